This design comes from an exercise in tuning for a short achievable clock period and few clock cycles on the open sky130 flow, not from production work.
Where RTL was checked, it was by simulation tests only, not by an equivalence proof against the original.
Runs are listed by start time; runs that overlapped did not see each other's results, and the first one shown may already differ from the original design.
Some runs may be left out. An edit can pass the tests and still lose a function that they never use.
The RTL of runs 2 and 3 was laid out without a check of its function.
Power is estimated from default activity; no workload was simulated.

File: flow/config.mk
export PLATFORM = sky130hd
export DESIGN_NAME = riscvCore
export DESIGN_NICKNAME = riscvCore
export VERILOG_FILES = /design/flow/design.v
export SDC_FILE = /design/flow/constraint.sdc
export NUM_CORES = 4
export LEC_CHECK = 0
export CAP_MARGIN = 20
export CORE_MARGIN = 2
export CORE_UTILIZATION = 45
export PLACE_DENSITY = 0.6
export SLEW_MARGIN = 20
File: flow/design.v
package riscvPkg;
    localparam int XLEN        = 32;
    localparam int REG_ADDR_W  = 5;
    localparam logic [XLEN-1:0] INITIAL_PC  = 32'h0040_0000;
    localparam logic [XLEN-1:0] INSTR_BYTES = 32'd4;
    localparam logic [XLEN-1:0] NOP_INSTR = 32'h0000_0013;
    localparam logic [6:0] OP_RTYPE  = 7'b0110011;
    localparam logic [6:0] OP_ITYPE  = 7'b0010011;
    localparam logic [6:0] OP_LOAD   = 7'b0000011;
    localparam logic [6:0] OP_STORE  = 7'b0100011;
    localparam logic [6:0] OP_BRANCH = 7'b1100011;
    localparam logic [2:0] F3_ADD = 3'b000;
    localparam logic [2:0] F3_SLL = 3'b001;
    localparam logic [2:0] F3_SLT = 3'b010;
    localparam logic [2:0] F3_XOR = 3'b100;
    localparam logic [2:0] F3_SR  = 3'b101;
    localparam logic [2:0] F3_OR  = 3'b110;
    localparam logic [2:0] F3_AND = 3'b111;
    localparam logic [2:0] F3_BEQ = 3'b000;
    localparam logic [2:0] F3_BNE = 3'b001;
    localparam logic [2:0] F3_BLT = 3'b100;
    localparam logic [2:0] F3_BGE = 3'b101;
    localparam logic [6:0] F7_ALT = 7'b0100000;
    typedef enum logic [3:0] {
        aluAdd,
        aluSub,
        aluAnd,
        aluOr,
        aluXor,
        aluSll,
        aluSrl,
        aluSra,
        aluSlt
    } aluOp_t;
    typedef enum logic [1:0] {
        none,
        fromMem,
        fromWb
    } fwdSel_t;
    typedef struct packed {
        logic [XLEN-1:0]       pc;
        logic [REG_ADDR_W-1:0] rs1;
        logic [REG_ADDR_W-1:0] rs2;
        logic [REG_ADDR_W-1:0] rd;
        logic [XLEN-1:0]       rs1Data;
        logic [XLEN-1:0]       rs2Data;
        logic [XLEN-1:0]       imm;
        logic                  useImm;
        aluOp_t                aluOp;
        logic [2:0]            funct3;
        logic                  regWrite;
        logic                  memRead;
        logic                  memWrite;
        logic                  isBranch;
    } idExBus_t;
    typedef struct packed {
        logic [XLEN-1:0]       aluResult;
        logic [XLEN-1:0]       storeData;
        logic [REG_ADDR_W-1:0] rd;
        logic                  regWrite;
        logic                  memRead;
        logic                  memWrite;
        logic                  branchTaken;
        logic [XLEN-1:0]       branchTarget;
    } exMemBus_t;
    typedef struct packed {
        logic [XLEN-1:0]       aluResult;
        logic [REG_ADDR_W-1:0] rd;
        logic                  regWrite;
        logic                  memToReg;
    } memWbBus_t;
    typedef struct packed {
        logic [XLEN-1:0] addr;
        logic [XLEN-1:0] writeData;
        logic            read;
        logic            write;
    } dataMemReq_t;
endpackage
import riscvPkg::*;
module fetchUnit (
    input  logic            clk,
    input  logic            rst,
    input  logic            stall,
    input  logic            flush,
    input  logic            redirect,
    input  logic [XLEN-1:0] redirectPc,
    input  logic [XLEN-1:0] instr,
    output logic [XLEN-1:0] pc,
    output logic [XLEN-1:0] ifInstr,
    output logic [XLEN-1:0] ifPc
);
    always_ff @(posedge clk) begin
        if (rst) begin
            pc <= INITIAL_PC;
        end else if (redirect) begin
            pc <= redirectPc;
        end else if (!stall) begin
            pc <= pc + INSTR_BYTES;
        end
    end
    always_ff @(posedge clk) begin
        if (rst || flush) begin
            ifInstr <= NOP_INSTR;
        end else if (!stall) begin
            ifInstr <= instr;
        end
    end
    always_ff @(posedge clk) begin
        if (!stall) begin
            ifPc <= pc;
        end
    end
endmodule
import riscvPkg::*;
module instrDecoder (
    input  logic                  clk,
    input  logic                  rst,
    input  logic [XLEN-1:0]       ifInstr,
    input  logic [XLEN-1:0]       ifPc,
    input  logic                  stall,
    input  logic                  flush,
    output logic [REG_ADDR_W-1:0] rs1,
    output logic [REG_ADDR_W-1:0] rs2,
    output logic                  rs1Used,
    output logic                  rs2Used,
    input  logic [XLEN-1:0]       rdData1,
    input  logic [XLEN-1:0]       rdData2,
    output riscvPkg::idExBus_t              idEx
);
    logic [6:0] opcode;
    logic [2:0] funct3;
    logic [6:0] funct7;
    riscvPkg::idExBus_t   decoded;
    assign opcode = ifInstr[6:0];
    assign funct3 = ifInstr[14:12];
    assign funct7 = ifInstr[31:25];
    assign rs1Used = (opcode == OP_RTYPE || opcode == OP_ITYPE || opcode == OP_LOAD || opcode == OP_STORE || opcode == OP_BRANCH);
    assign rs2Used = (opcode == OP_RTYPE || opcode == OP_STORE || opcode == OP_BRANCH);
    assign rs1     = rs1Used ? ifInstr[19:15] : '0;
    assign rs2     = rs2Used ? ifInstr[24:20] : '0;
    always_comb begin
        decoded          = '0;
        decoded.pc       = ifPc;
        decoded.rs1      = rs1;
        decoded.rs2      = rs2;
        decoded.rs1Data  = rdData1;
        decoded.rs2Data  = rdData2;
        decoded.funct3   = funct3;
        decoded.regWrite = (opcode == OP_RTYPE || opcode == OP_ITYPE || opcode == OP_LOAD);
        decoded.memRead  = (opcode == OP_LOAD);
        decoded.memWrite = (opcode == OP_STORE);
        decoded.isBranch = (opcode == OP_BRANCH);
        decoded.useImm   = (opcode == OP_ITYPE || opcode == OP_LOAD || opcode == OP_STORE);
        decoded.rd       = decoded.regWrite ? ifInstr[11:7] : '0;
        case (opcode)
            OP_STORE:
                decoded.imm = {{20{ifInstr[31]}}, ifInstr[31:25], ifInstr[11:7]};
            OP_BRANCH:
                decoded.imm = {{19{ifInstr[31]}}, ifInstr[31], ifInstr[7],
                               ifInstr[30:25], ifInstr[11:8], 1'b0};
            default:
                decoded.imm = {{20{ifInstr[31]}}, ifInstr[31:20]};
        endcase
        decoded.aluOp = aluAdd;
        if (opcode == OP_RTYPE || opcode == OP_ITYPE) begin
            case (funct3)
                F3_ADD: begin
                    if (opcode == OP_RTYPE && funct7 == F7_ALT) begin
                        decoded.aluOp = aluSub;
                    end
                end
                F3_SLL: decoded.aluOp = aluSll;
                F3_SLT: decoded.aluOp = aluSlt;
                F3_XOR: decoded.aluOp = aluXor;
                F3_SR:  decoded.aluOp = (funct7 == F7_ALT) ? aluSra : aluSrl;
                F3_OR:  decoded.aluOp = aluOr;
                F3_AND: decoded.aluOp = aluAnd;
                default: decoded.aluOp = aluAdd;
            endcase
        end
    end
    always_ff @(posedge clk) begin
        idEx <= decoded;
        if (rst || stall || flush) begin
            idEx.regWrite <= 1'b0;
            idEx.memRead  <= 1'b0;
            idEx.memWrite <= 1'b0;
            idEx.isBranch <= 1'b0;
        end
    end
endmodule
import riscvPkg::*;
module regFile (
    input  logic                  clk,
    input  logic [REG_ADDR_W-1:0] rs1,
    input  logic [REG_ADDR_W-1:0] rs2,
    output logic [XLEN-1:0]       rdData1,
    output logic [XLEN-1:0]       rdData2,
    input  riscvPkg::memWbBus_t             wb,
    input  logic [XLEN-1:0]       wbData
);
    logic [XLEN-1:0] regs [2**REG_ADDR_W];
    logic            writeEn;
    assign writeEn = wb.regWrite && (wb.rd != '0);
    always_ff @(posedge clk) begin
        if (writeEn) begin
            regs[wb.rd] <= wbData;
        end
    end
    always_comb begin
        rdData1 = (rs1 == '0) ? '0 : (writeEn && wb.rd == rs1) ? wbData : regs[rs1];
        rdData2 = (rs2 == '0) ? '0 : (writeEn && wb.rd == rs2) ? wbData : regs[rs2];
    end
endmodule
import riscvPkg::*;
module hazardControl (
    input  logic [REG_ADDR_W-1:0] rs1,
    input  logic [REG_ADDR_W-1:0] rs2,
    input  logic                  rs1Used,
    input  logic                  rs2Used,
    input  riscvPkg::idExBus_t              idEx,
    input  riscvPkg::exMemBus_t             exMem,
    input  riscvPkg::memWbBus_t             memWb,
    input  logic                  redirect,
    output logic                  stall,
    output logic                  flush,
    output logic                  iMemRead,
    output riscvPkg::fwdSel_t               fwdA,
    output riscvPkg::fwdSel_t               fwdB
);
    logic loadUse;
    function automatic riscvPkg::fwdSel_t pickSource(input logic [REG_ADDR_W-1:0] src,
                                                     input logic memRegWrite,
                                                     input logic memMemRead,
                                                     input logic [REG_ADDR_W-1:0] memRd,
                                                     input logic wbRegWrite,
                                                     input logic [REG_ADDR_W-1:0] wbRd);
        pickSource = none;
        if (src != '0) begin
            if (memRegWrite && !memMemRead && memRd == src) begin
                pickSource = fromMem;
            end else if (wbRegWrite && wbRd == src) begin
                pickSource = fromWb;
            end
        end
    endfunction
    assign loadUse = idEx.memRead && (idEx.rd != '0) &&
                     ((rs1Used && rs1 == idEx.rd) || (rs2Used && rs2 == idEx.rd));
    assign flush    = redirect;
    assign stall    = loadUse && !redirect;
    assign iMemRead = !stall;
    assign fwdA = pickSource(idEx.rs1, exMem.regWrite, exMem.memRead, exMem.rd,
                             memWb.regWrite, memWb.rd);
    assign fwdB = pickSource(idEx.rs2, exMem.regWrite, exMem.memRead, exMem.rd,
                             memWb.regWrite, memWb.rd);
endmodule
import riscvPkg::*;
module executeUnit (
    input  logic            clk,
    input  logic            rst,
    input  riscvPkg::idExBus_t        idEx,
    input  riscvPkg::fwdSel_t         fwdA,
    input  riscvPkg::fwdSel_t         fwdB,
    input  logic [XLEN-1:0] memResult,
    input  logic [XLEN-1:0] wbData,
    input  logic            flush,
    output riscvPkg::exMemBus_t       exMem
);
    logic [XLEN-1:0] opA;
    logic [XLEN-1:0] opB;
    logic [XLEN-1:0] aluB;
    logic [XLEN-1:0] aluResult;
    logic            condMet;
    function automatic logic [XLEN-1:0] fwdMux(riscvPkg::fwdSel_t sel, logic [XLEN-1:0] regVal,
                                               logic [XLEN-1:0] memVal,
                                               logic [XLEN-1:0] wbVal);
        case (sel)
            fromMem: fwdMux = memVal;
            fromWb:  fwdMux = wbVal;
            default: fwdMux = regVal;
        endcase
    endfunction
    assign opA  = fwdMux(fwdA, idEx.rs1Data, memResult, wbData);
    assign opB  = fwdMux(fwdB, idEx.rs2Data, memResult, wbData);
    assign aluB = idEx.useImm ? idEx.imm : opB;
    always_comb begin
        case (idEx.aluOp)
            aluSub:  aluResult = opA - aluB;
            aluAnd:  aluResult = opA & aluB;
            aluOr:   aluResult = opA | aluB;
            aluXor:  aluResult = opA ^ aluB;
            aluSll:  aluResult = opA << aluB[4:0];
            aluSrl:  aluResult = opA >> aluB[4:0];
            aluSra:  aluResult = $unsigned($signed(opA) >>> aluB[4:0]);
            aluSlt:  aluResult = {{(XLEN-1){1'b0}}, $signed(opA) < $signed(aluB)};
            default: aluResult = opA + aluB;
        endcase
    end
    always_comb begin
        case (idEx.funct3)
            F3_BEQ:  condMet = (opA == opB);
            F3_BNE:  condMet = (opA != opB);
            F3_BLT:  condMet = ($signed(opA) < $signed(opB));
            F3_BGE:  condMet = ($signed(opA) >= $signed(opB));
            default: condMet = 1'b0;
        endcase
    end
    always_ff @(posedge clk) begin
        exMem.aluResult    <= aluResult;
        exMem.storeData    <= opB;
        exMem.rd           <= idEx.rd;
        exMem.branchTarget <= idEx.pc + idEx.imm;
        if (rst || flush) begin
            exMem.regWrite    <= 1'b0;
            exMem.memRead     <= 1'b0;
            exMem.memWrite    <= 1'b0;
            exMem.branchTaken <= 1'b0;
        end else begin
            exMem.regWrite    <= idEx.regWrite;
            exMem.memRead     <= idEx.memRead;
            exMem.memWrite    <= idEx.memWrite;
            exMem.branchTaken <= idEx.isBranch && condMet;
        end
    end
endmodule
import riscvPkg::*;
module memWriteback (
    input  logic            clk,
    input  logic            rst,
    input  riscvPkg::exMemBus_t       exMem,
    input  logic [XLEN-1:0] dReadData,
    output riscvPkg::dataMemReq_t     dataReq,
    output logic            redirect,
    output logic [XLEN-1:0] redirectPc,
    output riscvPkg::memWbBus_t       memWb,
    output logic [XLEN-1:0] wbData
);
    always_comb begin
        dataReq.addr      = exMem.aluResult;
        dataReq.writeData = exMem.storeData;
        dataReq.read      = exMem.memRead;
        dataReq.write     = exMem.memWrite;
    end
    assign redirect   = exMem.branchTaken;
    assign redirectPc = exMem.branchTarget;
    always_ff @(posedge clk) begin
        memWb.aluResult <= exMem.aluResult;
        memWb.rd        <= exMem.rd;
        if (rst) begin
            memWb.regWrite <= 1'b0;
            memWb.memToReg <= 1'b0;
        end else begin
            memWb.regWrite <= exMem.regWrite;
            memWb.memToReg <= exMem.memRead;
        end
    end
    assign wbData = memWb.memToReg ? dReadData : memWb.aluResult;
endmodule
import riscvPkg::*;
module riscvCore (
    input  logic            clk,
    input  logic            rst,
    input  logic [XLEN-1:0] instr,
    input  logic [XLEN-1:0] dReadData,
    output logic [XLEN-1:0] pc,
    output logic            iMemRead,
    output logic [XLEN-1:0] dAddr,
    output logic [XLEN-1:0] dWriteData,
    output logic            dRead,
    output logic            dWrite
);
    riscvPkg::dataMemReq_t dataReq;
    logic [XLEN-1:0]       ifInstr;
    logic [XLEN-1:0]       ifPc;
    logic [REG_ADDR_W-1:0] rs1;
    logic [REG_ADDR_W-1:0] rs2;
    logic                  rs1Used;
    logic                  rs2Used;
    logic [XLEN-1:0]       rdData1;
    logic [XLEN-1:0]       rdData2;
    riscvPkg::idExBus_t              idEx;
    riscvPkg::exMemBus_t             exMem;
    riscvPkg::memWbBus_t             memWb;
    logic [XLEN-1:0]       wbData;
    logic                  stall;
    logic                  flush;
    logic                  redirect;
    logic [XLEN-1:0]       redirectPc;
    riscvPkg::fwdSel_t               fwdA;
    riscvPkg::fwdSel_t               fwdB;
    fetchUnit u_fetch (
        .clk       (clk),
        .rst       (rst),
        .stall     (stall),
        .flush     (flush),
        .redirect  (redirect),
        .redirectPc(redirectPc),
        .instr     (instr),
        .pc        (pc),
        .ifInstr   (ifInstr),
        .ifPc      (ifPc)
    );
    instrDecoder u_decode (
        .clk    (clk),
        .rst    (rst),
        .ifInstr(ifInstr),
        .ifPc   (ifPc),
        .stall  (stall),
        .flush  (flush),
        .rs1    (rs1),
        .rs2    (rs2),
        .rs1Used(rs1Used),
        .rs2Used(rs2Used),
        .rdData1(rdData1),
        .rdData2(rdData2),
        .idEx   (idEx)
    );
    regFile u_regs (
        .clk    (clk),
        .rs1    (rs1),
        .rs2    (rs2),
        .rdData1(rdData1),
        .rdData2(rdData2),
        .wb     (memWb),
        .wbData (wbData)
    );
    hazardControl u_hazard (
        .rs1     (rs1),
        .rs2     (rs2),
        .rs1Used (rs1Used),
        .rs2Used (rs2Used),
        .idEx    (idEx),
        .exMem   (exMem),
        .memWb   (memWb),
        .redirect(redirect),
        .stall   (stall),
        .flush   (flush),
        .iMemRead(iMemRead),
        .fwdA    (fwdA),
        .fwdB    (fwdB)
    );
    executeUnit u_execute (
        .clk      (clk),
        .rst      (rst),
        .idEx     (idEx),
        .fwdA     (fwdA),
        .fwdB     (fwdB),
        .memResult(exMem.aluResult),
        .wbData   (wbData),
        .flush    (flush),
        .exMem    (exMem)
    );
    memWriteback u_memWb (
        .clk       (clk),
        .rst       (rst),
        .exMem     (exMem),
        .dReadData (dReadData),
        .dataReq   (dataReq),
        .redirect  (redirect),
        .redirectPc(redirectPc),
        .memWb     (memWb),
        .wbData    (wbData)
    );
    assign dAddr      = dataReq.addr;
    assign dWriteData = dataReq.writeData;
    assign dRead      = dataReq.read;
    assign dWrite     = dataReq.write;
endmodule
File: flow/constraint.sdc
create_clock -name core_clock -period 7.5 [get_ports {clk}]
set_input_delay 1.5000 -clock core_clock [delete_from_list [all_inputs] [get_ports {clk}]]
set_output_delay 1.5000 -clock core_clock [all_outputs]
set_load 0.01 [all_outputs]
File: flow/run.sh
#!/bin/bash
# synth_recipe.tcl (not shown) runs the flow's synth.tcl, then flattens the netlist and writes it again
# the make line also repeats each setting of config.mk as NAME=value (left out here)
make -C /OpenROAD-flow-scripts/flow DESIGN_CONFIG=/design/flow/config.mk WORK_HOME=/design/flow/orfs CLKGATE_MAP_FILE= SYNTH_SCRIPT=/design/flow/synth_recipe.tcl finish
==> results.sh, run 1 <==
export IMPL_outcome="complete, no violations"
export IMPL_fin_setup_tns_ps=0
export IMPL_path_class="reg -> reg"
export IMPL_grt_overflow=0
export IMPL_synth_comb_area_leader="compound AO/OA/AOI/OAI gates"
export IMPL_muxShareOfSynthArea_pct=7.60
export IMPL_synth_xor_area_share_pct=1.16
export IMPL_async_flop_share_pct=0
export IMPL_vias=61700
export IMPL_synth_commonest_cells="nand2_1, edfxtp_1, a21oi_1"
export IMPL_rows=147
export IMPL_ant_nets=0
export IMPL_io_pins=165
export IMPL_synth_top_area_share_pct=43.7
export IMPL_relSlewSlack_pct=13.7
export IMPL_clock_skew_final_ps=29.4
export IMPL_groute_layer_met2_usage_pct=52.1
export IMPL_grt_pass1_vias=58100
export IMPL_syn_area_per_cell_um2=10.2
export IMPL_grt_max_degree=117
export IMPL_holdBufCountCts=0
export IMPL_clkSinkCount=1400
export IMPL_synth_compound_area_share_pct=17.9
export IMPL_cts_buffers=151
export IMPL_powerDensity_mw_per_mm2=240
export IMPL_worstSetupStartpointType="flip-flop"
export IMPL_multi_input_area_mm2=0.0312
export IMPL_tritoncts="done"
export IMPL_antenna_found_initial=8
export IMPL_tightest_slew_ps=1270
export IMPL_die_y_um=406
export IMPL_vias_per_cell=6.61
export IMPL_drv_slew=0
export IMPL_worst_ep_required_time_ps=8190
export IMPL_dieArea_mm2=0.165
export IMPL_grtUsageMet1_pct=47.0
export IMPL_cts_clk_slew_worst_paths_ps=60
export IMPL_setup_viol=0
export IMPL_area_growth_pct=12.5
export IMPL_postCtsResizedCells=0
export IMPL_top_usage_layer="met2"
export IMPL_grt_usage_pct=34.6
export IMPL_hold_viol=0
export IMPL_syn_area_mm2=0.0726
export IMPL_core_area_mm2=0.160
export IMPL_drtIter0Drc=8948
export IMPL_fp_dieW_um=406
export IMPL_wl_per_cell_um=31.4
export IMPL_synth_most_common_cell="nand2_1"
export IMPL_yosysWarnings=6
export IMPL_wl_mm=293
export IMPL_min_period_ps=6780
export IMPL_htreeDepth=4
export IMPL_ir_worst_vdd_mv=0.222
export IMPL_synth_main_ff_cell="edfxtp_1"
export IMPL_syn_instance_count=7107
export IMPL_drc=0
export IMPL_end_kind="flip-flop"
export IMPL_ys_ff_latch=1400
export IMPL_synth_cell_types=82
export IMPL_grt_first_pass_wirelength_mm=414
export IMPL_hp_class="reg -> reg"
export IMPL_num_fill_cells=14300
export IMPL_drt_first_pass_iters=8
export IMPL_crit_arrival_ps=7470
export IMPL_ctsLongestPathBuffers=3
export IMPL_gp_congestion=0.997
export IMPL_dp_worst_setup_slack_ps=631
export IMPL_synth_edf_count=1056
export IMPL_seq_area_frac_synth_pct=53.1
export IMPL_start_util_pct=45.3
export IMPL_met3_usage_pct=6.69
export IMPL_leakage_uw=0.0283
export IMPL_synthAdderAreaFrac_pct=2.94
export IMPL_fin_ws_ps=720
export IMPL_clock_latency_ps=810
export IMPL_post_cts_setup_buffer_count=0
export IMPL_drive_above_1_share_pct=9.08
export IMPL_grt_setup_unrepaired="no"
export IMPL_cts_root_buf="clkbuf_16"
export IMPL_hpwl_mm=178
export IMPL_post_route_period_util_pct=90.4
export IMPL_synthSimpleGateAreaFrac_pct=12.6
export IMPL_synth_largest_area_cell="edfxtp_1"
export IMPL_cap_viol_max_count=0
export IMPL_regArea_mm2=0.0386
export IMPL_fin_nets=7279
export IMPL_fmax_ghz=0.147
export IMPL_synth_area_leaders="edfxtp_1, dfxtp_1, nand2_1, mux2i_1, a21oi_1"
export IMPL_path_max_fanout=32
export IMPL_io_buffers=164
report_power, final:
part / total (µW) / switching [µW] / leakage, µW / internal [µW]
Sequential: 9050 / 217 / 0.0126 / 8840
Clock: 7620 / 3280 / 0.00244 / 4340
Combinational: 2960 / 2080 / 0.0132 / 879
critical path: stages, from the launching register on:
cell and delay (ps):
dfxtp_1 590, xnor2_1 170, nand2_1 70, nor4_1 380
ha_2 890, a22oi_1 150, o21ai_0 530, inv_1 210
ha_1 270, inv_1 80, fa_1 260, a211oi_1 120
o21a_1 250, o211ai_1 340, a31oi_1 140, buf_4 180
o311ai_0 730, nand2_1 260, o31a_1 350, nand2_1 90
mux2_2 150, a21oi_1 60, or3_1 390
state kept, by name (all words and copies together), names as in the netlist:
signal / cells
u_decode.idEx: 136
u_regs.regs: 1024
u_fetch.pc: 32
u_execute.exMem: 105
u_fetch.ifInstr: 32
u_fetch.ifPc: 32
u_memWb.memWb: 39
through the flow:
| step | instances | hold WS, ps | power, µW | util [%] | area [µm²] |
|---|---|---|---|---|---|
| 2_1_floorplan | 7138 | 323 | 10800 | - | 72700 |
| 3_3_place_gp | 9050 | 324 | 12100 | 47.8 | 76600 |
| 3_5_place_dp | 9051 | 327 | 12100 | 47.8 | 76700 |
| 4_1_cts | 9329 | 323 | 19600 | 50.9 | 81700 |
| 5_1_grt | 9329 | 345 | 20200 | 50.9 | 81700 |
| 6_report | 9330 | 326 | 19600 | 51.0 | 81700 |
cell usage in the layout (no fill, tap or decap), drive strengths merged, types with 15 or more instances in the layout:
cell type / synthesis / final
a211oi: 235 / 235
a21o: 33 / 33
a21oi: 453 / 453
a22oi: 76 / 76
a31oi: 145 / 145
a32oi: 123 / 123
and3: 20 / 20
buf: 168 / 202
clkbuf: 445 / 199
clkdlybuf4s50: 0 / 164
clkinv: 1 / 61
conb: 1 / 32
dfxtp: 344 / 344
edfxtp: 1056 / 1056
ha: 166 / 166
inv: 185 / 190
mux2: 134 / 134
mux2i: 396 / 396
nand2: 1195 / 1195
nand2b: 24 / 24
nand3: 312 / 312
nand4: 27 / 27
nor2: 340 / 340
nor2b: 83 / 83
nor3: 62 / 62
o211ai: 56 / 56
o21a: 35 / 35
o21ai: 351 / 351
o221ai: 83 / 83
o22ai: 129 / 129
o311ai: 60 / 60
o31ai: 15 / 15
o32ai: 76 / 76
or3: 17 / 17
xnor2: 62 / 62
xor2: 34 / 34
cell families after synthesis:
group                      after synthesis
adders and majority gates              169
DFF                                   1400
xor gates and xnor gates                96
other                                    1
and+or+nand+nor                       2144
muxes                                  531
AOI/OAI and AO/OA                     1967
buffers and inverters                  799
layer usage:
metal | wire [µm] | part of all wire (%) | up-vias
met5 | 51 | 0.017 | -
met4 | 18000 | 6.1 | 8
met3 | 32400 | 11 | 902
met2 | 127000 | 43 | 4224
met1 | 116000 | 40 | 30200
li1 | - | - | 26400
final timing paths:
check	start	endpoint	slack, ps	depth (start not counted)
worst max register to register	u_memWb.memWb[6]$_DFF_P_	u_execute.exMem[101]$_DFF_P_	720	22
worst min-delay path	u_fetch.ifPc[0]$_DFFE_PN_	u_decode.idEx[123]$_DFF_P_	330	0
worst min register to register	u_fetch.ifPc[0]$_DFFE_PN_	u_decode.idEx[123]$_DFF_P_	330	0
worst max-delay path	u_memWb.memWb[6]$_DFF_P_	u_execute.exMem[101]$_DFF_P_	720	22
area by class of cell:
| class | instances | share of cell area (%) |
|---|---|---|
| clock buffers | 199 | 5.06 |
| inverters | 186 | 0.906 |
| multi-input cells | 4939 | 38.2 |
| well taps | 2160 | 3.31 |
| diodes | 1 | 0.00306 |
| flip-flops and latches | 1400 | 47.3 |
| repair buffers | 366 | 4.17 |
| clock inverters | 79 | 1.11 |
Testbench counts, summed over its fixed seeds: cycles 309,733.
==> run 2: changes to the inputs <==
==> flow/design.v (replaced) <==
module ksAdd #(
    parameter int W = 32
) (
    input  logic [W-1:0] a,
    input  logic [W-1:0] b,
    input  logic         cin,
    output logic [W-1:0] sum,
    output logic         cout
);
    localparam int L = $clog2(W);
    logic [L:0][W-1:0] g;
    logic [L:0][W-1:0] p;
    assign p[0]    = a ^ b;
    assign g[0][0] = (a[0] & b[0]) | ((a[0] ^ b[0]) & cin);
    for (genvar i = 1; i < W; i++) begin : gen0
        assign g[0][i] = a[i] & b[i];
    end
    for (genvar l = 0; l < L; l++) begin : genL
        for (genvar i = 0; i < W; i++) begin : genI
            if (i >= (1 << l)) begin : genC
                assign g[l+1][i] = g[l][i] | (p[l][i] & g[l][i-(1<<l)]);
                assign p[l+1][i] = p[l][i] & p[l][i-(1<<l)];
            end else begin : genP
                assign g[l+1][i] = g[l][i];
                assign p[l+1][i] = p[l][i];
            end
        end
    end
    assign sum  = p[0] ^ {g[L][W-2:0], cin};
    assign cout = g[L][W-1];
endmodule
module riscvCore (
    input  logic        clk,
    input  logic        rst,
    input  logic [31:0] instr,
    input  logic [31:0] dReadData,
    output logic [31:0] pc,
    output logic        iMemRead,
    output logic [31:0] dAddr,
    output logic [31:0] dWriteData,
    output logic        dRead,
    output logic        dWrite
);
    localparam logic [31:0] INITIAL_PC = 32'h0040_0000;
    localparam logic [6:0] OP_RTYPE  = 7'b0110011;
    localparam logic [6:0] OP_ITYPE  = 7'b0010011;
    localparam logic [6:0] OP_LOAD   = 7'b0000011;
    localparam logic [6:0] OP_STORE  = 7'b0100011;
    localparam logic [6:0] OP_BRANCH = 7'b1100011;
    localparam int BHT_BITS = 6;
    logic [31:0] pcF;
    logic        dValid;
    logic [31:0] dInstr;
    logic [31:0] dPc;
    logic        dPredT;
    logic        stall;
    logic        redirect;
    logic [31:0] redirPc;
    logic [31:0] eA, eB, eS;
    logic        eFwdA, eFwdB, eFwdS;
    logic        eAdd, eSub, eAnd, eOr, eXor, eSll, eSrl, eSra, eSlt;
    logic        eWr, eLd, eSt;
    logic [4:0]  eRd;
    logic        eBeq, eBne, eBlt, eBge, ePredT, eStatic;
    logic [BHT_BITS-1:0] eIdx;
    logic [31:0] eRedirPc;
    logic        mWr, mLd, mSt;
    logic [4:0]  mRd;
    logic [31:0] mRes, mStData;
    logic        mBr, mAgree;
    logic [BHT_BITS-1:0] mIdx;
    logic        wWr, wLd;
    logic [4:0]  wRd;
    logic [31:0] wRes;
    logic [31:0] wData;
    logic [31:0] rf [1:31];
    logic [1:0]  bht [2**BHT_BITS];
    logic [1:0]  fAgree;
    logic        fPredT;
    logic [31:0] pcN;
    assign fAgree = bht[pcF[BHT_BITS+1:2]];
    assign fPredT = (instr[6:0] == OP_BRANCH) && !instr[13] && (instr[31] ^ !fAgree[1]);
    fetchNext u_next (
        .pcF     (pcF),
        .instr   (instr),
        .predT   (fPredT),
        .hold    (stall),
        .redirect(redirect),
        .redirPc (redirPc),
        .pcN     (pcN)
    );
    always_ff @(posedge clk) begin
        if (rst) begin
            pcF <= INITIAL_PC;
        end else begin
            pcF <= pcN;
        end
    end
    assign pc       = pcF;
    assign iMemRead = !stall;
    always_ff @(posedge clk) begin
        if (rst || redirect) begin
            dValid <= 1'b0;
        end else if (!stall) begin
            dValid <= 1'b1;
        end
        if (!stall) begin
            dInstr <= instr;
            dPc    <= pcF;
            dPredT <= fPredT;
        end
    end
    logic [6:0]  opcode;
    logic [2:0]  funct3;
    logic [4:0]  rs1, rs2, rd;
    logic        isR, isI, isLd, isSt, isBr;
    logic        rs1Used, rs2Used, dWr;
    logic [31:0] immI, immS, immB;
    logic [31:0] rv1, rv2;
    logic        alt;
    assign opcode  = dInstr[6:0];
    assign funct3  = dInstr[14:12];
    assign rs1     = dInstr[19:15];
    assign rs2     = dInstr[24:20];
    assign rd      = dInstr[11:7];
    assign isR     = dValid && opcode == OP_RTYPE;
    assign isI     = dValid && opcode == OP_ITYPE;
    assign isLd    = dValid && opcode == OP_LOAD;
    assign isSt    = dValid && opcode == OP_STORE;
    assign isBr    = dValid && opcode == OP_BRANCH;
    assign rs1Used = isR || isI || isLd || isSt || isBr;
    assign rs2Used = isR || isSt || isBr;
    assign dWr     = (isR || isI || isLd) && rd != 5'd0;
    assign alt     = dInstr[31:25] == 7'b0100000;
    assign immI = {{20{dInstr[31]}}, dInstr[31:20]};
    assign immS = {{20{dInstr[31]}}, dInstr[31:25], dInstr[11:7]};
    assign immB = {{20{dInstr[31]}}, dInstr[7], dInstr[30:25], dInstr[11:8], 1'b0};
    assign wData = wLd ? dReadData : wRes;
    always_comb begin
        if (rs1 == 5'd0) begin
            rv1 = 32'd0;
        end else if (mWr && !mLd && mRd == rs1) begin
            rv1 = mRes;
        end else if (wWr && wRd == rs1) begin
            rv1 = wData;
        end else begin
            rv1 = rf[rs1];
        end
        if (rs2 == 5'd0) begin
            rv2 = 32'd0;
        end else if (mWr && !mLd && mRd == rs2) begin
            rv2 = mRes;
        end else if (wWr && wRd == rs2) begin
            rv2 = wData;
        end else begin
            rv2 = rf[rs2];
        end
    end
    logic        dValidN;
    logic [31:0] dInstrN;
    logic        nLdE, nLdM;
    logic [4:0]  nRdE, nRdM;
    logic        nUse1, nUse2, stallN;
    logic [6:0]  nOp;
    assign dValidN = !rst && !redirect && (stall ? dValid : 1'b1);
    assign dInstrN = stall ? dInstr : instr;
    assign nLdE    = !(rst || redirect || stall) && isLd && dWr;
    assign nRdE    = rd;
    assign nLdM    = !(rst || redirect) && eLd && eWr;
    assign nRdM    = eRd;
    assign nOp     = dInstrN[6:0];
    assign nUse1   = nOp == OP_RTYPE || nOp == OP_ITYPE || nOp == OP_LOAD || nOp == OP_STORE || nOp == OP_BRANCH;
    assign nUse2   = nOp == OP_RTYPE || nOp == OP_STORE || nOp == OP_BRANCH;
    assign stallN  = dValidN && (
        (nLdE && ((nUse1 && dInstrN[19:15] == nRdE) || (nUse2 && dInstrN[24:20] == nRdE))) ||
        (nLdM && ((nUse1 && dInstrN[19:15] == nRdM) || (nUse2 && dInstrN[24:20] == nRdM))));
    always_ff @(posedge clk) begin
        stall <= stallN;
    end
    logic fwd1, fwd2, bubble;
    assign fwd1   = eWr && !eLd && eRd == rs1;
    assign fwd2   = eWr && !eLd && eRd == rs2;
    assign bubble = rst || redirect || stall;
    always_ff @(posedge clk) begin
        eA    <= rv1;
        eB    <= (isI || isLd) ? immI : isSt ? immS : rv2;
        eS    <= rv2;
        eFwdA <= fwd1 && rs1Used;
        eFwdB <= fwd2 && (isR || isBr);
        eFwdS <= fwd2 && rs2Used;
        eSub <= isR && funct3 == 3'b000 && alt;
        eAdd <= !((isR || isI) && funct3 != 3'b000 && funct3 != 3'b011) && !(isR && funct3 == 3'b000 && alt);
        eSll <= (isR || isI) && funct3 == 3'b001;
        eSlt <= (isR || isI) && funct3 == 3'b010;
        eXor <= (isR || isI) && funct3 == 3'b100;
        eSrl <= (isR || isI) && funct3 == 3'b101 && !alt;
        eSra <= (isR || isI) && funct3 == 3'b101 && alt;
        eOr  <= (isR || isI) && funct3 == 3'b110;
        eAnd <= (isR || isI) && funct3 == 3'b111;
        eRd      <= rd;
        ePredT   <= dPredT;
        eStatic  <= dInstr[31];
        eIdx     <= dPc[BHT_BITS+1:2];
        eRedirPc <= dPredT ? dPc + 32'd4 : dPc + immB;
        if (bubble) begin
            eWr  <= 1'b0;
            eLd  <= 1'b0;
            eSt  <= 1'b0;
            eBeq <= 1'b0;
            eBne <= 1'b0;
            eBlt <= 1'b0;
            eBge <= 1'b0;
        end else begin
            eWr  <= dWr;
            eLd  <= isLd;
            eSt  <= isSt;
            eBeq <= isBr && funct3 == 3'b000;
            eBne <= isBr && funct3 == 3'b001;
            eBlt <= isBr && funct3 == 3'b100;
            eBge <= isBr && funct3 == 3'b101;
        end
    end
    logic [31:0] opA, opB, opS, res;
    logic        eq, lt, taken, isCondBr;
    assign opA = eFwdA ? mRes : eA;
    assign opB = eFwdB ? mRes : eB;
    assign opS = eFwdS ? mRes : eS;
    aluCore u_alu (
        .a    (opA),
        .b    (opB),
        .opAdd(eAdd),
        .opSub(eSub),
        .opAnd(eAnd),
        .opOr (eOr),
        .opXor(eXor),
        .opSll(eSll),
        .opSrl(eSrl),
        .opSra(eSra),
        .opSlt(eSlt),
        .res  (res)
    );
    branchCompare u_cmp (
        .a (opA),
        .b (opS),
        .eq(eq),
        .lt(lt)
    );
    assign isCondBr = eBeq || eBne || eBlt || eBge;
    assign taken    = (eBeq && eq) || (eBne && !eq) || (eBlt && lt) || (eBge && !lt);
    always_ff @(posedge clk) begin
        mRes    <= res;
        mStData <= opS;
        mRd     <= eRd;
        mIdx    <= eIdx;
        mAgree  <= taken == eStatic;
        redirPc <= eRedirPc;
        if (rst || redirect) begin
            mWr      <= 1'b0;
            mLd      <= 1'b0;
            mSt      <= 1'b0;
            mBr      <= 1'b0;
            redirect <= 1'b0;
        end else begin
            mWr      <= eWr;
            mLd      <= eLd;
            mSt      <= eSt;
            mBr      <= isCondBr;
            redirect <= isCondBr && (taken != ePredT);
        end
    end
    assign dAddr      = mRes;
    assign dWriteData = mStData;
    assign dRead      = mLd;
    assign dWrite     = mSt;
    always_ff @(posedge clk) begin
        for (int i = 0; i < 2**BHT_BITS; i++) begin
            if (rst) begin
                bht[i] <= 2'b10;
            end else if (mBr && mIdx == i) begin
                if (mAgree && bht[i] != 2'b11) begin
                    bht[i] <= bht[i] + 2'd1;
                end else if (!mAgree && bht[i] != 2'b00) begin
                    bht[i] <= bht[i] - 2'd1;
                end
            end
        end
    end
    always_ff @(posedge clk) begin
        wRes <= mRes;
        wRd  <= mRd;
        if (rst) begin
            wWr <= 1'b0;
            wLd <= 1'b0;
        end else begin
            wWr <= mWr;
            wLd <= mLd;
        end
    end
    always_ff @(posedge clk) begin
        if (wWr) begin
            rf[wRd] <= wData;
        end
    end
endmodule
module fetchNext (
    input  logic [31:0] pcF,
    input  logic [31:0] instr,
    input  logic        predT,
    input  logic        hold,
    input  logic        redirect,
    input  logic [31:0] redirPc,
    output logic [31:0] pcN
);
    logic [12:0] lowSum;
    logic        lowCarry;
    logic [18:0] hiInc, hiDec, hi;
    logic        selP1, selM1, sel0;
    logic [31:0] target, plus4;
    logic        selRedir, selHold, selT, selInc;
    ksAdd #(.W(13)) u_low (
        .a   (pcF[12:0]),
        .b   ({instr[31], instr[7], instr[30:25], instr[11:8], 1'b0}),
        .cin (1'b0),
        .sum (lowSum),
        .cout(lowCarry)
    );
    assign hiInc = pcF[31:13] + 19'd1;
    assign hiDec = pcF[31:13] - 19'd1;
    assign selP1 = !instr[31] && lowCarry;
    assign selM1 = instr[31] && !lowCarry;
    assign sel0  = instr[31] == lowCarry;
    assign hi    = ({19{selP1}} & hiInc) | ({19{selM1}} & hiDec) | ({19{sel0}} & pcF[31:13]);
    assign target = {hi, lowSum};
    assign plus4  = pcF + 32'd4;
    assign selRedir = redirect;
    assign selHold  = !redirect && hold;
    assign selT     = !redirect && !hold && predT;
    assign selInc   = !redirect && !hold && !predT;
    assign pcN = ({32{selRedir}} & redirPc) | ({32{selHold}} & pcF) |
                 ({32{selT}} & target) | ({32{selInc}} & plus4);
endmodule
module aluCore (
    input  logic [31:0] a,
    input  logic [31:0] b,
    input  logic        opAdd,
    input  logic        opSub,
    input  logic        opAnd,
    input  logic        opOr,
    input  logic        opXor,
    input  logic        opSll,
    input  logic        opSrl,
    input  logic        opSra,
    input  logic        opSlt,
    output logic [31:0] res
);
    logic [31:0] sum, diff, shl, shr;
    logic        sumC, diffC, lt;
    ksAdd #(.W(32)) u_sum  (.a(a), .b(b),  .cin(1'b0), .sum(sum),  .cout(sumC));
    ksAdd #(.W(32)) u_diff (.a(a), .b(~b), .cin(1'b1), .sum(diff), .cout(diffC));
    assign lt  = (a[31] != b[31]) ? a[31] : diff[31];
    assign shl = a << b[4:0];
    assign shr = $unsigned($signed({opSra && a[31], a}) >>> b[4:0]);
    assign res = ({32{opAdd}} & sum) | ({32{opSub}} & diff) |
                 ({32{opAnd}} & (a & b)) | ({32{opOr}} & (a | b)) | ({32{opXor}} & (a ^ b)) |
                 ({32{opSll}} & shl) | ({32{opSrl || opSra}} & shr) | {31'd0, opSlt && lt};
endmodule
module branchCompare (
    input  logic [31:0] a,
    input  logic [31:0] b,
    output logic        eq,
    output logic        lt
);
    logic [31:0] diff;
    logic        diffC;
    ksAdd #(.W(32)) u_diff (.a(a), .b(~b), .cin(1'b1), .sum(diff), .cout(diffC));
    assign eq = a == b;
    assign lt = (a[31] != b[31]) ? a[31] : diff[31];
endmodule
--- a/flow/config.mk
+++ b/flow/config.mk
@@ -8,5 +8,8 @@
 export CAP_MARGIN = 20
 export CORE_MARGIN = 2
-export CORE_UTILIZATION = 45
+export CORE_UTILIZATION = 40
 export PLACE_DENSITY = 0.6
+export SETUP_SLACK_MARGIN = 3.5
 export SLEW_MARGIN = 20
+export SYNTH_HIERARCHICAL = 1
+export SYNTH_MINIMUM_KEEP_SIZE = 0
==> run 2 against run 1 <==
  * Still clean on timing, DRC and antenna
  * Synthesized area up 13%
  * Sequential share of layout area down 3.4 points
  * Clock-buffer cell count up 20
  * Critical path depth down 3
  * Worst setup slack better by 2700 ps
  * Register-to-register slack better by 2700 ps
  * Critical path type unchanged
  * Critical endpoint is now mRes[30]$_DFF_P_
  * Highest routed layer is now met4
==> results.sh, run 2 <==
export IMPL_clock_latency_ps=840
export IMPL_final_common_cell="edfxtp_1"
export IMPL_fin_ws_ps=3390
export IMPL_crit_slowest_cell="mux2_8"
export IMPL_clkSinkCount=1531
export IMPL_worst_ep_required_time_ps=8190
export IMPL_crit_buf_inv=4
export IMPL_layout_cells_non_filler=9223
export IMPL_grt_pass1_vias=57100
export IMPL_path_class="reg -> reg"
export IMPL_holdBufCountCts=0
export IMPL_core_area_mm2=0.204
export IMPL_cts_clk_slew_worst_paths_ps=60
export IMPL_num_fill_cells=18100
export IMPL_cts_buffers=168
export IMPL_dr_wl_met3_mm=25.0
export IMPL_hold_viol=0
export IMPL_vias=58700
export IMPL_crit_arrival_ps=4800
export IMPL_die_y_um=457
export IMPL_wl_per_cell_um=31.3
export IMPL_grt_overflow=0
export IMPL_gp_congestion=0.945
export IMPL_yosysWarnings=8
export IMPL_drive_above_1_share_pct=23.9
export IMPL_hp_class="reg -> reg"
export IMPL_wl_mm=289
export IMPL_path_cells="buf_12 -> mux2_8 -> buf_12 -> inv_16 -> inv_4 -> fa_2 -> fa_2 -> nand2b_4 -> a21oi_4 -> o211ai_4 -> o21ai_4 -> nor4b_4 -> o31ai_4 -> o311ai_2 -> xor2_1 -> nand2_1 -> o2111ai_1 -> a221oi_1 -> o211ai_1"
export IMPL_ir_worst_vdd_mv=0.231
export IMPL_powerDensity_mw_per_mm2=256
export IMPL_mostFrequentLayoutCells="edfxtp_1, mux4_2, dfxtp_1, a21oi_1, nand2_1"
export IMPL_dieArea_mm2=0.209
export IMPL_end_kind="flip-flop"
export IMPL_drc=0
export IMPL_slowest_delay_ps=380
export IMPL_vias_per_cell=6.36
export IMPL_final_util_pct=45.9
export IMPL_top_regs="rf (992), bht (128)"
export IMPL_io_buffers=164
export IMPL_syn_instance_count=6317
export IMPL_drtIter0Drc=7875
export IMPL_worstSetupStartpointType="flip-flop"
export IMPL_critPathTopFamily="compound AO/OA/AOI/OAI gates"
export IMPL_outcome="complete, no violations"
export IMPL_syn_area_per_cell_um2=13.0
export IMPL_drv_slew=0
export IMPL_met2_length_mm=134
export IMPL_fp_dieW_um=457
export IMPL_antenna_found_initial=16
export IMPL_fin_setup_tns_ps=0
export IMPL_grt_setup_unrepaired="yes"
export IMPL_placed_cells_incl_taps=8818
export IMPL_cts_root_buf="clkbuf_16"
export IMPL_clock_skew_final_ps=76.8
export IMPL_ctsLongestPathBuffers=3
export IMPL_relSlewSlack_pct=17.3
export IMPL_largest_register_ffs=992
export IMPL_area_growth_pct=14.3
export IMPL_tightest_slew_ps=1230
export IMPL_hpwl_mm=184
export IMPL_fmax_ghz=0.243
export IMPL_min_period_ps=4110
export IMPL_io_pins=165
export IMPL_syn_area_mm2=0.0821
export IMPL_cap_viol_max_count=0
export IMPL_largest_register="rf"
export IMPL_wl_met1_mm=116
export IMPL_leakage_uw=0.0323
export IMPL_grt_usage_pct=26.8
export IMPL_setup_viol=0
export IMPL_drt_first_pass_iters=6
export IMPL_htreeDepth=4
export IMPL_grt_max_degree=132
export IMPL_fin_nets=6675
export IMPL_start_util_pct=40.2
export IMPL_ant_nets=0
export IMPL_top_layer="met4"
export IMPL_path_max_fanout=7
export IMPL_tritoncts="done"
export IMPL_dp_worst_setup_slack_ps=1670
export IMPL_post_route_period_util_pct=54.8
export IMPL_rows=166
export IMPL_grt_first_pass_wirelength_mm=411
export IMPL_whs_ps=283
## run 2: worst reg2reg max path: cells and delay by family (launching register included)
kind                       cells  cell delay, ps
xor gates and xnor gates       1             110
AOI/OAI and AO/OA              8            1540
DFF                            1             370
adders and majority gates      2             700
and+or+nand+nor                3             540
muxes                          1             380
buffers and inverters          4             340
## run 2: report_power, final
part | leakage [µW] | internal [µW] | total, µW | switching, µW
Clock | 0.00264 | 4570 | 8200 | 3630
Combinational | 0.0162 | 1840 | 5100 | 3260
Sequential | 0.0136 | 10200 | 10700 | 575
Total | 0.0323 | 16600 | 24000 | 7460
## run 2: final timing paths
path / from / depth (start not counted) / to / slack [ps]
max reg2reg: eFwdB$_DFF_P_ / 19 / mRes[30]$_DFF_P_ / 3390
max: eFwdB$_DFF_P_ / 19 / mRes[30]$_DFF_P_ / 3390
min: eRedirPc[30]$_DFF_P_ / 0 / redirPc[30]$_DFF_P_ / 280
min reg2reg: eRedirPc[30]$_DFF_P_ / 0 / redirPc[30]$_DFF_P_ / 280
## run 2: area by class of cell
| class | instances | area, µm² | share of cell area [%] |
|---|---|---|---|
| timing repair buffer | 363 | 3540 | 3.78 |
| sequential | 1531 | 41100 | 43.9 |
| tap | 2688 | 3360 | 3.59 |
| clock buffer | 219 | 4540 | 4.84 |
| clock inverter | 88 | 896 | 0.955 |
| inverter | 197 | 795 | 0.847 |
| timing repair inverter | 2 | 17.5 | 0.0187 |
| antenna | 4 | 10.0 | 0.0107 |
| multi-input combinational | 4131 | 39500 | 42.1 |
## run 2: metal layers
layer | vias up | GRT usage (%)
met3 | 603 | 4.74
met1 | 30100 | 36.0
met2 | 2960 | 42.8
met4 | 0 | 11.4
li1 | 25000 | -
met5 | - | 0
## run 2: per-stage QoR
stage	area, µm²	power, µW
after CTS	92700	23800
after global placement	86200	15400
after floorplan	82100	13500
after detailed placement	86200	15500
final	93800	24000
after global routing	93800	24800
## run 2: repair_timing
action,4_1_cts,5_1_grt
gates resized for setup,154,128
cloned,6,5
endpoints found under the setup margin,74,50
pin swaps,40,55
setup buffers,30,53
==> run 3: changes to the inputs <==
--- a/flow/config.mk
+++ b/flow/config.mk
@@ -12,4 +12,2 @@
 export SETUP_SLACK_MARGIN = 3.5
 export SLEW_MARGIN = 20
-export SYNTH_HIERARCHICAL = 1
-export SYNTH_MINIMUM_KEEP_SIZE = 0
==> run 3 against run 2 <==
  * Still clean on timing, DRC and antenna
  * Combinational power decreased by 12%
  * Sequential share of layout area increased by 0.83 points
  * Non-clock buffer count increased by 16
  * First-iteration DRC count decreased by 10%
  * Largest cell class unchanged
  * Largest power group unchanged
  * Highest routed layer is now met5
==> results.sh, run 3 <==
export IMPL_outcome="complete, no violations"
export IMPL_drv_slew=0
export IMPL_syn_area_per_cell_um2=12.6
export IMPL_synth_edf_count=1040
export IMPL_grt_max_degree=132
export IMPL_fin_setup_tns_ps=0
export IMPL_wl_per_cell_um=29.1
export IMPL_leakage_uw=0.0316
export IMPL_worstSetupStartpointType="flip-flop"
export IMPL_syn_area_mm2=0.0795
export IMPL_setup_viol=0
export IMPL_fp_dieW_um=450
export IMPL_powerDensity_mw_per_mm2=255
export IMPL_synth_largest_area_cell="edfxtp_1"
export IMPL_tritoncts="done"
export IMPL_dr_wl_met3_mm=22.9
export IMPL_hpwl_mm=171
export IMPL_r2r_start="eFwdA$_DFF_P_"
export IMPL_drc=0
export IMPL_min_period_ps=4170
export IMPL_vias_per_cell=6.21
export IMPL_fmax_ghz=0.240
export IMPL_drive_above_1_share_pct=21.5
export IMPL_ant_nets=0
export IMPL_vias=57100
export IMPL_wl_mm=268
export IMPL_ys_ff_latch=1531
export IMPL_top_regs="rf (992), bht (128)"
export IMPL_end_kind="flip-flop"
export IMPL_clock_skew_final_ps=110
export IMPL_synth_most_common_cell="edfxtp_1"
export IMPL_path_max_fanout=7
export IMPL_holdBufCountCts=0
export IMPL_drtIter0Drc=7072
export IMPL_ctsLongestPathBuffers=3
export IMPL_crit_start="eFwdA$_DFF_P_"
export IMPL_cts_root_buf="clkbuf_16"
export IMPL_relSlewSlack_pct=24.1
export IMPL_grt_usage_pct=25.9
export IMPL_syn_instance_count=6311
export IMPL_hp_class="reg -> reg"
export IMPL_core_area_mm2=0.197
export IMPL_yosysWarnings=2
export IMPL_hold_viol=0
export IMPL_layout_cells_non_filler=9200
export IMPL_placed_cells_incl_taps=8776
export IMPL_async_flop_share_pct=0
export IMPL_fin_nets=6660
export IMPL_synth_commonest_cells="edfxtp_1, a21oi_1, mux4_2"
export IMPL_grt_overflow=0
export IMPL_drt_first_pass_iters=6
export IMPL_ir_worst_vdd_mv=0.255
export IMPL_top_layer="met5"
export IMPL_path_class="reg -> reg"
export IMPL_post_route_period_util_pct=55.6
export IMPL_met2_length_mm=125
export IMPL_final_common_cell="edfxtp_1"
export IMPL_grt_first_pass_wirelength_mm=389
export IMPL_worst_r2r_path_depth=20
export IMPL_cts_clk_slew_worst_paths_ps=70
export IMPL_start_util_pct=40.3
export IMPL_htreeDepth=4
export IMPL_die_y_um=450
export IMPL_area_growth_pct=15.7
export IMPL_cts_buffers=169
export IMPL_largest_register_ffs=992
export IMPL_synth_area_leaders="edfxtp_1, mux4_2, dfxtp_1, mux2i_1, a21oi_1"
export IMPL_seq_area_frac_synth_pct=51.6
export IMPL_antenna_found_initial=20
export IMPL_min_path_cells=0
export IMPL_grt_pass1_vias=56100
export IMPL_wl_met1_mm=107
export IMPL_rows=163
export IMPL_synth_cell_types=86
export IMPL_dieArea_mm2=0.202
export IMPL_tightest_slew_ps=1130
export IMPL_worstHoldStart="eRedirPc[19]$_DFF_P_"
export IMPL_r2r_end="mRes[31]$_DFF_P_"
export IMPL_io_buffers=164
export IMPL_clock_latency_ps=860
export IMPL_gp_congestion=0.947
export IMPL_clkSinkCount=1531
export IMPL_largest_register="rf"
export IMPL_cap_viol_max_count=0
export IMPL_io_pins=165
export IMPL_r2r_slack_ps=3330
export IMPL_synth_main_ff_cell="edfxtp_1"
export IMPL_mostFrequentLayoutCells="edfxtp_1, a21oi_1, mux4_2, nor2_1, dfxtp_1"
export IMPL_holdPathEnd="redirPc[19]$_DFF_P_"
export IMPL_crit_arrival_ps=4920
export IMPL_grt_setup_unrepaired="yes"
export IMPL_synth_top_area_share_pct=39.3
export IMPL_worst_ep_required_time_ps=8250
run 3: critical path, cell delays in order, from the launching register on:
cell and delay (ps):
dfxtp_4 360, buf_12 150, buf_12 150, buf_12 130, mux2i_4 340, inv_2 110, ha_1 250, a221oi_2 190
o21bai_1 120, a21oi_2 170, nor2_1 90, a211oi_4 310, o21ai_2 120, and2_4 170, o31a_1 260, o22ai_2 240
fa_1 430, o221ai_1 210, a221oi_2 50, o21a_1 150, o311ai_0 80
run 3: what timing repair did:
item / CTS / global route
resized for setup: 196 / 83
pin swaps: 33 / 44
endpoints found under the setup margin: 64 / 67
gates cloned: 4 / 0
setup buffers: 64 / 34
run 3: worst max path at each step:
stage	to	slack (ps)	cells after the start
finish	mRes[31]$_DFF_P_	3330	20
floorplan	pcF[28]$_SDFF_PP0_	2830	20
CTS	mRes[31]$_DFF_P_	3420	19
global route	mRes[31]$_DFF_P_	3250	20
detailed placement	pcF[28]$_SDFF_PP0_	1800	20
global placement	pcF[28]$_SDFF_PP0_	1710	20
run 3: final cells by class:
type	count	area, µm²
inverters	177	668
flip-flops and latches	1531	41100
well taps	2640	3300
multi-input cells	4152	37600
repair buffers	379	3700
clock inverters	85	867
diodes	10	25.0
fillers	17500	105000
clock buffers	226	4750
run 3: where the power goes:
part	total (µW)	internal, µW	leakage, µW	switching, µW
Sequential	10500	10000	0.0135	493
Clock	8400	4740	0.00272	3660
Combinational	4480	1560	0.0153	2930
Total	23400	16300	0.0316	7080
run 3: through the flow:
step	area (µm²)	setup WS [ps]	utilization, %	power (µW)	hold WS [ps]
floorplan	79700	2830	-	12900	310
global placement	84100	1710	42.6	14700	311
detailed placement	84200	1800	42.6	14800	312
CTS	91300	3420	46.3	23400	251
global route	92000	3250	46.6	24200	274
finish	92000	3330	46.6	23400	253
run 3: kinds of logic after synthesis:
family / after synthesis / share of synthesized area, %
buf+inv: 629 / 3.05
flops: 1531 / 51.6
compound gates: 1483 / 11.8
simple gates: 1401 / 8.26
fa+ha+maj: 184 / 2.95
mux: 934 / 20.7
xor+xnor: 149 / 1.64
run 3: per-layer routing:
| layer | GRT usage, % | vias to the layer above |
|---|---|---|
| met5 | 0 | - |
| met4 | 12.1 | 2 |
| met3 | 4.75 | 545 |
| met2 | 41.0 | 2701 |
| met1 | 34.5 | 29100 |
| li1 | - | 24800 |
==> run 4: changes to the inputs <==
==> flow/design.v (replaced) <==
module ksAdd #(
    parameter int   W   = 32,
    parameter logic CIN = 1'b0
) (
    input  logic [W-1:0] a,
    input  logic [W-1:0] b,
    output logic [W-1:0] sum,
    output logic         cout
);
    localparam int L = (W > 16) ? 5 : (W > 8) ? 4 : (W > 4) ? 3 : 2;
    logic [L:0][W-1:0] g;
    logic [L:0][W-1:0] p;
    assign p[0] = a ^ b;
    assign g[0][0] = CIN ? (a[0] | b[0]) : (a[0] & b[0]);
    for (genvar i = 1; i < W; i++) begin : gen0
        assign g[0][i] = a[i] & b[i];
    end
    for (genvar l = 0; l < L; l++) begin : genL
        for (genvar i = 0; i < W; i++) begin : genI
            if (i >= (1 << l)) begin : genC
                assign g[l+1][i] = g[l][i] | (p[l][i] & g[l][i-(1<<l)]);
                assign p[l+1][i] = p[l][i] & p[l][i-(1<<l)];
            end else begin : genP
                assign g[l+1][i] = g[l][i];
                assign p[l+1][i] = p[l][i];
            end
        end
    end
    assign sum  = p[0] ^ {g[L][W-2:0], CIN};
    assign cout = g[L][W-1];
endmodule
module opSel #(
    parameter int W = 32
) (
    input  logic         fromRes,
    input  logic         fromLoad,
    input  logic [W-1:0] res,
    input  logic [W-1:0] ld,
    input  logic [W-1:0] val,
    output logic [W-1:0] op
);
    assign op = fromRes ? res : fromLoad ? ld : val;
endmodule
module exAdd (
    input  logic        clk,
    input  logic [31:0] dA,
    input  logic [31:0] dB,
    input  logic        dAM,
    input  logic        dAL,
    input  logic        dBM,
    input  logic        dBL,
    input  logic        dSel,
    input  logic [31:0] res,
    input  logic [31:0] ld,
    output logic [31:0] out
);
    logic [31:0] a, b, m, opA, opB, sum;
    logic        aM, aL, bM, bL, sel, cout;
    always_ff @(posedge clk) begin
        a   <= dA;
        b   <= dB;
        m   <= res;
        aM  <= dAM;
        aL  <= dAL;
        bM  <= dBM;
        bL  <= dBL;
        sel <= dSel;
    end
    opSel u_a (.fromRes(aM), .fromLoad(aL), .res(m), .ld(ld), .val(a), .op(opA));
    opSel u_b (.fromRes(bM), .fromLoad(bL), .res(m), .ld(ld), .val(b), .op(opB));
    ksAdd #(.W(32), .CIN(1'b0)) u_sum (.a(opA), .b(opB), .sum(sum), .cout(cout));
    assign out = {32{sel}} & sum;
endmodule
module exSub (
    input  logic        clk,
    input  logic [31:0] dA,
    input  logic [31:0] dB,
    input  logic        dAM,
    input  logic        dAL,
    input  logic        dBM,
    input  logic        dBL,
    input  logic        dSub,
    input  logic        dSlt,
    input  logic [31:0] res,
    input  logic [31:0] ld,
    output logic [31:0] out
);
    logic [31:0] a, b, m, opA, opB, diff;
    logic        aM, aL, bM, bL, sub, slt, cout, lt;
    always_ff @(posedge clk) begin
        a   <= dA;
        b   <= dB;
        m   <= res;
        aM  <= dAM;
        aL  <= dAL;
        bM  <= dBM;
        bL  <= dBL;
        sub <= dSub;
        slt <= dSlt;
    end
    opSel u_a (.fromRes(aM), .fromLoad(aL), .res(m), .ld(ld), .val(a), .op(opA));
    opSel u_b (.fromRes(bM), .fromLoad(bL), .res(m), .ld(ld), .val(b), .op(opB));
    ksAdd #(.W(32), .CIN(1'b1)) u_diff (.a(opA), .b(~opB), .sum(diff), .cout(cout));
    assign lt  = (opA[31] != opB[31]) ? opA[31] : diff[31];
    assign out = ({32{sub}} & diff) | {31'd0, slt && lt};
endmodule
module exLogic (
    input  logic        clk,
    input  logic [31:0] dA,
    input  logic [31:0] dB,
    input  logic        dAM,
    input  logic        dAL,
    input  logic        dBM,
    input  logic        dBL,
    input  logic        dAnd,
    input  logic        dOr,
    input  logic        dXor,
    input  logic [31:0] res,
    input  logic [31:0] ld,
    output logic [31:0] out
);
    logic [31:0] a, b, m, opA, opB;
    logic        aM, aL, bM, bL, selAnd, selOr, selXor;
    always_ff @(posedge clk) begin
        a      <= dA;
        b      <= dB;
        m      <= res;
        aM     <= dAM;
        aL     <= dAL;
        bM     <= dBM;
        bL     <= dBL;
        selAnd <= dAnd;
        selOr  <= dOr;
        selXor <= dXor;
    end
    opSel u_a (.fromRes(aM), .fromLoad(aL), .res(m), .ld(ld), .val(a), .op(opA));
    opSel u_b (.fromRes(bM), .fromLoad(bL), .res(m), .ld(ld), .val(b), .op(opB));
    assign out = ({32{selAnd}} & (opA & opB)) | ({32{selOr}} & (opA | opB)) |
                 ({32{selXor}} & (opA ^ opB));
endmodule
module exShift (
    input  logic        clk,
    input  logic [31:0] dA,
    input  logic [4:0]  dB,
    input  logic        dAM,
    input  logic        dAL,
    input  logic        dBM,
    input  logic        dBL,
    input  logic        dSll,
    input  logic        dSrl,
    input  logic        dSra,
    input  logic [31:0] res,
    input  logic [31:0] ld,
    output logic [31:0] out
);
    logic [31:0] a, m, opA, shl, shr;
    logic [4:0]  b, opB;
    logic        aM, aL, bM, bL, sll, srl, sra;
    always_ff @(posedge clk) begin
        a   <= dA;
        b   <= dB;
        m   <= res;
        aM  <= dAM;
        aL  <= dAL;
        bM  <= dBM;
        bL  <= dBL;
        sll <= dSll;
        srl <= dSrl;
        sra <= dSra;
    end
    opSel #(.W(32)) u_a (.fromRes(aM), .fromLoad(aL), .res(m), .ld(ld), .val(a), .op(opA));
    opSel #(.W(5))  u_b (.fromRes(bM), .fromLoad(bL), .res(m[4:0]), .ld(ld[4:0]), .val(b), .op(opB));
    assign shl = opA << opB;
    assign shr = 32'($signed({sra && opA[31], opA}) >>> opB);
    assign out = ({32{sll}} & shl) | ({32{srl || sra}} & shr);
endmodule
module exBranch (
    input  logic        clk,
    input  logic [31:0] dA,
    input  logic [31:0] dB,
    input  logic        dAM,
    input  logic        dAL,
    input  logic        dBM,
    input  logic        dBL,
    input  logic        dBeq,
    input  logic        dBne,
    input  logic        dBlt,
    input  logic        dBge,
    input  logic [31:0] res,
    input  logic [31:0] ld,
    output logic        eq,
    output logic        lt,
    output logic        beq,
    output logic        bne,
    output logic        blt,
    output logic        bge
);
    logic [31:0] a, b, m, opA, opB, diff;
    logic        aM, aL, bM, bL, cout;
    always_ff @(posedge clk) begin
        a   <= dA;
        b   <= dB;
        m   <= res;
        aM  <= dAM;
        aL  <= dAL;
        bM  <= dBM;
        bL  <= dBL;
        beq <= dBeq;
        bne <= dBne;
        blt <= dBlt;
        bge <= dBge;
    end
    opSel u_a (.fromRes(aM), .fromLoad(aL), .res(m), .ld(ld), .val(a), .op(opA));
    opSel u_b (.fromRes(bM), .fromLoad(bL), .res(m), .ld(ld), .val(b), .op(opB));
    ksAdd #(.W(32), .CIN(1'b1)) u_diff (.a(opA), .b(~opB), .sum(diff), .cout(cout));
    assign eq = opA == opB;
    assign lt = (opA[31] != opB[31]) ? opA[31] : diff[31];
endmodule
module exStore (
    input  logic        clk,
    input  logic [31:0] dS,
    input  logic        dSM,
    input  logic        dSL,
    input  logic [31:0] res,
    input  logic [31:0] ld,
    output logic [31:0] out
);
    logic [31:0] s, m;
    logic        sM, sL;
    always_ff @(posedge clk) begin
        s  <= dS;
        m  <= res;
        sM <= dSM;
        sL <= dSL;
    end
    opSel u_s (.fromRes(sM), .fromLoad(sL), .res(m), .ld(ld), .val(s), .op(out));
endmodule
module riscvCore (
    input  logic        clk,
    input  logic        rst,
    input  logic [31:0] instr,
    input  logic [31:0] dReadData,
    output logic [31:0] pc,
    output logic        iMemRead,
    output logic [31:0] dAddr,
    output logic [31:0] dWriteData,
    output logic        dRead,
    output logic        dWrite
);
    localparam logic [31:0] INITIAL_PC = 32'h0040_0000;
    localparam logic [6:0] OP_RTYPE  = 7'b0110011;
    localparam logic [6:0] OP_ITYPE  = 7'b0010011;
    localparam logic [6:0] OP_LOAD   = 7'b0000011;
    localparam logic [6:0] OP_STORE  = 7'b0100011;
    localparam logic [6:0] OP_BRANCH = 7'b1100011;
    localparam int BHT_BITS = 6;
    logic [31:0] pcF;
    logic        dValid;
    logic [31:0] dInstr;
    logic [31:0] dPc;
    logic        dPredT;
    logic        stall;
    logic        redirect;
    logic [31:0] redirPc;
    logic        eWr, eLd, eSt;
    logic [4:0]  eRd;
    logic        ePredT, eStatic;
    logic [BHT_BITS-1:0] eIdx;
    logic [31:0] eRedirPc;
    logic        mWr, mLd, mSt;
    logic [4:0]  mRd;
    logic [31:0] mRes;
    logic        mBr, mAgree, mTaken, mBack;
    logic [BHT_BITS-1:0] mIdx;
    logic        wWr, wLd;
    logic [4:0]  wRd;
    logic [31:0] wRes;
    logic [31:0] wData;
    logic [31:0] rf [1:31];
    logic [1:0]  bht [2**BHT_BITS];
    logic [4:0]  lpTrip [2**BHT_BITS];
    logic [4:0]  lpIter [2**BHT_BITS];
    logic        lpConf [2**BHT_BITS];
    logic        lpAt   [2**BHT_BITS];
    logic [1:0]  fAgree;
    logic        fExit;
    logic        fPredT;
    logic [31:0] pcN;
    assign fAgree = bht[pcF[BHT_BITS+1:2]];
    assign fExit  = lpConf[pcF[BHT_BITS+1:2]] && lpAt[pcF[BHT_BITS+1:2]];
    assign fPredT = (instr[6:0] == OP_BRANCH) && !instr[13] &&
                    (instr[31] ? (fAgree[1] && !fExit) : !fAgree[1]);
    fetchNext u_next (
        .pcF     (pcF),
        .instr   (instr),
        .predT   (fPredT),
        .hold    (stall),
        .redirect(redirect),
        .redirPc (redirPc),
        .pcN     (pcN)
    );
    always_ff @(posedge clk) begin
        if (rst) begin
            pcF <= INITIAL_PC;
        end else begin
            pcF <= pcN;
        end
    end
    portReg #(.W(32)) u_pcOut (
        .clk(clk),
        .d  (rst ? INITIAL_PC : pcN),
        .q  (pc)
    );
    always_ff @(posedge clk) begin
        if (rst || redirect) begin
            dValid <= 1'b0;
        end else if (!stall) begin
            dValid <= 1'b1;
        end
        if (!stall) begin
            dInstr <= instr;
            dPc    <= pcF;
            dPredT <= fPredT;
        end
    end
    logic [6:0]  opcode;
    logic [2:0]  funct3;
    logic [4:0]  rs1, rs2, rd;
    logic        isR, isI, isLd, isSt, isBr, isAlu;
    logic        rs1Used, rs2Used, dWr;
    logic [31:0] immI, immS, immB;
    logic [31:0] rv1, rv2, bv;
    logic        alt;
    assign opcode  = dInstr[6:0];
    assign funct3  = dInstr[14:12];
    assign rs1     = dInstr[19:15];
    assign rs2     = dInstr[24:20];
    assign rd      = dInstr[11:7];
    assign isR     = dValid && opcode == OP_RTYPE;
    assign isI     = dValid && opcode == OP_ITYPE;
    assign isLd    = dValid && opcode == OP_LOAD;
    assign isSt    = dValid && opcode == OP_STORE;
    assign isBr    = dValid && opcode == OP_BRANCH;
    assign isAlu   = isR || isI;
    assign rs1Used = isR || isI || isLd || isSt || isBr;
    assign rs2Used = isR || isSt || isBr;
    assign dWr     = (isR || isI || isLd) && rd != 5'd0;
    assign alt     = dInstr[31:25] == 7'b0100000;
    assign immI = {{20{dInstr[31]}}, dInstr[31:20]};
    assign immS = {{20{dInstr[31]}}, dInstr[31:25], dInstr[11:7]};
    assign immB = {{20{dInstr[31]}}, dInstr[7], dInstr[30:25], dInstr[11:8], 1'b0};
    assign wData = wLd ? dReadData : wRes;
    always_comb begin
        if (rs1 == 5'd0) begin
            rv1 = 32'd0;
        end else if (mWr && !mLd && mRd == rs1) begin
            rv1 = mRes;
        end else if (wWr && wRd == rs1) begin
            rv1 = wData;
        end else begin
            rv1 = rf[rs1];
        end
        if (rs2 == 5'd0) begin
            rv2 = 32'd0;
        end else if (mWr && !mLd && mRd == rs2) begin
            rv2 = mRes;
        end else if (wWr && wRd == rs2) begin
            rv2 = wData;
        end else begin
            rv2 = rf[rs2];
        end
    end
    assign bv = (isI || isLd) ? immI : isSt ? immS : rv2;
    logic        dValidN;
    logic [31:0] dInstrN;
    logic        nLdE;
    logic [4:0]  nRdE;
    logic        nUse1, nUse2, stallN;
    logic [6:0]  nOp;
    assign dValidN = !rst && !redirect && (stall ? dValid : 1'b1);
    assign dInstrN = stall ? dInstr : instr;
    assign nLdE    = !(rst || redirect || stall) && isLd && dWr;
    assign nRdE    = rd;
    assign nOp     = dInstrN[6:0];
    assign nUse1   = nOp == OP_RTYPE || nOp == OP_ITYPE || nOp == OP_LOAD || nOp == OP_STORE || nOp == OP_BRANCH;
    assign nUse2   = nOp == OP_RTYPE || nOp == OP_STORE || nOp == OP_BRANCH;
    assign stallN  = dValidN &&
        nLdE && ((nUse1 && dInstrN[19:15] == nRdE) || (nUse2 && dInstrN[24:20] == nRdE));
    always_ff @(posedge clk) begin
        stall <= stallN;
    end
    portReg #(.W(1)) u_imrOut (
        .clk(clk),
        .d  (!stallN),
        .q  (iMemRead)
    );
    logic fwd1, fwd2, ld1, ld2, bubble;
    logic fAM, fAL, fBM, fBL, fSM, fSL;
    assign fwd1   = eWr && !eLd && eRd == rs1;
    assign fwd2   = eWr && !eLd && eRd == rs2;
    assign ld1    = !fwd1 && mWr && mLd && mRd == rs1;
    assign ld2    = !fwd2 && mWr && mLd && mRd == rs2;
    assign fAM    = fwd1 && rs1Used;
    assign fAL    = ld1 && rs1Used;
    assign fBM    = fwd2 && (isR || isBr);
    assign fBL    = ld2 && (isR || isBr);
    assign fSM    = fwd2 && rs2Used;
    assign fSL    = ld2 && rs2Used;
    assign bubble = rst || redirect || stall;
    logic sAdd, sSub, sSlt, sAnd, sOr, sXor, sSll, sSrl, sSra;
    assign sSub = isR && funct3 == 3'b000 && alt;
    assign sAdd = !(isAlu && funct3 != 3'b000 && funct3 != 3'b011) && !sSub;
    assign sSll = isAlu && funct3 == 3'b001;
    assign sSlt = isAlu && funct3 == 3'b010;
    assign sXor = isAlu && funct3 == 3'b100;
    assign sSrl = isAlu && funct3 == 3'b101 && !alt;
    assign sSra = isAlu && funct3 == 3'b101 && alt;
    assign sOr  = isAlu && funct3 == 3'b110;
    assign sAnd = isAlu && funct3 == 3'b111;
    always_ff @(posedge clk) begin
        eRd      <= rd;
        ePredT   <= dPredT;
        eStatic  <= dInstr[31];
        eIdx     <= dPc[BHT_BITS+1:2];
        eRedirPc <= dPredT ? dPc + 32'd4 : dPc + immB;
        if (bubble) begin
            eWr <= 1'b0;
            eLd <= 1'b0;
            eSt <= 1'b0;
        end else begin
            eWr <= dWr;
            eLd <= isLd;
            eSt <= isSt;
        end
    end
    logic [31:0] res, resAdd, resSub, resLogic, resShift, storeData;
    logic        eq, lt, isCondBr;
    logic        eBeq, eBne, eBlt, eBge;
    logic        taken;
    exAdd u_add (
        .clk(clk), .dA(rv1), .dB(bv), .dAM(fAM), .dAL(fAL), .dBM(fBM), .dBL(fBL),
        .dSel(sAdd), .res(res), .ld(dReadData), .out(resAdd)
    );
    exSub u_sub (
        .clk(clk), .dA(rv1), .dB(bv), .dAM(fAM), .dAL(fAL), .dBM(fBM), .dBL(fBL),
        .dSub(sSub), .dSlt(sSlt), .res(res), .ld(dReadData), .out(resSub)
    );
    exLogic u_logic (
        .clk(clk), .dA(rv1), .dB(bv), .dAM(fAM), .dAL(fAL), .dBM(fBM), .dBL(fBL),
        .dAnd(sAnd), .dOr(sOr), .dXor(sXor), .res(res), .ld(dReadData), .out(resLogic)
    );
    exShift u_shift (
        .clk(clk), .dA(rv1), .dB(bv[4:0]), .dAM(fAM), .dAL(fAL), .dBM(fBM), .dBL(fBL),
        .dSll(sSll), .dSrl(sSrl), .dSra(sSra), .res(res), .ld(dReadData), .out(resShift)
    );
    exBranch u_branch (
        .clk(clk), .dA(rv1), .dB(rv2), .dAM(fAM), .dAL(fAL), .dBM(fSM), .dBL(fSL),
        .dBeq(!bubble && isBr && funct3 == 3'b000), .dBne(!bubble && isBr && funct3 == 3'b001),
        .dBlt(!bubble && isBr && funct3 == 3'b100), .dBge(!bubble && isBr && funct3 == 3'b101),
        .res(res), .ld(dReadData), .eq(eq), .lt(lt),
        .beq(eBeq), .bne(eBne), .blt(eBlt), .bge(eBge)
    );
    exStore u_store (
        .clk(clk), .dS(rv2), .dSM(fSM), .dSL(fSL), .res(res), .ld(dReadData), .out(storeData)
    );
    assign res = resAdd | resSub | resLogic | resShift;
    assign isCondBr = eBeq || eBne || eBlt || eBge;
    assign taken    = (eBeq && eq) || (eBne && !eq) || (eBlt && lt) || (eBge && !lt);
    logic mStN, mLdN;
    assign mLdN = !(rst || redirect) && eLd;
    assign mStN = !(rst || redirect) && eSt;
    always_ff @(posedge clk) begin
        mRes    <= res;
        mRd     <= eRd;
        mIdx    <= eIdx;
        mAgree  <= taken == eStatic;
        mTaken  <= taken;
        mBack   <= eStatic;
        redirPc <= eRedirPc;
        mLd     <= mLdN;
        mSt     <= mStN;
        if (rst || redirect) begin
            mWr      <= 1'b0;
            mBr      <= 1'b0;
            redirect <= 1'b0;
        end else begin
            mWr      <= eWr;
            mBr      <= isCondBr;
            redirect <= isCondBr && (taken != ePredT);
        end
    end
    portReg #(.W(32)) u_addrOut  (.clk(clk), .d(res),       .q(dAddr));
    portReg #(.W(32)) u_wdataOut (.clk(clk), .d(storeData), .q(dWriteData));
    portReg #(.W(1))  u_readOut  (.clk(clk), .d(mLdN),      .q(dRead));
    portReg #(.W(1))  u_writeOut (.clk(clk), .d(mStN),      .q(dWrite));
    always_ff @(posedge clk) begin
        for (int i = 0; i < 2**BHT_BITS; i++) begin
            if (rst) begin
                lpTrip[i] <= 5'd0;
                lpIter[i] <= 5'd0;
                lpConf[i] <= 1'b0;
                lpAt[i]   <= 1'b0;
            end else if (mBr && mBack && mIdx == i) begin
                if (mTaken) begin
                    if (lpIter[i] != 5'd31) begin
                        lpIter[i] <= lpIter[i] + 5'd1;
                    end
                    lpAt[i] <= lpIter[i] + 5'd1 == lpTrip[i];
                end else begin
                    lpTrip[i] <= lpIter[i];
                    lpIter[i] <= 5'd0;
                    lpConf[i] <= lpIter[i] == lpTrip[i] && lpIter[i] != 5'd31;
                    lpAt[i]   <= lpIter[i] == 5'd0;
                end
            end
        end
    end
    always_ff @(posedge clk) begin
        for (int i = 0; i < 2**BHT_BITS; i++) begin
            if (rst) begin
                bht[i] <= 2'b10;
            end else if (mBr && mIdx == i) begin
                if (mAgree && bht[i] != 2'b11) begin
                    bht[i] <= bht[i] + 2'd1;
                end else if (!mAgree && bht[i] != 2'b00) begin
                    bht[i] <= bht[i] - 2'd1;
                end
            end
        end
    end
    always_ff @(posedge clk) begin
        wRes <= mRes;
        wRd  <= mRd;
        if (rst) begin
            wWr <= 1'b0;
            wLd <= 1'b0;
        end else begin
            wWr <= mWr;
            wLd <= mLd;
        end
    end
    always_ff @(posedge clk) begin
        if (wWr) begin
            rf[wRd] <= wData;
        end
    end
endmodule
module portReg #(
    parameter int W = 32
) (
    input  logic         clk,
    input  logic [W-1:0] d,
    output logic [W-1:0] q
);
    always_ff @(posedge clk) begin
        q <= d;
    end
endmodule
module fetchNext (
    input  logic [31:0] pcF,
    input  logic [31:0] instr,
    input  logic        predT,
    input  logic        hold,
    input  logic        redirect,
    input  logic [31:0] redirPc,
    output logic [31:0] pcN
);
    logic [12:0] lowSum;
    logic        lowCarry;
    logic [18:0] hiInc, hiDec, hi;
    logic        selP1, selM1, sel0;
    logic [31:0] target, plus4;
    logic        selRedir, selHold, selT, selInc;
    ksAdd #(.W(13), .CIN(1'b0)) u_low (
        .a   (pcF[12:0]),
        .b   ({instr[31], instr[7], instr[30:25], instr[11:8], 1'b0}),
        .sum (lowSum),
        .cout(lowCarry)
    );
    assign hiInc = pcF[31:13] + 19'd1;
    assign hiDec = pcF[31:13] - 19'd1;
    assign selP1 = !instr[31] && lowCarry;
    assign selM1 = instr[31] && !lowCarry;
    assign sel0  = instr[31] == lowCarry;
    assign hi    = ({19{selP1}} & hiInc) | ({19{selM1}} & hiDec) | ({19{sel0}} & pcF[31:13]);
    assign target = {hi, lowSum};
    assign plus4  = pcF + 32'd4;
    assign selRedir = redirect;
    assign selHold  = !redirect && hold;
    assign selT     = !redirect && !hold && predT;
    assign selInc   = !redirect && !hold && !predT;
    assign pcN = ({32{selRedir}} & redirPc) | ({32{selHold}} & pcF) |
                 ({32{selT}} & target) | ({32{selInc}} & plus4);
endmodule
--- a/flow/config.mk
+++ b/flow/config.mk
@@ -8,6 +8,8 @@
 export CAP_MARGIN = 20
 export CORE_MARGIN = 2
-export CORE_UTILIZATION = 40
-export PLACE_DENSITY = 0.6
-export SETUP_SLACK_MARGIN = 3.5
+export CORE_UTILIZATION = 35
+export PLACE_DENSITY = 0.55
+export SETUP_SLACK_MARGIN = 4.5
 export SLEW_MARGIN = 20
+export SYNTH_HIERARCHICAL = 1
+export SYNTH_MINIMUM_KEEP_SIZE = 0
==> run 4 against run 3 <==
  * Die area rose by 100%
  * Clock skew increased by 8.1 ps
  * Worst setup slack improved by 18 ps
  * Critical path depth decreased by 3
  * Flip-flop and latch count rose by 1276
  * Hold slack better by 53 ps
  * Synthesized cell count is 100% higher
  * First-iteration DRC count grew 62%
==> results.sh, run 4 <==
export IMPL_outcome="complete, no violations"
export IMPL_cts_root_buf="clkbuf_16"
export IMPL_fin_area_mm2=0.168
export IMPL_fmax_ghz=0.241
export IMPL_setup_viol=0
export IMPL_p_total_uw=41200
export IMPL_grt_first_pass_wirelength_mm=691
export IMPL_hp_class="reg -> reg"
export IMPL_dp_worst_setup_slack_ps=1180
export IMPL_fin_setup_tns_ps=0
export IMPL_multi_input_area_mm2=0.0726
export IMPL_largest_register_ffs=992
export IMPL_grt_usage_pct=22.5
export IMPL_crit_start="dReadData[18]"
export IMPL_ir_worst_vdd_mv=0.233
export IMPL_start_util_pct=35.1
export IMPL_end_kind="flip-flop"
export IMPL_min_period_ps=4150
export IMPL_tightest_slew_ps=1190
export IMPL_cap_viol_max_count=0
export IMPL_worst_ep_required_time_ps=8180
export IMPL_fin_ws_ps=3350
export IMPL_drt_first_pass_iters=6
export IMPL_leakage_uw=0.0614
export IMPL_syn_area_per_cell_um2=10.8
export IMPL_io_pins=165
export IMPL_whs_ps=306
export IMPL_tritoncts="done"
export IMPL_io_buffers=164
export IMPL_ant_nets=0
export IMPL_grt_pass1_vias=101000
export IMPL_fp_dieW_um=637
export IMPL_worstHoldStart="mRes[5]$_DFF_P_"
export IMPL_clock_skew_final_ps=118
export IMPL_top_regs="rf (992), lpIter (320), lpTrip (320)"
export IMPL_largest_register="rf"
export IMPL_path_class="in -> reg"
export IMPL_num_fill_cells=37600
export IMPL_die_y_um=637
export IMPL_syn_area_mm2=0.140
export IMPL_crit_arrival_ps=4840
export IMPL_vias_per_cell=5.66
export IMPL_dieArea_mm2=0.405
export IMPL_worstSetupStartpointType="primary input"
export IMPL_wl_per_cell_um=25.4
export IMPL_mostFrequentLayoutCells="dfxtp_1, nor2_1, edfxtp_1, a21oi_1, nand2_1"
export IMPL_vias=107000
export IMPL_grt_setup_unrepaired="yes"
export IMPL_post_dp_cell_area_mm2=0.147
export IMPL_cts_clk_slew_worst_paths_ps=60
export IMPL_htreeDepth=5
export IMPL_ctsLongestPathBuffers=4
export IMPL_grt_overflow=0
export IMPL_area_growth_pct=19.6
export IMPL_rows=232
export IMPL_relSlewSlack_pct=20.0
export IMPL_hpwl_mm=295
export IMPL_antenna_found_initial=32
export IMPL_drive_above_1_share_pct=21.3
export IMPL_final_common_cell="dfxtp_1"
export IMPL_regArea_mm2=0.0669
export IMPL_clkSinkCount=2807
export IMPL_wl_mm=480
export IMPL_core_area_mm2=0.399
export IMPL_powerDensity_mw_per_mm2=246
export IMPL_drtIter0Drc=11500
export IMPL_yosysWarnings=20
export IMPL_r2r_start="u_sub.aL$_DFF_P_"
export IMPL_drv_slew=0
export IMPL_post_route_period_util_pct=55.4
export IMPL_clock_latency_ps=960
export IMPL_cts_buffers=320
export IMPL_hold_viol=0
export IMPL_grt_max_degree=252
export IMPL_fin_nets=13800
export IMPL_path_max_fanout=8
export IMPL_drc=0
export IMPL_syn_instance_count=12900
export IMPL_holdBufCountCts=0
export IMPL_gp_congestion=0.927
==> run 4: power breakdown <==
group	leakage [µW]	switching, µW	internal [µW]
registers	0.0240	700	17800
clock network	0.00522	6630	9300
logic	0.0322	4220	2560
==> run 4: worst paths after layout <==
check,endpoint,slack (ps),cells past startpoint
worst min register to register,wRes[5]$_DFF_P_,310,0
worst max-delay path,u_logic.m[0]$_DFF_P_,3350,17
worst min-delay path,wRes[5]$_DFF_P_,310,0
worst max register to register,u_logic.m[0]$_DFF_P_,3400,15
==> run 4: area by class of cell <==
class                           instances  share of cell area, %
Multi-Input combinational cell       8988                   43.3
Sequential cell                      2807                   39.9
Timing Repair Buffer                  816                   5.54
Clock buffer                          428                   5.40
Tap cell                             5265                   3.93
Clock inverter                        146                  0.953
Inverter                              388                  0.902
Antenna cell                           38                 0.0568
Timing Repair inverter                  2                0.00597
==> run 4: timing repair <==
item                                    in CTS  in global routing
endpoints found under the setup margin    1110               1133
cloned                                      43                 14
resized for setup                         1386                398
setup buffers                              306                111
pin swaps                                  186                107
==> run 4: layer usage <==
layer | up-vias | routed length, µm | GRT usage [%]
li1 | 48700 | - | -
met1 | 52800 | 199000 | 29.9
met2 | 4149 | 218000 | 35.8
met3 | 1043 | 35700 | 3.21
met4 | 2 | 27200 | 11.6
met5 | - | 13 | 0
==> run 4: per-stage QoR <==
| stage | instances | util (%) |
|---|---|---|
| after detailed placement | 17800 | 36.8 |
| final | 18900 | 42.0 |
| after floorplan | 12900 | - |
| after global routing | 18900 | 42.0 |
| after global placement | 17800 | 36.8 |
| after CTS | 18700 | 41.2 |
==> run 4: critical path, stage by stage <==
cell and delay (ps):
buf_2 110, buf_6 120, mux2i_1 130, o21ai_1 70
inv_1 100, ha_4 230, buf_4 150, a21oi_1 130
o21ai_1 120, a31oi_1 280, nor3b_4 280, a21oi_4 110
a31oi_4 290, xnor2_2 100, nand2b_1 150, a311o_1 320
or4_4 630
Testbench counts for the RTL of run 4, summed over its fixed seeds: cycles 231,610.

## re-timing with driven ports
In the flow no input, the clock included, has a driving cell. The finished layouts below were timed again as built, in two steps. Step 1 (the two cells are an assumption about what drives the block):
set clk [get_ports {clk}]
set_driving_cell -lib_cell sky130_fd_sc_hd__clkbuf_16 $clk
set_driving_cell -lib_cell sky130_fd_sc_hd__buf_2 [delete_from_list [all_inputs] $clk]
Step 2 also shifts input and output timing later by t, the mid clock arrival at the registers, as if the neighbouring blocks saw the same clock. Three values: ideal, step 1, step 2; two values: the first two.
run | t, ns | setup WS [ns] | worst setup path at the end
run 1 | 0.877 | 0.720 / 0.720 / 0.457 | input to register
run 2 | 0.887 | 3.388 / 3.388 / 2.662 | input to register
run 3 | 0.891 | 3.328 / 3.328 / 2.659 | input to register
run 4 | 1.018 | 3.346 / 3.334 / 2.315 | input to register
After both steps every run listed still meets setup and hold. For run 4, which loses most, drivers alone change the setup slack by -0.012 ns; drivers and shift together by -1.031 ns.
